Context: an optimization exercise on an open-source flow, tuned for small area. The choices shown serve that exercise and are no tape-out recipe.
RTL that was checked went through simulation tests only; none was proved equivalent to the original.
Order is by start time. A run may have started before the one above it ended, and the first run may already hold edits.
Not every run is shown, and edits may drop behaviour that the tests do not exercise.
Only the layout flow was run in runs 5 to 7; the RTL was not checked for function there.
No activity file was given, so power comes from the tool's default toggle rates.

==> design/flow/design.v <==
package payload_pkg;
    localparam int BYTE_W = 8;
    localparam int DEF_CIPHER_BYTES = 183;
    localparam int DEF_TAG_BYTES = 16;
    localparam int INDEX_W = 8;
    typedef logic [INDEX_W-1:0] byte_index_t;
endpackage
package readout_pkg;
    typedef enum logic
    {
        FIELD_CIPHER = 1'b0,
        FIELD_TAG    = 1'b1
    } field_e;
    typedef enum logic
    {
        ST_IDLE   = 1'b0,
        ST_STREAM = 1'b1
    } readout_state_e;
endpackage
module payload_store
#(
    parameter int CIPHER_BYTES = payload_pkg::DEF_CIPHER_BYTES,
    parameter int TAG_BYTES    = payload_pkg::DEF_TAG_BYTES
)
(
    input  logic                                    clock_i,
    input  logic                                    reset_i,
    input  logic                                    write_valid_i,
    input  logic [CIPHER_BYTES*payload_pkg::BYTE_W-1:0] cipher_i,
    input  logic [TAG_BYTES*payload_pkg::BYTE_W-1:0]    tag_i,
    input  logic                                    fetch_field,
    input  logic [payload_pkg::INDEX_W-1:0]         fetch_index,
    input  logic                                    fetch_write_open,
    output logic [payload_pkg::BYTE_W-1:0]          fetch_byte_data
);
    logic [CIPHER_BYTES-1:0][payload_pkg::BYTE_W-1:0] cipher_q;
    logic [TAG_BYTES-1:0][payload_pkg::BYTE_W-1:0]    tag_q;
    logic write_accept;
    assign write_accept = write_valid_i && fetch_write_open;
    always_ff @(posedge clock_i or posedge reset_i)
    begin
        if (reset_i)
        begin
            cipher_q <= '0;
            tag_q <= '0;
        end
        else if (write_accept)
        begin
            cipher_q <= cipher_i;
            tag_q <= tag_i;
        end
    end
    always_comb
    begin
        fetch_byte_data = '0;
        if (fetch_field == readout_pkg::FIELD_TAG)
        begin
            if (fetch_index < TAG_BYTES)
            begin
                fetch_byte_data = tag_q[fetch_index];
            end
        end
        else
        begin
            if (fetch_index < CIPHER_BYTES)
            begin
                fetch_byte_data = cipher_q[fetch_index];
            end
        end
    end
endmodule
module readout_fsm
#(
    parameter int CIPHER_BYTES = payload_pkg::DEF_CIPHER_BYTES,
    parameter int TAG_BYTES    = payload_pkg::DEF_TAG_BYTES
)
(
    input  logic                            clock_i,
    input  logic                            reset_i,
    input  logic                            read_valid_i,
    input  logic                            write_valid_i,
    input  logic                            read_field_i,
    output logic                            read_ready_o,
    output logic                            byte_valid_o,
    input  logic                            byte_ready_i,
    output logic [payload_pkg::BYTE_W-1:0]  byte_o,
    output logic                            byte_last_o,
    output logic                            fetch_field,
    output logic [payload_pkg::INDEX_W-1:0] fetch_index,
    output logic                            fetch_write_open,
    input  logic [payload_pkg::BYTE_W-1:0]  fetch_byte_data
);
    localparam payload_pkg::byte_index_t CIPHER_LAST =
        payload_pkg::byte_index_t'(CIPHER_BYTES - 1);
    localparam payload_pkg::byte_index_t TAG_LAST =
        payload_pkg::byte_index_t'(TAG_BYTES - 1);
    logic                           state_q;
    logic                           field_q;
    payload_pkg::byte_index_t       index_q;
    payload_pkg::byte_index_t       last_index;
    logic                           idle;
    logic                           read_accept;
    logic                           byte_accept;
    assign idle = (state_q == readout_pkg::ST_IDLE);
    assign read_ready_o = idle && !write_valid_i;
    assign read_accept = read_valid_i && read_ready_o;
    assign last_index = (field_q == readout_pkg::FIELD_TAG) ? TAG_LAST : CIPHER_LAST;
    assign byte_valid_o = (state_q == readout_pkg::ST_STREAM);
    assign byte_last_o = byte_valid_o && (index_q == last_index);
    assign byte_accept = byte_valid_o && byte_ready_i;
    assign byte_o = fetch_byte_data;
    assign fetch_field = field_q;
    assign fetch_index = index_q;
    assign fetch_write_open = idle;
    always_ff @(posedge clock_i or posedge reset_i)
    begin
        if (reset_i)
        begin
            state_q <= readout_pkg::ST_IDLE;
            field_q <= readout_pkg::FIELD_CIPHER;
            index_q <= '0;
        end
        else
        begin
            case (state_q)
                readout_pkg::ST_IDLE:
                begin
                    if (read_accept)
                    begin
                        state_q <= readout_pkg::ST_STREAM;
                        field_q <= read_field_i;
                        index_q <= '0;
                    end
                end
                readout_pkg::ST_STREAM:
                begin
                    if (byte_accept)
                    begin
                        if (byte_last_o)
                        begin
                            state_q <= readout_pkg::ST_IDLE;
                        end
                        else
                        begin
                            index_q <= index_q + 1'b1;
                        end
                    end
                end
                default:
                begin
                    state_q <= readout_pkg::ST_IDLE;
                end
            endcase
        end
    end
endmodule
module uart_payload_top
#(
    parameter int CIPHER_BYTES = payload_pkg::DEF_CIPHER_BYTES,
    parameter int TAG_BYTES    = payload_pkg::DEF_TAG_BYTES
)
(
    input  logic                                        clock_i,
    input  logic                                        reset_i,
    input  logic                                        write_valid_i,
    output logic                                        write_ready_o,
    input  logic [CIPHER_BYTES*payload_pkg::BYTE_W-1:0] cipher_i,
    input  logic [TAG_BYTES*payload_pkg::BYTE_W-1:0]    tag_i,
    input  logic                                        read_valid_i,
    input  logic                                        read_field_i,
    output logic                                        read_ready_o,
    output logic                                        byte_valid_o,
    input  logic                                        byte_ready_i,
    output logic [payload_pkg::BYTE_W-1:0]              byte_o,
    output logic                                        byte_last_o
);
    logic                               fetch_field;
    logic [payload_pkg::INDEX_W-1:0]    fetch_index;
    logic                               fetch_write_open;
    logic [payload_pkg::BYTE_W-1:0]     fetch_byte_data;
    payload_store
    #(
        .CIPHER_BYTES (CIPHER_BYTES),
        .TAG_BYTES    (TAG_BYTES)
    )
    store_i
    (
        .clock_i          (clock_i),
        .reset_i          (reset_i),
        .write_valid_i    (write_valid_i),
        .cipher_i         (cipher_i),
        .tag_i            (tag_i),
        .fetch_field      (fetch_field),
        .fetch_index      (fetch_index),
        .fetch_write_open (fetch_write_open),
        .fetch_byte_data  (fetch_byte_data)
    );
    readout_fsm
    #(
        .CIPHER_BYTES (CIPHER_BYTES),
        .TAG_BYTES    (TAG_BYTES)
    )
    fsm_i
    (
        .clock_i          (clock_i),
        .reset_i          (reset_i),
        .read_valid_i     (read_valid_i),
        .write_valid_i    (write_valid_i),
        .read_field_i     (read_field_i),
        .read_ready_o     (read_ready_o),
        .byte_valid_o     (byte_valid_o),
        .byte_ready_i     (byte_ready_i),
        .byte_o           (byte_o),
        .byte_last_o      (byte_last_o),
        .fetch_field      (fetch_field),
        .fetch_index      (fetch_index),
        .fetch_write_open (fetch_write_open),
        .fetch_byte_data  (fetch_byte_data)
    );
    assign write_ready_o = fetch_write_open;
endmodule
==> design/flow/constraint.sdc <==
create_clock -name core_clock -period 8.0 [get_ports {clock_i}]
set_input_delay 1.6000 -clock core_clock [delete_from_list [all_inputs] [get_ports {clock_i}]]
set_output_delay 1.6000 -clock core_clock [all_outputs]
set_load 0.01 [all_outputs]
==> design/flow/run.sh <==
#!/bin/bash
# synth_recipe.tcl (not shown) runs the flow's synth.tcl, then flattens the netlist and writes it again
# the make line also repeats each setting of config.mk as NAME=value (left out here)
make -C /OpenROAD-flow-scripts/flow DESIGN_CONFIG=/design/flow/config.mk WORK_HOME=/design/flow/orfs CLKGATE_MAP_FILE= SYNTH_SCRIPT=/design/flow/synth_recipe.tcl finish
==> design/flow/config.mk <==
export PLATFORM = sky130hd
export DESIGN_NAME = uart_payload_top
export DESIGN_NICKNAME = uart_payload_top
export VERILOG_FILES = /design/flow/design.v
export SDC_FILE = /design/flow/constraint.sdc
export NUM_CORES = 4
export LEC_CHECK = 0
export CAP_MARGIN = 20
export CORE_AREA = 10 10 590 590
export DIE_AREA = 0 0 600 600
export SLEW_MARGIN = 20
==> results of run 1 <==
[logic make-up after synthesis]
kind of cell,Yosys count,synth area share (%)
simple gates,4952,25.6
flops,1602,54.8
mux,564,13.5
buf+inv,523,3.40
compound gates,261,2.58
xor+xnor,7,0.0838
fa+ha+maj,1,0.0171
[path summary, 6_finish.rpt]
| kind | endpoint | slack (ns) | cells past startpoint |
|---|---|---|---|
| min in group asynchronous | store_i.tag_q[55] | 1.32 | 2 |
| worst max register to register | store_i.cipher_q[189] | 4.74 | 7 |
| worst max-delay path | byte_o[7] | 0.39 | 9 |
| max in group asynchronous | store_i.cipher_q[75] | 4.73 | 4 |
| worst min register to register | store_i.cipher_q[1220] | 0.47 | 2 |
| worst min-delay path | store_i.cipher_q[1220] | 0.47 | 2 |
[sequential cells by signal, summed over array words and instances, names as in the netlist]
signal,cells
fsm_i.state_q,1
store_i.cipher_q,1464
fsm_i.field_q,1
store_i.tag_q,128
fsm_i.index_q,8
[metrics by stage]
stage / instance area (sq um) / hold WS, ns / total power [W]
floorplan: 73200 / 0.437 / 0.0241
CTS: 100000 / 0.471 / 0.0411
finish: 100000 / 0.467 / 0.0405
detailed placement: 94000 / 0.457 / 0.0321
global route: 100000 / 0.479 / 0.0430
global placement: 94000 / 0.452 / 0.0320
[layer usage]
layer / GRT usage, % / vias to the layer above
met5: 0 / -
met4: 7.81 / 76
met3: 6.06 / 584
met2: 34.8 / 2605
met1: 26.0 / 31900
li1: - / 28400
[tightest hold or removal path: stages, from the launching register on]
cell and delay, ns:
dfrtp_1 0.33, nand2_1 0.05, nand2_1 0.06
[cells in the mapped netlist, types with 4 or more instances]
| master | instances |
|---|---|
| buf_4 | 7 |
| nor4_1 | 6 |
| buf_1 | 13 |
| a221o_1 | 5 |
| mux2i_1 | 199 |
| o311ai_1 | 4 |
| o31ai_1 | 5 |
| nor2b_1 | 6 |
| mux4_1 | 8 |
| or2_2 | 5 |
| o21ai_0 | 36 |
| buf_8 | 10 |
| a22oi_1 | 42 |
| nor3_1 | 8 |
| buf_6 | 36 |
| a221oi_1 | 48 |
| inv_1 | 9 |
| buf_2 | 39 |
| a32oi_1 | 5 |
| o2111ai_1 | 7 |
| a21oi_1 | 39 |
| buf_12 | 4 |
| clkbuf_1 | 402 |
| mux2_2 | 31 |
| nand2b_1 | 7 |
| o211ai_1 | 5 |
| o22ai_1 | 7 |
| nand2_1 | 4833 |
| nand3_1 | 22 |
| mux4_2 | 325 |
| nor2_1 | 38 |
| o22a_1 | 8 |
| a31oi_1 | 11 |
| dfrtp_1 | 1602 |
| a211oi_1 | 8 |
| xnor2_1 | 7 |
| o221ai_1 | 10 |
| nand4_1 | 12 |
[layout make-up]
| cell class | count | share of cell area, % |
|---|---|---|
| diodes | 72 | 0.180 |
| clock buffers | 267 | 5.37 |
| clock inverters | 64 | 0.681 |
| inverters | 12 | 0.0611 |
| multi-input cells | 5785 | 30.6 |
| flip-flops and latches | 1602 | 40.0 |
| well taps | 4387 | 5.47 |
| repair buffers | 1756 | 17.6 |
[power by group through the flow]
stage	clock [W]	combinational, W	sequential (W)
floorplan	0	0.0104	0.0136
global placement	0	0.0167	0.0153
detailed placement	0	0.0169	0.0152
CTS	0.00890	0.0171	0.0151
global route	0.00919	0.0183	0.0155
finish	0.00870	0.0166	0.0152
[what timing repair did]
item,CTS,global route
pin swaps,0,0
endpoints found under the hold margin,0,0
resized for setup,0,1
setup endpoints to repair,2,1
gates cloned,0,0
setup buffers,1,0
hold buffers,0,0
==> results_dict.tcl, run 1 <==
set metrics [dict create \
    status "complete, no violations" \
    place_inst 13500 \
    initial_core_util_pct 21.9 \
    yosysWarningCount 2 \
    hold_class "flop to flop" \
    path_clk_slew_ns 0.06 \
    drtPass1Iterations 6 \
    synthFlopType "dfrtp_1" \
    nets 10900 \
    pwr-share-clk_pct 21.5 \
    wl_met2_um 191000 \
    fill_cells 35100 \
    die-area_sq_um 360000 \
    core_sq_um 334000 \
    die_h_um 600 \
    multi_input_area_sq_um 30700 \
    rsz0062_at_grt "no" \
    cp_cell_sequence "buf_12 > mux4_2 > nor2_1 > a2bb2oi_1 > o221ai_1 > o221ai_1 > buf_4 > o211ai_1 > clkdlybuf4s50_1" \
    antenna_left 0 \
    r2r-start "fsm_i.state_q" \
    yosys.area.top_type "dfrtp_1" \
    dr_wl_met3_um 33600 \
    critPathRequiredTime_ns 6.40 \
    peakVddDrop_v 0.000190 \
    avgSynthCellArea_sq_um 9.25 \
    post_drt_wl_per_cell_um 28.5 \
    period_share_pct 95.2 \
    seqCellArea_sq_um 40100 \
    row_count 212 \
    final_cells 13900 \
    crit_buf_inv 3 \
    critical-path-max-stage-delay_ns 0.90 \
    clock-skew-final_ns 0.0599 \
    clk_latency_ns 0.87 \
    final_cell_mix "4,832 x nand2_1, 1,609 x clkdlybuf4s50_1, 1,596 x dfrtp_1" \
    tightest_slew_ns 1.19 \
    synthDistinctLibCells 63 \
    vias 63600 \
    grt_max_degree 245 \
    fin_ws_ns 0.386 \
    seqPwrFrac_pct 37.5 \
    wl_um 397000 \
    ys_seq_area_share_pct 54.8 \
    slew_headroom_pct 20.7 \
    synth_edf_count 0 \
    switching_share_pct 41.8 \
    p_int_w 0.0236 \
    powerDensity_nw_per_um2 404 \
    switchingPower_w 0.0169 \
    post-route-util_pct 30.0 \
    ioPinCount 1610 \
    grt_pass1_wl_um 532000 \
    vias_per_cell 4.56 \
    fin_setup_tns_ns 0 \
    place_congestion 0.915 \
    grt_pass1_vias 64100 \
    cts_max_path_buffers 4 \
    portBuffers 1609 \
    crit_type "flop to output pin" \
    cts.sinks 1602 \
    crit_family "compound AO/OA/AOI/OAI gates" \
    worst-path-max-fanout 25 \
    grt_overflow_total 0 \
    drc 0 \
    worstSetupEndpointType "output pin" \
    syn_nets 9509 \
    synth.area.top_cells "dfrtp_1 55%, nand2_1 25%, mux4_2 10%" \
    grt_antenna_before_repair 163 \
    async_flop_share_pct 100 \
    period_needed_ns 7.61 \
    finalSetupViolations 0 \
    cts_htree_levels 4 \
    cts_made_buffers 188 \
    crit_path_frequent_cell "o221ai_1" \
    yosys.area.top_type_share_pct 54.8 \
    syn_inst 7910 \
    cts_tree "built" \
    timing.fmax_mhz 131 \
    drive_above_1_share_pct 8.76 \
    hold_viol 0 \
    hpwl_um 310000 \
    worstHoldStart "store_i.cipher_q[1220]" \
    die_w_um 600 \
    maxCapViolCount 0 \
    synthToLayoutAreaGrowth_pct 37.0 \
    wl_met1_um 157000 \
    ys_seq_elements 1602 \
    syn_area_sq_um 73200 \
    crit_slowest_cell "dfrtp_4" \
    drv_slew 0 \
    pre_cts_slack_ns 0.856 \
    grt.total_usage_pct 21.0 \
    cp-start-kind "flop" \
    maxUsedRoutingLayer "met5" \
    p_leak_nw 47.5 \
    drt-initial-drc-count 6185 \
    final_common_cell "nand2_1" \
    combPwrFrac_pct 41.0 \
    root_buffer "clkbuf_16" \
    cp.arrival_ns 6.01 \
    crit_start "fsm_i.index_q[0]" \
]
==> inputs of run 2 (changes only) <==
==> design/flow/design.v (replaced) <==
package payload_pkg;
    localparam int BYTE_W = 8;
    localparam int DEF_CIPHER_BYTES = 183;
    localparam int DEF_TAG_BYTES = 16;
    localparam int INDEX_W = 8;
    typedef logic [INDEX_W-1:0] byte_index_t;
endpackage
package readout_pkg;
    typedef enum logic
    {
        FIELD_CIPHER = 1'b0,
        FIELD_TAG    = 1'b1
    } field_e;
    typedef enum logic
    {
        ST_IDLE   = 1'b0,
        ST_STREAM = 1'b1
    } readout_state_e;
endpackage
module payload_store
#(
    parameter int CIPHER_BYTES = payload_pkg::DEF_CIPHER_BYTES,
    parameter int TAG_BYTES    = payload_pkg::DEF_TAG_BYTES
)
(
    input  logic                                        clock_i,
    input  logic                                        reset_i,
    input  logic                                        write_valid_i,
    input  logic [CIPHER_BYTES*payload_pkg::BYTE_W-1:0] cipher_i,
    input  logic [TAG_BYTES*payload_pkg::BYTE_W-1:0]    tag_i,
    input  logic [payload_pkg::INDEX_W-1:0]             fetch_addr,
    input  logic                                        fetch_write_open,
    output logic [payload_pkg::BYTE_W-1:0]              fetch_byte_data
);
    localparam int BYTES = CIPHER_BYTES + TAG_BYTES;
    logic [BYTES-1:0][payload_pkg::BYTE_W-1:0] data_q;
    logic                                      loaded_q;
    logic                                      write_accept;
    assign write_accept = write_valid_i && fetch_write_open;
    always_ff @(posedge clock_i)
    begin
        if (write_accept)
        begin
            data_q <= {tag_i, cipher_i};
        end
    end
    always_ff @(posedge clock_i or posedge reset_i)
    begin
        if (reset_i)
        begin
            loaded_q <= 1'b0;
        end
        else if (write_accept)
        begin
            loaded_q <= 1'b1;
        end
    end
    logic [BYTES-1:0] byte_sel;
    byte_decode
    #(
        .BYTES (BYTES)
    )
    decode_i
    (
        .enable_i (loaded_q),
        .addr_i   (fetch_addr),
        .sel_o    (byte_sel)
    );
    for (genvar b = 0; b < payload_pkg::BYTE_W; b++)
    begin : g_lane
        logic [BYTES-1:0] lane_bits;
        for (genvar i = 0; i < BYTES; i++)
        begin : g_bit
            assign lane_bits[i] = data_q[i][b];
        end
        byte_lane
        #(
            .BYTES (BYTES)
        )
        lane_i
        (
            .sel_i  (byte_sel),
            .data_i (lane_bits),
            .bit_o  (fetch_byte_data[b])
        );
    end
endmodule
module byte_lane
#(
    parameter int BYTES = 199
)
(
    input  logic [BYTES-1:0] sel_i,
    input  logic [BYTES-1:0] data_i,
    output logic             bit_o
);
    localparam int GROUPS = (BYTES + 2) / 3;
    logic [3*GROUPS-1:0] sel_pad;
    logic [3*GROUPS-1:0] data_pad;
    logic [GROUPS-1:0]   group_n;
    assign sel_pad = (3*GROUPS)'(sel_i);
    assign data_pad = (3*GROUPS)'(data_i);
    for (genvar g = 0; g < GROUPS; g++)
    begin : g_group
        if (3*g + 2 < BYTES)
        begin : g_three
            and_or3_n group_i
            (
                .a_i (sel_pad[3*g+2:3*g]),
                .b_i (data_pad[3*g+2:3*g]),
                .y_n (group_n[g])
            );
        end
        else
        begin : g_rest
            assign group_n[g] = !(|(sel_pad[3*g+2:3*g] & data_pad[3*g+2:3*g]));
        end
    end
    assign bit_o = !(&group_n);
endmodule
module and_or3_n
(
    input  logic [2:0] a_i,
    input  logic [2:0] b_i,
    output logic       y_n
);
    assign y_n = !((a_i[0] && b_i[0]) || (a_i[1] && b_i[1]) || (a_i[2] && b_i[2]));
endmodule
module byte_decode
#(
    parameter int BYTES = 199
)
(
    input  logic                            enable_i,
    input  logic [payload_pkg::INDEX_W-1:0] addr_i,
    output logic [BYTES-1:0]                sel_o
);
    logic [15:0] hi_n;
    logic [15:0] lo_n;
    always_comb
    begin
        for (int k = 0; k < 16; k++)
        begin
            hi_n[k] = !(enable_i && (addr_i[7:4] == 4'(k)));
            lo_n[k] = !(addr_i[3:0] == 4'(k));
        end
    end
    for (genvar i = 0; i < BYTES; i++)
    begin : g_sel
        nor2_sel sel_i
        (
            .a_n (hi_n[i / 16]),
            .b_n (lo_n[i % 16]),
            .y   (sel_o[i])
        );
    end
endmodule
module nor2_sel
(
    input  logic a_n,
    input  logic b_n,
    output logic y
);
    assign y = !(a_n || b_n);
endmodule
module readout_fsm
#(
    parameter int CIPHER_BYTES = payload_pkg::DEF_CIPHER_BYTES,
    parameter int TAG_BYTES    = payload_pkg::DEF_TAG_BYTES
)
(
    input  logic                            clock_i,
    input  logic                            reset_i,
    input  logic                            read_valid_i,
    input  logic                            write_valid_i,
    input  logic                            read_field_i,
    output logic                            read_ready_o,
    output logic                            byte_valid_o,
    input  logic                            byte_ready_i,
    output logic [payload_pkg::BYTE_W-1:0]  byte_o,
    output logic                            byte_last_o,
    output logic [payload_pkg::INDEX_W-1:0] fetch_addr,
    output logic                            fetch_write_open,
    input  logic [payload_pkg::BYTE_W-1:0]  fetch_byte_data
);
    localparam logic [payload_pkg::INDEX_W-1:0] CIPHER_FIRST = 0;
    localparam logic [payload_pkg::INDEX_W-1:0] CIPHER_LAST = CIPHER_BYTES - 1;
    localparam logic [payload_pkg::INDEX_W-1:0] TAG_FIRST = CIPHER_BYTES;
    localparam logic [payload_pkg::INDEX_W-1:0] TAG_LAST = CIPHER_BYTES + TAG_BYTES - 1;
    logic                           state_q;
    payload_pkg::byte_index_t       addr_q;
    logic                           idle;
    logic                           read_accept;
    logic                           byte_accept;
    logic                           at_last;
    assign idle = (state_q == readout_pkg::ST_IDLE);
    assign read_ready_o = idle && !write_valid_i;
    assign read_accept = read_valid_i && read_ready_o;
    assign at_last = (addr_q == CIPHER_LAST) || (addr_q == TAG_LAST);
    assign byte_valid_o = (state_q == readout_pkg::ST_STREAM);
    assign byte_last_o = byte_valid_o && at_last;
    assign byte_accept = byte_valid_o && byte_ready_i;
    assign byte_o = fetch_byte_data;
    assign fetch_addr = addr_q;
    assign fetch_write_open = idle;
    always_ff @(posedge clock_i or posedge reset_i)
    begin
        if (reset_i)
        begin
            state_q <= readout_pkg::ST_IDLE;
        end
        else if (read_accept)
        begin
            state_q <= readout_pkg::ST_STREAM;
        end
        else if (byte_accept && at_last)
        begin
            state_q <= readout_pkg::ST_IDLE;
        end
    end
    always_ff @(posedge clock_i)
    begin
        if (read_accept)
        begin
            addr_q <= (read_field_i == readout_pkg::FIELD_TAG) ? TAG_FIRST : CIPHER_FIRST;
        end
        else if (byte_accept)
        begin
            addr_q <= addr_q + 1'b1;
        end
    end
endmodule
module uart_payload_top
#(
    parameter int CIPHER_BYTES = payload_pkg::DEF_CIPHER_BYTES,
    parameter int TAG_BYTES    = payload_pkg::DEF_TAG_BYTES
)
(
    input  logic                                        clock_i,
    input  logic                                        reset_i,
    input  logic                                        write_valid_i,
    output logic                                        write_ready_o,
    input  logic [CIPHER_BYTES*payload_pkg::BYTE_W-1:0] cipher_i,
    input  logic [TAG_BYTES*payload_pkg::BYTE_W-1:0]    tag_i,
    input  logic                                        read_valid_i,
    input  logic                                        read_field_i,
    output logic                                        read_ready_o,
    output logic                                        byte_valid_o,
    input  logic                                        byte_ready_i,
    output logic [payload_pkg::BYTE_W-1:0]              byte_o,
    output logic                                        byte_last_o
);
    logic [payload_pkg::INDEX_W-1:0]    fetch_addr;
    logic                               fetch_write_open;
    logic [payload_pkg::BYTE_W-1:0]     fetch_byte_data;
    payload_store
    #(
        .CIPHER_BYTES (CIPHER_BYTES),
        .TAG_BYTES    (TAG_BYTES)
    )
    store_i
    (
        .clock_i          (clock_i),
        .reset_i          (reset_i),
        .write_valid_i    (write_valid_i),
        .cipher_i         (cipher_i),
        .tag_i            (tag_i),
        .fetch_addr       (fetch_addr),
        .fetch_write_open (fetch_write_open),
        .fetch_byte_data  (fetch_byte_data)
    );
    readout_fsm
    #(
        .CIPHER_BYTES (CIPHER_BYTES),
        .TAG_BYTES    (TAG_BYTES)
    )
    fsm_i
    (
        .clock_i          (clock_i),
        .reset_i          (reset_i),
        .read_valid_i     (read_valid_i),
        .write_valid_i    (write_valid_i),
        .read_field_i     (read_field_i),
        .read_ready_o     (read_ready_o),
        .byte_valid_o     (byte_valid_o),
        .byte_ready_i     (byte_ready_i),
        .byte_o           (byte_o),
        .byte_last_o      (byte_last_o),
        .fetch_addr       (fetch_addr),
        .fetch_write_open (fetch_write_open),
        .fetch_byte_data  (fetch_byte_data)
    );
    assign write_ready_o = fetch_write_open;
endmodule
==> design/flow/flow/run.sh (new file) <==
#!/bin/bash
# The standard layout, with the input and output ports buffered by the
# smallest buffer instead of the one buffer_ports picks by default.
set -euo pipefail
export BUFFER_PORTS_ARGS="-buffer_cell sky130_fd_sc_hd__buf_1"
bash standard.sh > standard.log 2>&1
==> design/flow/standard.sh (new file) <==
#!/bin/bash
# synth_recipe.tcl (not shown) runs the flow's synth.tcl, then flattens the netlist and writes it again
# the make line also repeats each setting of config.mk as NAME=value (left out here)
make -C /OpenROAD-flow-scripts/flow DESIGN_CONFIG=/design/flow/config.mk WORK_HOME=/design/flow/orfs CLKGATE_MAP_FILE= SYNTH_SCRIPT=/design/flow/synth_recipe.tcl "${@:-finish}"
--- a/design/flow/config.mk
+++ b/design/flow/config.mk
@@ -7,5 +7,8 @@
 export LEC_CHECK = 0
 export CAP_MARGIN = 20
-export CORE_AREA = 10 10 590 590
-export DIE_AREA = 0 0 600 600
+export CORE_AREA = 10 10 310 310
+export DIE_AREA = 0 0 320 320
+export PLACE_DENSITY = 0.85
 export SLEW_MARGIN = 20
+export SYNTH_HIERARCHICAL = 1
+export SYNTH_MINIMUM_KEEP_SIZE = 0
removed: design/flow/run.sh
==> results_dict.tcl, run 2 <==
set metrics [dict create \
    syn_nets 4208 \
    yosys.area.top_type_share_pct 85.9 \
    yosysWarningCount 9 \
    synth.area.top_cells "edfxtp_1 86%, a222oi_1 9.5%, nand4_1 1.6%" \
    row_count 109 \
    ys_seq_area_share_pct 86.0 \
    async_flop_share_pct 0.125 \
    synth_common_cells "1,600 x edfxtp_1, 528 x a222oi_1, 205 x nor2_1" \
    die_h_um 320 \
    haltStage "I/O pin placement (3_2_place_iop)" \
    syn_area_sq_um 55900 \
    status "did not finish" \
    initial_core_util_pct 63.0 \
    synthFlopType "edfxtp_1" \
    synthDistinctLibCells 40 \
    syn_inst 2608 \
    avgSynthCellArea_sq_um 21.4 \
    yosys.area.top_type "edfxtp_1" \
    tool.error "[ERROR PPL-0024] Number of IO pins (1610) exceeds maximum number of available positions (1154). Increase the die perimeter from 1280.00um to 2189.60um." \
    synth_edf_count 1600 \
    yosysMostFrequentCell "edfxtp_1" \
    ys_seq_elements 1602 \
    die_w_um 320 \
]
## run 2: kinds of logic after synthesis
logic type                 after synthesis  share of synthesized area, %
DFF                                   1602                          86.0
AOI/OAI and AO/OA                      548                          9.79
and+or+nand+nor                        440                          3.95
buffers and inverters                   13                         0.154
xor gates and xnor gates                 3                        0.0470
adders and majority gates                2                        0.0447
## run 2: per-module statistics from Yosys (local to each module, per instance), a selection
| module | copies in the design | flip-flops and latches | cells inside | cell area [sq um] |
|---|---|---|---|---|
| nor2_sel | 199 | 0 | 1 | 3.75 |
| and_or3_n | 528 | 0 | 1 | 10.0 |
==> inputs of run 3 (changes only) <==
==> design/flow/flow/run.sh (replaced) <==
#!/bin/bash
# The standard layout, with the ports buffered by the smallest buffer
# instead of the one buffer_ports picks by default.
set -euo pipefail
export BUFFER_PORTS_ARGS="-buffer_cell sky130_fd_sc_hd__buf_1"
bash standard.sh > standard.log 2>&1
--- a/design/flow/config.mk
+++ b/design/flow/config.mk
@@ -7,7 +7,7 @@
 export LEC_CHECK = 0
 export CAP_MARGIN = 20
-export CORE_AREA = 10 10 310 310
-export DIE_AREA = 0 0 320 320
-export PLACE_DENSITY = 0.85
+export CORE_AREA = 10 10 590 590
+export CTS_BUF_LIST = sky130_fd_sc_hd__clkbuf_8
+export DIE_AREA = 0 0 600 600
 export SLEW_MARGIN = 20
 export SYNTH_HIERARCHICAL = 1
==> results_dict.tcl, run 3 <==
set metrics [dict create \
    final_area_sq_um 75500 \
    cp_cell_sequence "and3b_1 > nand2_1 > nor2_2 > buf_4 > a222oi_1 > buf_4 > nand4_1 > nor4_1 > nand4_1 > buf_1" \
    rr_worst_depth 4 \
    place_congestion 0.913 \
    tightest_slew_ns 1.26 \
    row_count 212 \
    cp-start-kind "flop" \
    syn_inst 2608 \
    slew_headroom_pct 15.8 \
    path_clk_slew_ns 0.07 \
    grt_max_degree 183 \
    clk_latency_ns 1.04 \
    powerDensity_nw_per_um2 285 \
    maxCapViolCount 0 \
    whs_ns 0.424 \
    synthDistinctLibCells 40 \
    placed_area_sq_um 69800 \
    timing.rr.end "store_i.data_q[224]" \
    critical-path-max-stage-delay_ns 0.73 \
    synth_edf_count 1600 \
    vias 41400 \
    yosysMostFrequentCell "edfxtp_1" \
    core_sq_um 334000 \
    peakVddDrop_v 0.000144 \
    cts_tree "built" \
    pre_cts_slack_ns 0.556 \
    ys_seq_elements 1602 \
    initial_core_util_pct 16.7 \
    post_drt_wl_per_cell_um 38.5 \
    p_leak_nw 22.8 \
    root_buffer "clkbuf_8" \
    post-route-util_pct 22.6 \
    status "complete, no violations" \
    synthFlopType "edfxtp_1" \
    wl_um 363000 \
    vias_per_cell 4.38 \
    grt_pass1_vias 42500 \
    die_w_um 600 \
    fin_ws_ns 0.431 \
    crit_buf_inv 3 \
    yosys.area.top_type "edfxtp_1" \
    hpwl_um 301000 \
    avgSynthCellArea_sq_um 21.4 \
    drtPass1Iterations 15 \
    hold_viol 0 \
    finalSetupViolations 0 \
    cts.sinks 1602 \
    synthToLayoutAreaGrowth_pct 35.1 \
    top_register "store_i.data_q" \
    crit_family "simple AND/OR/NAND/NOR gates" \
    ioPinCount 1610 \
    hold_class "primary input to async pin" \
    period_share_pct 94.6 \
    syn_area_sq_um 55900 \
    period_needed_ns 7.57 \
    grt.total_usage_pct 19.0 \
    ys_seq_area_share_pct 86.0 \
    drt-initial-drc-count 7155 \
    drive_above_1_share_pct 14.5 \
    r2r_setup_slack_ns 4.62 \
    rsz0062_at_grt "no" \
    async_flop_share_pct 0.125 \
    syn_nets 4208 \
    yosys.area.top_type_share_pct 85.9 \
    antenna_left 0 \
    final_cell_mix "1,609 x buf_1, 1,600 x edfxtp_1, 528 x a222oi_1" \
    grt_overflow_total 0 \
    grt_pass1_wl_um 447000 \
    top_regs "store_i.data_q: 1592 flops, fsm_i.addr_q: 8 flops" \
    cts_made_buffers 288 \
    synth.area.top_cells "edfxtp_1 86%, a222oi_1 9.5%, nand4_1 1.6%" \
    critPathRequiredTime_ns 6.40 \
    cts_htree_levels 5 \
    nets 6354 \
    worst-path-max-fanout 14 \
    drc 0 \
    timing.fmax_mhz 132 \
    yosysWarningCount 9 \
    die_h_um 600 \
    final_common_cell "buf_1" \
    worstSetupEndpointType "output pin" \
    largest_register_ffs 1592 \
    drv_slew 0 \
    synth_common_cells "1,600 x edfxtp_1, 528 x a222oi_1, 205 x nor2_1" \
    portBuffers 1609 \
    grt_antenna_before_repair 152 \
    cts_max_path_buffers 4 \
    crit_slowest_cell "nor4_1" \
    die-area_sq_um 360000 \
    crit_type "flop to output pin" \
    cp.arrival_ns 5.97 \
    fin_setup_tns_ns 0 \
    clock-skew-final_ns 0.101 \
    r2r-start "fsm_i.state_q" \
]
-- run 3: Yosys stat by module (local to each module, per instance), a selection --
module	times used	area, sq um
and_or3_n	528	10.0
nor2_sel	199	3.75
-- run 3: cells by family (layout without fill, tap and decap cells) --
| kind of cell | after synthesis | after routing | share of synthesized area (%) |
|---|---|---|---|
| buffers and inverters | 13 | 2376 | 0.154 |
| flip-flops | 1602 | 1602 | 86.0 |
| AND/OR/NAND/NOR | 440 | 440 | 3.95 |
| other | 0 | 79 | 0 |
| adder cells (fa/ha/maj) | 2 | 2 | 0.0447 |
| AO/OA/AOI/OAI | 548 | 548 | 9.79 |
| XOR/XNOR | 3 | 3 | 0.0470 |
-- run 3: how the worst max path moves through the flow --
stage                     from           endpoint  slack (ns)  depth (start not counted)
5_1_grt        fsm_i.addr_q[5]          byte_o[5]        0.11                         12
3_3_place_gp   fsm_i.addr_q[2]          byte_o[0]       -0.72                         10
2_1_floorplan    write_valid_i  store_i.data_q[0]       -5.01                          1
3_5_place_dp   fsm_i.addr_q[2]          byte_o[3]        0.56                         10
6_report       fsm_i.addr_q[4]          byte_o[1]        0.43                         10
4_1_cts        fsm_i.addr_q[4]          byte_o[1]        0.03                         10
-- run 3: layer usage --
layer	GRT usage [%]	vias to the layer above	wire length, um
met5	0	-	310
met4	6.12	46	11600
met3	5.03	561	31400
met2	33.0	3094	182000
met1	22.9	21100	138000
li1	-	16600	-
-- run 3: report_power, final --
group / switching (W) / internal [W] / total, W
Clock: 0.00366 / 0.00383 / 0.00749
Sequential: 0.000482 / 0.0105 / 0.0110
Combinational: 0.00237 / 0.000743 / 0.00312
-- run 3: per-stage QoR --
step,std cells,power [W]
floorplan,2608,0.0124
global placement,8788,0.0143
detailed placement,8838,0.0143
CTS,9355,0.0219
global route,9395,0.0224
finish,9437,0.0216
-- run 3: layout make-up --
cell class | instances | area (sq um)
clock buffers | 292 | 4020
multi-input cells | 993 | 8200
repair buffers | 1865 | 8140
diodes | 79 | 198
flip-flops and latches | 1602 | 48100
fillers | 35200 | 259000
well taps | 4387 | 5490
inverters | 4 | 15.0
clock inverters | 215 | 1380
-- run 3: what timing repair did --
action,in CTS,in global routing
resized for setup,9,0
endpoints found under the setup margin,7,0
setup buffers,10,0
hold buffers,0,0
==> inputs of run 4 (changes only) <==
==> design/flow/flow/run.sh (replaced) <==
#!/bin/bash
# The standard layout, with three changes: the ports are buffered by the
# smallest buffer instead of the one buffer_ports picks by default, the pins
# may sit on neighbouring tracks so that the 1610 ports fit a small die, and
# the clock tree uses larger sink clusters and no dummy loads.
set -euo pipefail
export BUFFER_PORTS_ARGS="-buffer_cell sky130_fd_sc_hd__buf_1"
export PLACE_PINS_ARGS="-min_distance 1 -min_distance_in_tracks"
export CTS_ARGS="-sink_clustering_enable -repair_clock_nets -dont_use_dummy_load -sink_clustering_size 30 -sink_clustering_max_diameter 100"
bash standard.sh > standard.log 2>&1
--- a/design/flow/config.mk
+++ b/design/flow/config.mk
@@ -7,7 +7,6 @@
 export LEC_CHECK = 0
 export CAP_MARGIN = 20
-export CORE_AREA = 10 10 590 590
-export CTS_BUF_LIST = sky130_fd_sc_hd__clkbuf_8
-export DIE_AREA = 0 0 600 600
+export CORE_AREA = 10 10 410 410
+export DIE_AREA = 0 0 420 420
 export SLEW_MARGIN = 20
 export SYNTH_HIERARCHICAL = 1
==> results_dict.tcl, run 4 <==
set metrics [dict create \
    yosysMostFrequentCell "edfxtp_1" \
    fin_setup_tns_ns 0 \
    ys_seq_elements 1602 \
    cts_tree "built" \
    tightest_slew_ns 1.09 \
    cp_cell_sequence "and2b_4 > nand3_2 > nor2_1 > a222oi_1 > nand4_1 > or4_1 > a2111oi_2 > nand4_1 > buf_1" \
    timing.fmax_mhz 139 \
    timing.rr.end "store_i.data_q[96]" \
    core_sq_um 159000 \
    syn_area_sq_um 55900 \
    synth_edf_count 1600 \
    hpwl_um 210000 \
    cts_htree_levels 3 \
    portBuffers 1609 \
    largest_register_ffs 1592 \
    status "complete, no violations" \
    critPathRequiredTime_ns 6.40 \
    top_register "store_i.data_q" \
    yosys.area.top_type "edfxtp_1" \
    final_common_cell "buf_1" \
    crit_type "flop to output pin" \
    ioPinCount 1610 \
    place_congestion 0.993 \
    critical-path-max-stage-delay_ns 0.73 \
    root_buffer "clkbuf_16" \
    drtPass1Iterations 14 \
    cts_made_buffers 67 \
    grt_pass1_vias 39000 \
    postCtsSetupBuffers 0 \
    grt_max_degree 181 \
    top_regs "store_i.data_q: 1592 flops, fsm_i.addr_q: 8 flops" \
    crit_path_frequent_cell "nand4_1" \
    die_h_um 420 \
    place_inst 6327 \
    p_leak_nw 19.5 \
    r2r_setup_slack_ns 5.26 \
    ys_seq_area_share_pct 86.0 \
    grt_pass1_wl_um 342000 \
    cts_resized 0 \
    cts.sinks 1602 \
    async_flop_share_pct 0.125 \
    hold_buffers 0 \
    worst-path-max-fanout 13 \
    slew_headroom_pct 27.3 \
    yosysWarningCount 9 \
    seqCellArea_sq_um 48100 \
    hold_class "flop to flop" \
    synthFlopType "edfxtp_1" \
    synthToLayoutAreaGrowth_pct 20.3 \
    antenna_left 0 \
    crit_buf_inv 1 \
    die-area_sq_um 176000 \
    rr_worst_depth 4 \
    final_cell_mix "1,609 x buf_1, 1,600 x edfxtp_1, 528 x a222oi_1" \
    pre_cts_slack_ns 1.42 \
    r2r-start "fsm_i.state_q" \
    synth.area.top_cells "edfxtp_1 86%, a222oi_1 9.5%, nand4_1 1.6%" \
    vias_per_cell 6.11 \
    final_area_sq_um 67300 \
    grt_antenna_before_repair 243 \
    crit_family "simple AND/OR/NAND/NOR gates" \
    synthDistinctLibCells 40 \
    drive_above_1_share_pct 3.61 \
    hold_viol 0 \
    finalSetupViolations 0 \
    cp-start-kind "flop" \
    die_w_um 420 \
    period_needed_ns 7.22 \
    syn_inst 2608 \
    drt-initial-drc-count 8410 \
    placed_area_sq_um 65000 \
    path_clk_slew_ns 0.09 \
    period_share_pct 90.2 \
    worstSetupEndpointType "output pin" \
    crit_path_end "byte_o[3]" \
    grt.total_usage_pct 28.9 \
    grt_overflow_total 0 \
    fin_ws_ns 0.784 \
    post_drt_wl_per_cell_um 40.6 \
    wl_um 268000 \
    hold_path_depth 1 \
    rsz0062_at_grt "no" \
    fill_cells 14400 \
    cts_max_path_buffers 3 \
    drv_slew 0 \
    syn_nets 4208 \
    avgSynthCellArea_sq_um 21.4 \
    crit_cells 9 \
    yosys.area.top_type_share_pct 85.9 \
    drc 0 \
    row_count 146 \
    cp.arrival_ns 5.62 \
    synth_common_cells "1,600 x edfxtp_1, 528 x a222oi_1, 205 x nor2_1" \
    final_cells 6612 \
    clock-skew-final_ns 0.0720 \
    peakVddDrop_v 0.000178 \
    maxCapViolCount 0 \
    nets 5927 \
    clk_latency_ns 0.72 \
    crit_slowest_cell "a2111oi_2" \
    crit_start "fsm_i.addr_q[2]" \
    multi_input_area_sq_um 7820 \
    vias 40400 \
    powerDensity_nw_per_um2 257 \
    initial_core_util_pct 35.2 \
]
-- run 4: worst min-delay path by stage --
stage	from	end	slack [ns]
3_3_place_gp	store_i.loaded_q	store_i.loaded_q	0.56
5_1_grt	store_i.loaded_q	store_i.loaded_q	0.66
2_1_floorplan	store_i.loaded_q	store_i.loaded_q	0.52
3_5_place_dp	store_i.loaded_q	store_i.loaded_q	0.58
4_1_cts	store_i.loaded_q	store_i.loaded_q	0.60
6_report	store_i.loaded_q	store_i.loaded_q	0.59
-- run 4: layout make-up --
type | instances | area share (%)
sequential | 1602 | 71.5
multi-input combinational | 993 | 11.6
timing repair buffer | 1659 | 9.71
tap | 2072 | 3.85
clock buffer | 67 | 2.49
antenna | 215 | 0.800
inverter | 4 | 0.0223
-- run 4: Yosys stat by module (local to each module, per instance), excerpt --
module,copies in the design,flops+latches,area (sq um),cells
and_or3_n,528,0,10.0,1
nor2_sel,199,0,3.75,1
-- run 4: routing by layer --
metal	global-route usage [%]	vias to the layer above	part of all wire, %
met1	32.5	19900	33
met5	1.26	-	0.15
met3	12.1	953	13
met2	42.2	3762	45
li1	-	15700	-
met4	25.1	68	9.4
-- run 4: kinds of logic after synthesis --
logic type | synth area share, %
compound gates | 9.79
flops | 86.0
buf+inv | 0.154
xor+xnor | 0.0470
simple gates | 3.95
fa+ha+maj | 0.0447
-- run 4: metrics by stage --
step           power (W)  utilization [%]  hold slack [ns]
2_1_floorplan     0.0124                -            0.522
3_3_place_gp      0.0134             40.9            0.555
3_5_place_dp      0.0135             40.9            0.582
4_1_cts           0.0173             42.0            0.602
5_1_grt           0.0178             42.3            0.656
6_report          0.0173             42.4            0.594
-- run 4: power breakdown --
group | switching (W) | leakage (nW) | total (W) | internal [W]
clock network | 0.00247 | 0.827 | 0.00399 | 0.00152
registers | 0.000423 | 14.6 | 0.0109 | 0.0104
logic | 0.00189 | 4.13 | 0.00245 | 0.000555
total | 0.00479 | 19.5 | 0.0173 | 0.0125
==> inputs of run 5 (changes only) <==
--- a/design/flow/design.v
+++ b/design/flow/design.v
@@ -146,10 +146,11 @@
         end
     end
+    localparam int FIRST = 256 - BYTES;
     for (genvar i = 0; i < BYTES; i++)
     begin : g_sel
         nor2_sel sel_i
         (
-            .a_n (hi_n[i / 16]),
-            .b_n (lo_n[i % 16]),
+            .a_n (hi_n[(FIRST + i) / 16]),
+            .b_n (lo_n[(FIRST + i) % 16]),
             .y   (sel_o[i])
         );
@@ -184,21 +185,19 @@
     input  logic [payload_pkg::BYTE_W-1:0]  fetch_byte_data
 );
-    localparam logic [payload_pkg::INDEX_W-1:0] CIPHER_FIRST = 0;
-    localparam logic [payload_pkg::INDEX_W-1:0] CIPHER_LAST = CIPHER_BYTES - 1;
-    localparam logic [payload_pkg::INDEX_W-1:0] TAG_FIRST = CIPHER_BYTES;
-    localparam logic [payload_pkg::INDEX_W-1:0] TAG_LAST = CIPHER_BYTES + TAG_BYTES - 1;
+    localparam logic [payload_pkg::INDEX_W-1:0] TAG_FIRST = 256 - TAG_BYTES;
+    localparam logic [payload_pkg::INDEX_W-1:0] CIPHER_FIRST = 256 - TAG_BYTES - CIPHER_BYTES;
     logic                           state_q;
-    payload_pkg::byte_index_t       addr_q;
+    logic [payload_pkg::INDEX_W-1:0] addr_q;
     logic                           idle;
-    logic                           read_accept;
-    logic                           byte_accept;
+    logic                           read_take;
     logic                           at_last;
+    logic                           addr_en;
+    logic [payload_pkg::INDEX_W-1:0] addr_d;
     assign idle = (state_q == readout_pkg::ST_IDLE);
     assign read_ready_o = idle && !write_valid_i;
-    assign read_accept = read_valid_i && read_ready_o;
-    assign at_last = (addr_q == CIPHER_LAST) || (addr_q == TAG_LAST);
-    assign byte_valid_o = (state_q == readout_pkg::ST_STREAM);
-    assign byte_last_o = byte_valid_o && at_last;
-    assign byte_accept = byte_valid_o && byte_ready_i;
+    assign read_take = read_valid_i && !write_valid_i;
+    assign at_last = (&addr_q[7:5]) && (&addr_q[3:0]);
+    assign byte_valid_o = state_q;
+    assign byte_last_o = state_q && at_last;
     assign byte_o = fetch_byte_data;
     assign fetch_addr = addr_q;
@@ -210,22 +209,22 @@
             state_q <= readout_pkg::ST_IDLE;
         end
-        else if (read_accept)
-        begin
-            state_q <= readout_pkg::ST_STREAM;
-        end
-        else if (byte_accept && at_last)
-        begin
-            state_q <= readout_pkg::ST_IDLE;
-        end
-    end
+        else if (idle)
+        begin
+            state_q <= read_take;
+        end
+        else
+        begin
+            state_q <= !(byte_ready_i && at_last);
+        end
+    end
+    assign addr_en = idle ? read_take : byte_ready_i;
+    assign addr_d = idle
+        ? ((read_field_i == readout_pkg::FIELD_TAG) ? TAG_FIRST : CIPHER_FIRST)
+        : addr_q + 1'b1;
     always_ff @(posedge clock_i)
     begin
-        if (read_accept)
-        begin
-            addr_q <= (read_field_i == readout_pkg::FIELD_TAG) ? TAG_FIRST : CIPHER_FIRST;
-        end
-        else if (byte_accept)
-        begin
-            addr_q <= addr_q + 1'b1;
+        if (addr_en)
+        begin
+            addr_q <= addr_d;
         end
     end
==> design/flow/flow/run.sh (replaced) <==
#!/bin/bash
# The standard layout, with these changes: the ports are buffered by the
# smallest buffer instead of the one buffer_ports picks by default, the pins
# may sit on neighbouring tracks so that the 1610 ports fit a small die, the
# clock tree uses larger sink clusters and no dummy loads, and antennas are
# repaired after detailed routing only.
set -euo pipefail
export BUFFER_PORTS_ARGS="-buffer_cell sky130_fd_sc_hd__buf_1"
export PLACE_PINS_ARGS="-min_distance 1 -min_distance_in_tracks"
export CTS_ARGS="-sink_clustering_enable -repair_clock_nets -dont_use_dummy_load -sink_clustering_size 30 -sink_clustering_max_diameter 80"
export SKIP_ANTENNA_REPAIR=1
bash standard.sh > standard.log 2>&1
==> results_dict.tcl, run 5 <==
set metrics [dict create \
    fill_cells 14400 \
    rsz0062_at_grt "no" \
    seqCellArea_sq_um 48100 \
    crit_slowest_cell "a2111oi_2" \
    top_regs "store_i.data_q: 1592 flops, fsm_i.addr_q: 8 flops" \
    ys_seq_elements 1602 \
    die_w_um 420 \
    grt_pass1_vias 39100 \
    drtPass1Iterations 13 \
    cts_tree "built" \
    yosysWarningCount 9 \
    final_common_cell "buf_1" \
    cts_made_buffers 88 \
    final_cell_mix "1,609 x buf_1, 1,600 x edfxtp_1, 528 x a222oi_1" \
    post_drt_wl_per_cell_um 39.7 \
    crit_buf_inv 1 \
    antenna_left 0 \
    synth_common_cells "1,600 x edfxtp_1, 528 x a222oi_1, 205 x nor2_1" \
    avgSynthCellArea_sq_um 21.4 \
    period_share_pct 89.7 \
    drive_above_1_share_pct 3.83 \
    path_clk_slew_ns 0.08 \
    syn_area_sq_um 55800 \
    hold_viol 0 \
    drc 0 \
    die_h_um 420 \
    crit_type "flop to output pin" \
    finalSetupViolations 0 \
    drt-initial-drc-count 8628 \
    period_needed_ns 7.18 \
    synthDistinctLibCells 28 \
    grt_pass1_wl_um 341000 \
    hpwl_um 211000 \
    yosys.area.top_type_share_pct 86.1 \
    cp-start-kind "flop" \
    hold_buffers 0 \
    vias 41000 \
    cts_htree_levels 3 \
    drv_slew 0 \
    nets 5934 \
    critical-path-max-stage-delay_ns 0.78 \
    crit_family "simple AND/OR/NAND/NOR gates" \
    hold_class "flop to flop" \
    top_register "store_i.data_q" \
    multi_input_area_sq_um 7760 \
    cp_cell_sequence "nor2b_1 > nand2_2 > nor2_1 > a222oi_1 > nand4_1 > or4_1 > a2111oi_2 > nand4_1 > buf_1" \
    ioPinCount 1610 \
    crit_path_frequent_cell "nand4_1" \
    postCtsSetupBuffers 0 \
    cts_max_path_buffers 3 \
    p_leak_nw 19.7 \
    wl_um 266000 \
    final_area_sq_um 67900 \
    clock-skew-final_ns 0.0870 \
    cts.sinks 1602 \
    row_count 146 \
    cp.arrival_ns 5.58 \
    initial_core_util_pct 35.2 \
    syn_nets 4203 \
    vias_per_cell 6.12 \
    die-area_sq_um 176000 \
    powerDensity_nw_per_um2 266 \
    critPathRequiredTime_ns 6.40 \
    grt_overflow_total 0 \
    portBuffers 1609 \
    fin_ws_ns 0.824 \
    status "complete, no violations" \
    timing.fmax_mhz 139 \
    worst-path-max-fanout 12 \
    clk_latency_ns 0.73 \
    yosys.area.top_type "edfxtp_1" \
    placed_area_sq_um 64900 \
    largest_register_ffs 1592 \
    place_congestion 0.978 \
    worstSetupEndpointType "output pin" \
    yosysMostFrequentCell "edfxtp_1" \
    grt_max_degree 213 \
    ys_seq_area_share_pct 86.2 \
    synthFlopType "edfxtp_1" \
    synth.area.top_cells "edfxtp_1 86%, a222oi_1 9.5%, nand4_1 1.6%" \
    maxCapViolCount 0 \
    pre_cts_slack_ns 1.66 \
    slew_headroom_pct 19.8 \
    async_flop_share_pct 0.125 \
    core_sq_um 159000 \
    synthToLayoutAreaGrowth_pct 21.6 \
    tightest_slew_ns 1.20 \
    cts_resized 0 \
    root_buffer "clkbuf_16" \
    peakVddDrop_v 0.000227 \
    grt.total_usage_pct 28.8 \
    syn_inst 2604 \
    synth_edf_count 1600 \
]
run 5: cell count changes after synthesis, moves of 3 or more:
cell	before	now
nor2b_1	1	7
nand2_1	29	25
nor3_1	8	11
a21oi_1	6	2
nand3_1	10	13
o21ai_0	2	5
run 5: logic make-up (layout without fill, tap and decap cells):
logic type	count (synthesis)	count (layout)	share of synthesized area, %
compound gates	547	547	9.80
buf+inv	15	1744	0.155
other cells	0	293	0
fa+ha+maj	1	1	0.0224
flops	1602	1602	86.2
simple gates	437	437	3.84
xor+xnor	2	2	0.0314
run 5: path summary, 6_finish.rpt:
path / slack, ns / end / from / cells past startpoint
min in group asynchronous: 0.80 / fsm_i.state_q / reset_i / 2
setup reg to reg: 4.45 / store_i.data_q[972] / fsm_i.state_q / 4
hold reg to reg: 0.64 / store_i.loaded_q / store_i.loaded_q / 1
max in group asynchronous: 7.10 / store_i.loaded_q / reset_i / 2
hold / removal: 0.64 / store_i.loaded_q / store_i.loaded_q / 1
setup / recovery: 0.82 / byte_o[2] / fsm_i.addr_q[0] / 9
run 5: per-module statistics from Yosys (local to each module, per instance), a selection:
module	area, sq um	flops+latches
and_or3_n	10.0	0
nor2_sel	3.75	0
run 5: cell type report:
class / instances / share of cell area [%]
Sequential cell: 1602 / 70.8
Multi-Input combinational cell: 987 / 11.4
Timing Repair Buffer: 1650 / 9.56
Tap cell: 2072 / 3.82
Clock buffer: 88 / 3.24
Antenna cell: 293 / 1.08
Inverter: 6 / 0.0332
run 5: where the power goes:
group / leakage [nW] / switching (W) / internal (W) / total [W]
clock network: 1.09 / 0.00260 / 0.00196 / 0.00456
logic: 4.05 / 0.00197 / 0.000575 / 0.00255
registers: 14.6 / 0.000441 / 0.0105 / 0.0110
total: 19.7 / 0.00501 / 0.0130 / 0.0181
run 5: worst reg2reg max path, stage by stage, from the launching register on:
cell	delay [ns]
dfrtp_1	0.64
inv_1	0.47
and2_4	0.74
buf_12	0.48
buf_12	0.64
run 5: per-layer routing:
metal  part of all wire, %  global-route usage [%]  vias to the layer above
met2                    48                    43.0                     3804
met1                    34                    33.9                    20600
met3                    11                    9.64                      790
met4                   5.8                    23.0                        0
li1                      -                       -                    15800
met5                     0                   0.929                        -
run 5: metrics by stage:
stage / setup TNS [ns] / total power (W) / hold slack, ns / util, % / cells
finish: 0 / 0.0181 / 0.642 / 42.8 / 6698
CTS: 0 / 0.0181 / 0.630 / 42.3 / 6404
detailed placement: 0 / 0.0136 / 0.613 / 40.9 / 6316
global route: 0 / 0.0185 / 0.662 / 42.3 / 6405
floorplan: -7970.72 / 0.0126 / 0.534 / - / 2604
global placement: 0 / 0.0136 / 0.575 / 40.9 / 6316
==> inputs of run 6 (changes only) <==
--- a/design/flow/config.mk
+++ b/design/flow/config.mk
@@ -7,6 +7,6 @@
 export LEC_CHECK = 0
 export CAP_MARGIN = 20
-export CORE_AREA = 10 10 410 410
-export DIE_AREA = 0 0 420 420
+export CORE_AREA = 10 10 370 370
+export DIE_AREA = 0 0 380 380
 export SLEW_MARGIN = 20
 export SYNTH_HIERARCHICAL = 1
==> results_dict.tcl, run 6 <==
set metrics [dict create \
    period_needed_ns 7.10 \
    hold_path_depth 1 \
    post_drt_wl_per_cell_um 38.9 \
    core_sq_um 129000 \
    synth.area.top_cells "edfxtp_1 86%, a222oi_1 9.5%, nand4_1 1.6%" \
    status "complete, no violations" \
    synthFlopType "edfxtp_1" \
    portBuffers 1609 \
    yosys.area.top_type_share_pct 86.1 \
    final_common_cell "buf_1" \
    hold_buffers 0 \
    cts_htree_levels 3 \
    yosys.area.top_type "edfxtp_1" \
    grt_max_degree 213 \
    avgSynthCellArea_sq_um 21.4 \
    worstSetupEndpointType "output pin" \
    post-route-util_pct 52.0 \
    clock-skew-final_ns 0.0580 \
    finalSetupViolations 0 \
    wl_um 247000 \
    peakVddDrop_v 0.000183 \
    cp_cell_sequence "nor3b_1 > nand2_1 > nor2_1 > a222oi_1 > nand4_1 > or4_1 > a2111oi_2 > nand4_1 > buf_1" \
    drc 0 \
    grt.total_usage_pct 33.1 \
    drive_above_1_share_pct 3.04 \
    top_regs "store_i.data_q: 1592 flops, fsm_i.addr_q: 8 flops" \
    cts.sinks 1602 \
    hold_class "flop to flop" \
    cts_tree "built" \
    slew_headroom_pct 21.0 \
    nets 5910 \
    whs_ns 0.641 \
    syn_nets 4203 \
    clk_latency_ns 0.70 \
    async_flop_share_pct 0.125 \
    cts_made_buffers 76 \
    timing.rr.end "store_i.data_q[1581]" \
    powerDensity_nw_per_um2 262 \
    pre_cts_slack_ns 1.71 \
    crit_type "flop to output pin" \
    ys_seq_area_share_pct 86.2 \
    ioPinCount 1610 \
    postCtsSetupBuffers 0 \
    final_cells 6360 \
    p_leak_nw 19.5 \
    yosysWarningCount 9 \
    die_h_um 380 \
    maxCapViolCount 0 \
    vias_per_cell 6.32 \
    drv_slew 0 \
    grt_overflow_total 0 \
    yosysMostFrequentCell "edfxtp_1" \
    root_buffer "clkbuf_16" \
    worst-path-max-fanout 16 \
    r2r_setup_slack_ns 4.78 \
    row_count 132 \
    top_register "store_i.data_q" \
    final_cell_mix "1,609 x buf_1, 1,600 x edfxtp_1, 528 x a222oi_1" \
    fill_cells 10900 \
    path_clk_slew_ns 0.07 \
    place_congestion 1.02 \
    cts_max_path_buffers 3 \
    die_w_um 380 \
    rr_worst_depth 4 \
    synthToLayoutAreaGrowth_pct 20.2 \
    rsz0062_at_grt "no" \
    grt_pass1_wl_um 326000 \
    cp.arrival_ns 5.50 \
    drt-initial-drc-count 8006 \
    period_share_pct 88.7 \
    synthDistinctLibCells 28 \
    r2r-start "fsm_i.state_q" \
    cp-start-kind "flop" \
    cts_resized 0 \
    crit_path_frequent_cell "nand4_1" \
    synth_edf_count 1600 \
    worstHoldStart "store_i.loaded_q" \
    vias 40200 \
    hold_viol 0 \
    min_to "store_i.loaded_q" \
    place_inst 5974 \
    initial_core_util_pct 43.2 \
    syn_inst 2604 \
    synth_common_cells "1,600 x edfxtp_1, 528 x a222oi_1, 205 x nor2_1" \
    hpwl_um 196000 \
    critPathRequiredTime_ns 6.40 \
    timing.fmax_mhz 141 \
    crit_slowest_cell "nand2_1" \
    fin_ws_ns 0.904 \
    grt_pass1_vias 38400 \
    fin_setup_tns_ns 0 \
    tightest_slew_ns 1.19 \
    critical-path-max-stage-delay_ns 0.79 \
    ys_seq_elements 1602 \
    syn_area_sq_um 55800 \
    largest_register_ffs 1592 \
    antenna_left 0 \
    drtPass1Iterations 10 \
    die-area_sq_um 144000 \
]
[run 6: cell counts after synthesis]
No cell type changed its count.
[run 6: cells by family after synthesis]
kind of cell             synth area share (%)
AND/OR/NAND/NOR                          3.84
buffers and inverters                   0.155
XOR/XNOR                               0.0314
adder cells (fa/ha/maj)                0.0224
AO/OA/AOI/OAI                            9.80
flip-flops                               86.2
[run 6: worst max-delay path by stage]
stage | from | to | slack [ns] | depth (start not counted)
global placement | fsm_i.addr_q[6] | byte_o[4] | 1.74 | 9
detailed placement | fsm_i.addr_q[6] | byte_o[4] | 1.71 | 9
floorplan | write_valid_i | store_i.data_q[0] | -5.01 | 1
global route | fsm_i.addr_q[4] | byte_o[3] | 0.77 | 9
finish | fsm_i.addr_q[6] | byte_o[6] | 0.90 | 9
CTS | fsm_i.addr_q[6] | byte_o[4] | 0.98 | 9
[run 6: cell type report]
cell class	instances	area, sq um	share of cell area (%)
multi-input cells	987	7710	11.5
inverters	6	22.5	0.0336
well taps	1742	2180	3.25
clock buffers	76	1900	2.83
flip-flops and latches	1602	48100	71.7
diodes	309	773	1.15
repair buffers	1638	6420	9.57
[run 6: per-stage QoR]
step | power [W] | area [sq um]
after floorplan | 0.0126 | 55800
after global placement | 0.0135 | 64400
after detailed placement | 0.0135 | 64400
after CTS | 0.0176 | 66300
after global routing | 0.0181 | 66300
final | 0.0176 | 67100
[run 6: power by group]
part	leakage (nW)	switching, W	internal, W	total [W]
clock	0.939	0.00252	0.00171	0.00423
sequential	14.6	0.000395	0.0105	0.0109
combinational	3.98	0.00191	0.000562	0.00247
total	19.5	0.00482	0.0128	0.0176
[run 6: routing by layer]
| metal | share of wire (%) | up-vias | global-route usage (%) |
|---|---|---|---|
| met5 | 0.065 | - | 2.61 |
| met4 | 5.9 | 2 | 26.5 |
| met3 | 13 | 679 | 14.0 |
| met2 | 46 | 3808 | 46.1 |
| met1 | 35 | 19900 | 40.0 |
| li1 | - | 15800 | - |
[run 6: per-module statistics from Yosys (local to each module, per instance), excerpt]
module	flip-flops and latches	times used	area, sq um
and_or3_n	0	528	10.0
nor2_sel	0	199	3.75
[run 6: critical path: cells and delay by family (launching register included)]
family	cells	cell delay [ns]
and+or+nand+nor	6	2.72
AOI/OAI and AO/OA	2	1.33
DFF	1	0.52
buffers and inverters	1	0.26
==> inputs of run 7 (changes only) <==
==> design/flow/flow/run.sh (replaced) <==
#!/bin/bash
# The standard layout, with these changes: the ports are buffered by the
# smallest buffer instead of the one buffer_ports picks by default, the pins
# may sit on neighbouring tracks so that the 1610 ports fit a small die, the
# clock tree uses larger sink clusters and no dummy loads, and antennas are
# repaired after detailed routing only; gates with timing slack are sized
# down after global routing.
set -euo pipefail
export BUFFER_PORTS_ARGS="-buffer_cell sky130_fd_sc_hd__buf_1"
export PLACE_PINS_ARGS="-min_distance 1 -min_distance_in_tracks"
export CTS_ARGS="-sink_clustering_enable -repair_clock_nets -dont_use_dummy_load -sink_clustering_size 30 -sink_clustering_max_diameter 90"
export SKIP_ANTENNA_REPAIR=1
export RECOVER_POWER=100
bash standard.sh > standard.log 2>&1
--- a/design/flow/config.mk
+++ b/design/flow/config.mk
@@ -7,6 +7,6 @@
 export LEC_CHECK = 0
 export CAP_MARGIN = 20
-export CORE_AREA = 10 10 370 370
-export DIE_AREA = 0 0 380 380
+export CORE_AREA = 10 10 410 410
+export DIE_AREA = 0 0 420 420
 export SLEW_MARGIN = 20
 export SYNTH_HIERARCHICAL = 1
==> results_dict.tcl, run 7 <==
set metrics [dict create \
    status "finished with violations" \
    violations "max-capacitance violations, max-slew violations" \
    cp.arrival_ns 5.98 \
    cts_max_path_buffers 3 \
    crit_type "flop to output pin" \
    worstSetupEndpointType "output pin" \
    maxCapViolCount 8 \
    fin_ws_ns 0.418 \
    top_regs "store_i.data_q: 1592 flops, fsm_i.addr_q: 8 flops" \
    drive_above_1_share_pct 3.26 \
    crit_slowest_cell "a2111oi_1" \
    cp_cell_sequence "nor2b_1 > nand2_2 > nor2_1 > a222oi_1 > nand4_1 > or4_1 > a2111oi_1 > nand4_1 > buf_1" \
    drv_slew 848 \
    hold_buffers 0 \
    period_needed_ns 7.58 \
    met3_usage_pct 9.52 \
    final_area_sq_um 67400 \
    pre_cts_slack_ns 1.66 \
    yosysMostFrequentCell "edfxtp_1" \
    grt.total_usage_pct 28.7 \
    crit_path_frequent_cell "nand4_1" \
    hold_class "flop to flop" \
    critical-path-max-stage-delay_ns 1.43 \
    vias 40600 \
    top_usage_layer "met2" \
    drc 0 \
    place_inst 6316 \
    drt-initial-drc-count 8298 \
    synthFlopType "edfxtp_1" \
    place_congestion 0.978 \
    top_register "store_i.data_q" \
    clock-skew-final_ns 0.0549 \
    cts.sinks 1602 \
    avgSynthCellArea_sq_um 21.4 \
    die-area_sq_um 176000 \
    worst-path-max-fanout 12 \
    nets 5920 \
    cts_resized 0 \
    cts_made_buffers 74 \
    synth_edf_count 1600 \
    die_h_um 420 \
    yosysWarningCount 9 \
    final_cells 6682 \
    largest_register_ffs 1592 \
    final_cell_mix "1,600 x edfxtp_1, 1,588 x buf_1, 528 x a222oi_1" \
    grt_overflow_total 0 \
    final_common_cell "edfxtp_1" \
    yosys.area.top_type "edfxtp_1" \
    tightest_slew_ns 3.33 \
    syn_nets 4203 \
    p_leak_nw 19.5 \
    synth.area.top_cells "edfxtp_1 86%, a222oi_1 9.5%, nand4_1 1.6%" \
    hpwl_um 211000 \
    core_sq_um 159000 \
    syn_area_sq_um 55800 \
    antenna_left 0 \
    ys_seq_area_share_pct 86.2 \
    grt_max_degree 213 \
    vias_per_cell 6.08 \
    die_w_um 420 \
    ys_seq_elements 1602 \
    ioPinCount 1610 \
    grt_use_met1_pct 33.7 \
    period_share_pct 94.8 \
    whs_ns 0.625 \
    grt_pass1_vias 39000 \
    async_flop_share_pct 0.125 \
    yosys.area.top_type_share_pct 86.1 \
    post_drt_wl_per_cell_um 39.6 \
    grt_pass1_wl_um 340000 \
    portBuffers 1609 \
    synthDistinctLibCells 28 \
    hold_viol 0 \
    powerDensity_nw_per_um2 263 \
    rsz0062_at_grt "no" \
    wl_um 265000 \
    cts_tree "built" \
    crit_family "simple AND/OR/NAND/NOR gates" \
    cts_htree_levels 3 \
    cp-start-kind "flop" \
    path_clk_slew_ns 0.09 \
    synthToLayoutAreaGrowth_pct 20.8 \
    grt_use_met2_pct 42.4 \
    slew_headroom_pct -122 \
    critPathRequiredTime_ns 6.40 \
    row_count 146 \
    crit_buf_inv 1 \
    postCtsSetupBuffers 0 \
    post-route-util_pct 42.5 \
    drtPass1Iterations 12 \
    peakVddDrop_v 0.000166 \
    placed_area_sq_um 64900 \
    clk_latency_ns 0.73 \
    synth_common_cells "1,600 x edfxtp_1, 528 x a222oi_1, 205 x nor2_1" \
    syn_inst 2604 \
    initial_core_util_pct 35.2 \
    root_buffer "clkbuf_16" \
    finalSetupViolations 0 \
    timing.fmax_mhz 132 \
]
-- run 7: path summary, 6_finish.rpt --
kind	to	cells past startpoint	slack, ns	start
min in group asynchronous	fsm_i.state_q	2	0.84	reset_i
worst min register to register	store_i.loaded_q	1	0.62	store_i.loaded_q
worst max register to register	store_i.data_q[1058]	4	1.14	fsm_i.state_q
worst min-delay path	store_i.loaded_q	1	0.62	store_i.loaded_q
max in group asynchronous	store_i.loaded_q	2	7.07	reset_i
worst max-delay path	byte_o[4]	9	0.42	fsm_i.addr_q[3]
-- run 7: metal layers --
layer  routed length (um)  share of wire, %
met1                90300                34
met2               128000                48
met3                30100                11
met4                16300               6.2
met5                    0                 0
-- run 7: cells by family (layout without fill, tap and decap cells) --
group           Yosys count  count (layout)  share of synthesized area [%]
flops                  1602            1602                           86.2
compound gates          547             547                           9.80
simple gates            437             437                           3.84
buf+inv                  15            1730                          0.155
xor+xnor                  2               2                         0.0314
fa+ha+maj                 1               1                         0.0224
other cells               0             291                              0
-- run 7: power breakdown --
group	internal (W)	switching (W)	total [W]
logic	0.000545	0.00196	0.00250
clock network	0.00167	0.00254	0.00420
registers	0.0106	0.000439	0.0110
total	0.0128	0.00493	0.0177
-- run 7: layout make-up --
| cell class | instances | area, sq um |
|---|---|---|
| well taps | 2072 | 2590 |
| clock buffers | 74 | 1850 |
| multi-input cells | 987 | 7730 |
| fillers | 14400 | 91300 |
| inverters | 6 | 22.5 |
| diodes | 291 | 728 |
| repair buffers | 1650 | 6400 |
| flip-flops and latches | 1602 | 48100 |
-- run 7: stage by stage --
stage / setup TNS (ns) / total power [W]
floorplan: -7970.72 / 0.0126
global placement: 0 / 0.0136
detailed placement: 0 / 0.0136
CTS: 0 / 0.0177
global route: 0 / 0.0182
finish: 0 / 0.0177
-- run 7: per-module statistics from Yosys, one instance, submodules excluded, excerpt --
| module | flip-flops and latches | times used |
|---|---|---|
| and_or3_n | 0 | 528 |
| nor2_sel | 0 | 199 |
-- run 7: worst register-to-register path: cells and delay by family, from the launching register on --
| family | cells | cell delay, ns |
|---|---|---|
| buf+inv | 3 | 3.16 |
| flops | 1 | 0.65 |
| simple gates | 1 | 2.40 |
==> inputs of run 8 (changes only) <==
--- a/design/flow/design.v
+++ b/design/flow/design.v
@@ -34,14 +34,33 @@
 );
     localparam int BYTES = CIPHER_BYTES + TAG_BYTES;
+    localparam int BITS = BYTES * payload_pkg::BYTE_W;
     logic [BYTES-1:0][payload_pkg::BYTE_W-1:0] data_q;
+    logic [BITS-1:0]                           data_in;
+    logic [BITS-1:0]                           data_d;
+    logic                                      phase_q;
     logic                                      loaded_q;
     logic                                      write_accept;
+    logic                                      write_accept_n;
     assign write_accept = write_valid_i && fetch_write_open;
+    assign write_accept_n = !write_accept;
+    assign data_in = {tag_i, cipher_i};
+    for (genvar k = 0; k < BITS; k++)
+    begin : g_next
+        mux_inv next_i
+        (
+            .sel_i   (write_accept),
+            .sel_n_i (write_accept_n),
+            .a_i     (data_in[k]),
+            .b_i     (data_q[k / payload_pkg::BYTE_W][k % payload_pkg::BYTE_W]),
+            .y_o     (data_d[k])
+        );
+    end
     always_ff @(posedge clock_i)
     begin
-        if (write_accept)
-        begin
-            data_q <= {tag_i, cipher_i};
-        end
+        data_q <= data_d;
+    end
+    always_ff @(posedge clock_i)
+    begin
+        phase_q <= !(write_accept_n && phase_q);
     end
     always_ff @(posedge clock_i or posedge reset_i)
@@ -67,4 +86,6 @@
         .sel_o    (byte_sel)
     );
+    logic [payload_pkg::BYTE_W-1:0] lane_data;
+    assign fetch_byte_data = lane_data ^ {payload_pkg::BYTE_W{phase_q && loaded_q}};
     for (genvar b = 0; b < payload_pkg::BYTE_W; b++)
     begin : g_lane
@@ -82,5 +103,5 @@
             .sel_i  (byte_sel),
             .data_i (lane_bits),
-            .bit_o  (fetch_byte_data[b])
+            .bit_o  (lane_data[b])
         );
     end
@@ -165,4 +186,14 @@
     assign y = !(a_n || b_n);
 endmodule
+module mux_inv
+(
+    input  logic sel_i,
+    input  logic sel_n_i,
+    input  logic a_i,
+    input  logic b_i,
+    output logic y_o
+);
+    assign y_o = !((sel_n_i || a_i) && (sel_i || b_i));
+endmodule
 module readout_fsm
 #(
==> design/flow/flow/run.sh (replaced) <==
#!/bin/bash
# The standard layout, with these changes: the ports are buffered by the
# smallest buffer instead of the one buffer_ports picks by default, the pins
# may sit on neighbouring tracks so that the 1610 ports fit a small die, the
# clock tree uses larger sink clusters and no dummy loads, and antennas are
# repaired after detailed routing only.
set -euo pipefail
export BUFFER_PORTS_ARGS="-buffer_cell sky130_fd_sc_hd__buf_1"
export PLACE_PINS_ARGS="-min_distance 1 -min_distance_in_tracks"
export CTS_ARGS="-sink_clustering_enable -repair_clock_nets -dont_use_dummy_load -sink_clustering_size 30 -sink_clustering_max_diameter 90"
export SKIP_ANTENNA_REPAIR=1
bash standard.sh > standard.log 2>&1
==> results_dict.tcl, run 8 <==
set metrics [dict create \
    path_clk_slew_ns 0.09 \
    synth_common_cells "1,593 x dfxtp_1, 1,592 x o22ai_1, 528 x a222oi_1" \
    grt.total_usage_pct 33.1 \
    worstHoldStart "store_i.phase_q" \
    top_register "store_i.data_q" \
    row_count 146 \
    portBuffers 1609 \
    postCtsSetupBuffers 0 \
    rr_worst_depth 6 \
    ys_seq_elements 1603 \
    crit_family "simple AND/OR/NAND/NOR gates" \
    rsz0062_at_grt "no" \
    yosys.area.top_type_share_pct 63.8 \
    grt_pass1_wl_um 412000 \
    period_needed_ns 7.54 \
    synthFlopType "dfxtp_1" \
    root_buffer "clkbuf_16" \
    status "complete, no violations" \
    final_cell_mix "1,609 x buf_1, 1,593 x dfxtp_1, 1,592 x o22ai_1" \
    peakVddDrop_v 0.000213 \
    grt_overflow_total 0 \
    yosysMostFrequentCell "dfxtp_1" \
    critPathRequiredTime_ns 6.40 \
    yosysWarningCount 9 \
    clock-skew-final_ns 0.0515 \
    maxUsedRoutingLayer "met4" \
    dr_wl_met3_um 32300 \
    die-area_sq_um 176000 \
    nets 7532 \
    synthToLayoutAreaGrowth_pct 23.4 \
    hold_path_depth 1 \
    cts_tree "built" \
    synthDistinctLibCells 31 \
    initial_core_util_pct 31.5 \
    wl_um 304000 \
    syn_inst 4208 \
    ioPinCount 1610 \
    drive_above_1_share_pct 2.60 \
    powerDensity_nw_per_um2 432 \
    cts_made_buffers 70 \
    cp_cell_sequence "nor2b_1 > nand2_2 > nor2_1 > a222oi_1 > nand4_1 > or4_1 > a2111oi_2 > nand4_1 > xnor2_1 > buf_1" \
    tightest_slew_ns 1.21 \
    core_sq_um 159000 \
    cts_max_path_buffers 3 \
    largest_register_ffs 1592 \
    drtPass1Iterations 13 \
    finalSetupViolations 0 \
    crit_type "flop to output pin" \
    avgSynthCellArea_sq_um 11.9 \
    drt-initial-drc-count 10000 \
    slew_headroom_pct 19.5 \
    period_share_pct 94.3 \
    worst-path-max-fanout 12 \
    crit_slowest_cell "a2111oi_2" \
    hold_class "flop to flop" \
    timing.fmax_mhz 133 \
    timing.rr.end "store_i.data_q[253]" \
    post-route-util_pct 38.8 \
    hold_viol 0 \
    cts.sinks 1603 \
    r2r_setup_slack_ns 3.59 \
    vias 53800 \
    ys_seq_area_share_pct 64.4 \
    maxCapViolCount 0 \
    wl_met1_um 111000 \
    crit_path_frequent_cell "nand4_1" \
    hpwl_um 233000 \
    fin_setup_tns_ns 0 \
    post_drt_wl_per_cell_um 36.8 \
    drv_slew 0 \
    grt_pass1_vias 50300 \
    crit_buf_inv 1 \
    crit_cells 10 \
    place_congestion 1.03 \
    die_h_um 420 \
    cts_htree_levels 3 \
    final_common_cell "buf_1" \
    wl_met2_um 136000 \
    syn_area_sq_um 50000 \
    clk_latency_ns 0.73 \
    place_inst 7930 \
    grt_max_degree 266 \
    yosys.area.top_type "dfxtp_1" \
    syn_nets 5807 \
    synth.area.top_cells "dfxtp_1 64%, o22ai_1 20%, a222oi_1 11%" \
    final_cells 8273 \
    cts_resized 0 \
    cp.arrival_ns 5.94 \
    critical-path-max-stage-delay_ns 0.79 \
    cp-start-kind "flop" \
    antenna_left 0 \
    r2r-start "fsm_i.state_q" \
    vias_per_cell 6.51 \
    async_flop_share_pct 0.125 \
    drc 0 \
    worstSetupEndpointType "output pin" \
    top_regs "store_i.data_q: 1592 flops, fsm_i.addr_q: 8 flops" \
    hold_buffers 0 \
    p_leak_nw 20.9 \
    min_to "store_i.phase_q" \
    die_w_um 420 \
    synth_edf_count 8 \
]
==> run 8: worst max-delay path by stage <==
stage                     slack, ns                 to        startpoint
after global placement         1.35          byte_o[2]  store_i.loaded_q
after detailed placement       1.24          byte_o[5]   fsm_i.addr_q[2]
after global routing           0.34          byte_o[5]  store_i.loaded_q
final                          0.46          byte_o[4]   fsm_i.addr_q[2]
after CTS                      0.49          byte_o[5]   fsm_i.addr_q[2]
after floorplan              -33.67  store_i.data_q[0]     write_valid_i
==> run 8: final cells by class <==
| cell class | count | area [sq um] |
|---|---|---|
| Clock buffer | 70 | 1750 |
| Sequential cell | 1603 | 32200 |
| Inverter | 7 | 33.8 |
| Timing Repair Buffer | 1662 | 6630 |
| Antenna cell | 270 | 676 |
| Tap cell | 2072 | 2590 |
| Multi-Input combinational cell | 2589 | 17800 |
| Fill cell | 15800 | 97100 |
==> run 8: cell families after synthesis <==
kind of cell	after synthesis	synth area share, %
adder cells (fa/ha/maj)	1	0.0250
AND/OR/NAND/NOR	440	4.33
buffers and inverters	16	0.180
AO/OA/AOI/OAI	2138	30.9
flip-flops	1603	64.4
XOR/XNOR	10	0.175
==> run 8: power breakdown <==
| group | switching, W | internal, W | leakage (nW) | total (W) |
|---|---|---|---|---|
| Clock | 0.00256 | 0.00158 | 0.864 | 0.00414 |
| Combinational | 0.00379 | 0.00269 | 6.46 | 0.00649 |
| Sequential | 0.00350 | 0.0125 | 13.5 | 0.0160 |
==> run 8: per-module statistics from Yosys (local to each module, per instance), a selection <==
module     flip-flops and latches  cells inside  area, sq um
nor2_sel                        0             1         3.75
mux_inv                         0             1         6.26
and_or3_n                       0             1         10.0
==> run 8: metal layers <==
metal,track usage [%],vias up
li1,-,22400
met1,39.0,26000
met3,12.7,1060
met4,28.8,0
met5,1.59,-
met2,46.7,4377
==> run 8: metrics by stage <==
| stage | hold WS (ns) | setup WS (ns) | power [W] | cell area, sq um |
|---|---|---|---|---|
| 2_1_floorplan | 0.393 | -33.67 | 0.0190 | 50000 |
| 5_1_grt | 0.459 | 0.338 | 0.0276 | 61000 |
| 4_1_cts | 0.426 | 0.486 | 0.0262 | 60900 |
| 3_3_place_gp | 0.402 | 1.35 | 0.0221 | 59100 |
| 3_5_place_dp | 0.405 | 1.24 | 0.0222 | 59100 |
| 6_report | 0.427 | 0.455 | 0.0266 | 61600 |
==> inputs of run 9 (changes only) <==
==> design/flow/design.v (replaced) <==
package payload_pkg;
    localparam int BYTE_W = 8;
    localparam int DEF_CIPHER_BYTES = 183;
    localparam int DEF_TAG_BYTES = 16;
    localparam int INDEX_W = 8;
    typedef logic [INDEX_W-1:0] byte_index_t;
endpackage
package readout_pkg;
    typedef enum logic
    {
        FIELD_CIPHER = 1'b0,
        FIELD_TAG    = 1'b1
    } field_e;
    typedef enum logic
    {
        ST_IDLE   = 1'b0,
        ST_STREAM = 1'b1
    } readout_state_e;
endpackage
module payload_store
#(
    parameter int CIPHER_BYTES = payload_pkg::DEF_CIPHER_BYTES,
    parameter int TAG_BYTES    = payload_pkg::DEF_TAG_BYTES
)
(
    input  logic                                        clock_i,
    input  logic                                        reset_i,
    input  logic                                        write_valid_i,
    input  logic [CIPHER_BYTES*payload_pkg::BYTE_W-1:0] cipher_i,
    input  logic [TAG_BYTES*payload_pkg::BYTE_W-1:0]    tag_i,
    input  logic                                        fetch_field,
    input  logic                                        fetch_take,
    input  logic                                        fetch_write_open,
    output logic [payload_pkg::BYTE_W-1:0]              fetch_byte_data
);
    logic [CIPHER_BYTES-1:0][payload_pkg::BYTE_W-1:0] cipher_q;
    logic [TAG_BYTES-1:0][payload_pkg::BYTE_W-1:0]    tag_q;
    logic                                             phase_q;
    logic                                             loaded_q;
    logic                                             write_accept;
    logic                                             cipher_turn;
    logic                                             cipher_hold;
    logic                                             tag_turn;
    logic                                             tag_hold;
    assign write_accept = write_valid_i && fetch_write_open;
    assign cipher_turn = fetch_take && (fetch_field == readout_pkg::FIELD_CIPHER);
    assign tag_turn = fetch_take && (fetch_field == readout_pkg::FIELD_TAG);
    assign cipher_hold = !(write_accept || cipher_turn);
    assign tag_hold = !(write_accept || tag_turn);
    byte_ring
    #(
        .BYTES (CIPHER_BYTES)
    )
    cipher_ring_i
    (
        .clock_i  (clock_i),
        .load_i   (write_accept),
        .turn_i   (cipher_turn),
        .hold_i   (cipher_hold),
        .data_i   (cipher_i),
        .ring_q   (cipher_q)
    );
    byte_ring
    #(
        .BYTES (TAG_BYTES)
    )
    tag_ring_i
    (
        .clock_i  (clock_i),
        .load_i   (write_accept),
        .turn_i   (tag_turn),
        .hold_i   (tag_hold),
        .data_i   (tag_i),
        .ring_q   (tag_q)
    );
    always_ff @(posedge clock_i)
    begin
        phase_q <= write_accept || !phase_q;
    end
    always_ff @(posedge clock_i or posedge reset_i)
    begin
        if (reset_i)
        begin
            loaded_q <= 1'b0;
        end
        else if (write_accept)
        begin
            loaded_q <= 1'b1;
        end
    end
    always_comb
    begin
        fetch_byte_data = (fetch_field == readout_pkg::FIELD_TAG) ? tag_q[0] : cipher_q[0];
        fetch_byte_data = loaded_q
            ? (fetch_byte_data ^ {payload_pkg::BYTE_W{phase_q}})
            : '0;
    end
endmodule
module byte_ring
#(
    parameter int BYTES = 16
)
(
    input  logic                                 clock_i,
    input  logic                                 load_i,
    input  logic                                 turn_i,
    input  logic                                 hold_i,
    input  logic [BYTES*payload_pkg::BYTE_W-1:0] data_i,
    output logic [BYTES-1:0][payload_pkg::BYTE_W-1:0] ring_q
);
    localparam int BITS = BYTES * payload_pkg::BYTE_W;
    logic [BITS-1:0] ring_flat;
    logic [BITS-1:0] ring_d;
    assign ring_flat = ring_q;
    for (genvar k = 0; k < BITS; k++)
    begin : g_next
        select3_inv next_i
        (
            .sel_i ({hold_i, turn_i, load_i}),
            .in_i  ({ring_flat[k], ring_flat[(k + payload_pkg::BYTE_W) % BITS], data_i[k]}),
            .y_o   (ring_d[k])
        );
    end
    always_ff @(posedge clock_i)
    begin
        ring_q <= ring_d;
    end
endmodule
module select3_inv
(
    input  logic [2:0] sel_i,
    input  logic [2:0] in_i,
    output logic       y_o
);
    assign y_o = !((sel_i[0] && in_i[0]) || (sel_i[1] && in_i[1]) || (sel_i[2] && in_i[2]));
endmodule
module readout_fsm
#(
    parameter int CIPHER_BYTES = payload_pkg::DEF_CIPHER_BYTES,
    parameter int TAG_BYTES    = payload_pkg::DEF_TAG_BYTES
)
(
    input  logic                            clock_i,
    input  logic                            reset_i,
    input  logic                            read_valid_i,
    input  logic                            write_valid_i,
    input  logic                            read_field_i,
    output logic                            read_ready_o,
    output logic                            byte_valid_o,
    input  logic                            byte_ready_i,
    output logic [payload_pkg::BYTE_W-1:0]  byte_o,
    output logic                            byte_last_o,
    output logic                            fetch_field,
    output logic                            fetch_take,
    output logic                            fetch_write_open,
    input  logic [payload_pkg::BYTE_W-1:0]  fetch_byte_data
);
    localparam logic [payload_pkg::INDEX_W-1:0] TAG_FIRST = 256 - TAG_BYTES;
    localparam logic [payload_pkg::INDEX_W-1:0] CIPHER_FIRST = 256 - TAG_BYTES - CIPHER_BYTES;
    logic                           state_q;
    logic [payload_pkg::INDEX_W-1:0] addr_q;
    logic                           idle;
    logic                           read_take;
    logic                           at_last;
    logic                           addr_en;
    logic [payload_pkg::INDEX_W-1:0] addr_d;
    assign idle = (state_q == readout_pkg::ST_IDLE);
    assign read_ready_o = idle && !write_valid_i;
    assign read_take = read_valid_i && !write_valid_i;
    assign at_last = (&addr_q[7:5]) && (&addr_q[3:0]);
    assign byte_valid_o = state_q;
    assign byte_last_o = state_q && at_last;
    assign byte_o = fetch_byte_data;
    assign fetch_field = &addr_q[7:4];
    assign fetch_take = state_q && byte_ready_i;
    assign fetch_write_open = idle;
    always_ff @(posedge clock_i or posedge reset_i)
    begin
        if (reset_i)
        begin
            state_q <= readout_pkg::ST_IDLE;
        end
        else if (idle)
        begin
            state_q <= read_take;
        end
        else
        begin
            state_q <= !(byte_ready_i && at_last);
        end
    end
    assign addr_en = idle ? read_take : byte_ready_i;
    assign addr_d = idle
        ? ((read_field_i == readout_pkg::FIELD_TAG) ? TAG_FIRST : CIPHER_FIRST)
        : addr_q + 1'b1;
    always_ff @(posedge clock_i)
    begin
        if (addr_en)
        begin
            addr_q <= addr_d;
        end
    end
endmodule
module uart_payload_top
#(
    parameter int CIPHER_BYTES = payload_pkg::DEF_CIPHER_BYTES,
    parameter int TAG_BYTES    = payload_pkg::DEF_TAG_BYTES
)
(
    input  logic                                        clock_i,
    input  logic                                        reset_i,
    input  logic                                        write_valid_i,
    output logic                                        write_ready_o,
    input  logic [CIPHER_BYTES*payload_pkg::BYTE_W-1:0] cipher_i,
    input  logic [TAG_BYTES*payload_pkg::BYTE_W-1:0]    tag_i,
    input  logic                                        read_valid_i,
    input  logic                                        read_field_i,
    output logic                                        read_ready_o,
    output logic                                        byte_valid_o,
    input  logic                                        byte_ready_i,
    output logic [payload_pkg::BYTE_W-1:0]              byte_o,
    output logic                                        byte_last_o
);
    logic                               fetch_field;
    logic                               fetch_take;
    logic                               fetch_write_open;
    logic [payload_pkg::BYTE_W-1:0]     fetch_byte_data;
    payload_store
    #(
        .CIPHER_BYTES (CIPHER_BYTES),
        .TAG_BYTES    (TAG_BYTES)
    )
    store_i
    (
        .clock_i          (clock_i),
        .reset_i          (reset_i),
        .write_valid_i    (write_valid_i),
        .cipher_i         (cipher_i),
        .tag_i            (tag_i),
        .fetch_field      (fetch_field),
        .fetch_take       (fetch_take),
        .fetch_write_open (fetch_write_open),
        .fetch_byte_data  (fetch_byte_data)
    );
    readout_fsm
    #(
        .CIPHER_BYTES (CIPHER_BYTES),
        .TAG_BYTES    (TAG_BYTES)
    )
    fsm_i
    (
        .clock_i          (clock_i),
        .reset_i          (reset_i),
        .read_valid_i     (read_valid_i),
        .write_valid_i    (write_valid_i),
        .read_field_i     (read_field_i),
        .read_ready_o     (read_ready_o),
        .byte_valid_o     (byte_valid_o),
        .byte_ready_i     (byte_ready_i),
        .byte_o           (byte_o),
        .byte_last_o      (byte_last_o),
        .fetch_field      (fetch_field),
        .fetch_take       (fetch_take),
        .fetch_write_open (fetch_write_open),
        .fetch_byte_data  (fetch_byte_data)
    );
    assign write_ready_o = fetch_write_open;
endmodule
==> design/flow/flow/run.sh (replaced) <==
#!/bin/bash
# The standard layout, with these changes: the ports are buffered by the
# smallest buffer instead of the one buffer_ports picks by default, the pins
# may sit on neighbouring tracks so that the 1610 ports fit a small die, the
# clock tree uses larger sink clusters and no dummy loads.
set -euo pipefail
export BUFFER_PORTS_ARGS="-buffer_cell sky130_fd_sc_hd__buf_1"
export PLACE_PINS_ARGS="-min_distance 1 -min_distance_in_tracks"
export CTS_ARGS="-sink_clustering_enable -repair_clock_nets -dont_use_dummy_load -sink_clustering_size 30 -sink_clustering_max_diameter 90"
bash standard.sh > standard.log 2>&1
==> results_dict.tcl, run 9 <==
set metrics [dict create \
    avgSynthCellArea_sq_um 14.9 \
    tightest_slew_ns 1.16 \
    whs_ns 0.376 \
    syn_inst 3270 \
    hold_viol 0 \
    die_h_um 420 \
    cts.sinks 1603 \
    grt_max_degree 268 \
    placed_area_sq_um 57700 \
    post_drt_wl_per_cell_um 29.6 \
    drt-initial-drc-count 12600 \
    fin_setup_tns_ns 0 \
    maxCapViolCount 0 \
    nets 6591 \
    async_flop_share_pct 0.125 \
    ys_seq_elements 1603 \
    top_register "store_i.cipher_ring_i.ring_q" \
    die-area_sq_um 176000 \
    crit_path_end "store_i.cipher_ring_i.ring_q[1070]" \
    postCtsSetupBuffers 0 \
    r2r-start "fsm_i.addr_q[6]" \
    top_regs "store_i.cipher_ring_i.ring_q: 1464 flops, store_i.tag_ring_i.ring_q: 128 flops, fsm_i.addr_q: 8 flops" \
    initial_core_util_pct 30.6 \
    yosysMostFrequentCell "dfxtp_1" \
    powerDensity_nw_per_um2 344 \
    synth_common_cells "1,593 x dfxtp_1, 1,592 x a222oi_1, 16 x mux2i_1" \
    hold_class "flop to flop" \
    yosys.area.top_type_share_pct 65.6 \
    yosys.area.top_type "dfxtp_1" \
    synthFlopType "dfxtp_1" \
    slew_headroom_pct 22.6 \
    die_w_um 420 \
    wl_um 216000 \
    place_congestion 0.939 \
    final_area_sq_um 60200 \
    drive_above_1_share_pct 2.67 \
    finalSetupViolations 0 \
    status "complete, no violations" \
    peakVddDrop_v 0.000176 \
    period_needed_ns 4.45 \
    ioPinCount 1610 \
    final_cell_mix "1,609 x buf_1, 1,593 x dfxtp_1, 1,592 x a222oi_1" \
    p_leak_nw 20.9 \
    vias_per_cell 6.38 \
    grt.total_usage_pct 22.2 \
    syn_nets 4869 \
    cp-start-kind "primary input" \
    final_common_cell "buf_1" \
    crit_start "byte_ready_i" \
    synthDistinctLibCells 31 \
    cts_resized 0 \
    root_buffer "clkbuf_16" \
    hold_buffers 0 \
    clock-skew-final_ns 0.0734 \
    drtPass1Iterations 22 \
    timing.fmax_mhz 225 \
    drc 0 \
    worst-path-max-fanout 184 \
    core_sq_um 159000 \
    synth.area.top_cells "dfxtp_1 66%, a222oi_1 33%, edfxtp_1 0.49%" \
    finalPower_w 0.0207 \
    ys_seq_area_share_pct 66.2 \
    cp.arrival_ns 4.92 \
    cts_tree "built" \
    antenna_left 0 \
    cts_htree_levels 3 \
    yosysWarningCount 10 \
    grt_overflow_total 0 \
    largest_register_ffs 1464 \
    drv_slew 0 \
    clk_latency_ns 0.69 \
    path_clk_slew_ns 0.11 \
    critPathRequiredTime_ns 8.47 \
    cts_made_buffers 72 \
    row_count 146 \
    hpwl_um 151000 \
    worstSetupEndpointType "flop" \
    rr_worst_depth 8 \
    vias 46700 \
    syn_area_sq_um 48600 \
    rsz0062_at_grt "no" \
    post-route-util_pct 37.9 \
    synthToLayoutAreaGrowth_pct 23.8 \
    grt_pass1_vias 42800 \
    grt_pass1_wl_um 293000 \
    timing.rr.end "store_i.cipher_ring_i.ring_q[1070]" \
    synth_edf_count 8 \
    crit_type "primary input to flop" \
    cts_max_path_buffers 3 \
    grt_antenna_before_repair 317 \
    period_share_pct 55.6 \
    portBuffers 1609 \
    r2r_setup_slack_ns 3.81 \
]
[run 9: cell count changes after synthesis, sizes merged, moves of 8 or more]
cell and delta:
o22ai -1592, a222oi +1064, nor2 -197, nand4 -141, nand2 -25, mux2i +16
nor4 -16, nand3 -10, nor3 -9, a2111oi -8, or4 -8, xnor2 -8
[run 9: cells by family (layout without fill, tap and decap cells)]
family	Yosys count	count (layout)	synth area share, %
flip-flops	1603	1603	66.2
AO/OA/AOI/OAI	1603	1603	32.9
other	0	249	0
AND/OR/NAND/NOR	29	29	0.329
adder cells (fa/ha/maj)	1	1	0.0257
XOR/XNOR	2	2	0.0360
multiplexers	16	16	0.329
buffers and inverters	16	1736	0.201
[run 9: layout make-up]
cell class	count	area (sq um)
inverter	5	18.8
timing repair buffer	1659	6610
sequential	1603	32200
fill	15800	98500
multi-input combinational	1651	16400
tap	2072	2590
clock buffer	72	1800
antenna	249	623
[run 9: where the power goes]
group	switching [W]	internal, W	leakage, nW
registers	0.00189	0.0112	13.5
logic	0.00154	0.00199	6.43
clock network	0.00247	0.00162	0.889
[run 9: worst min-delay path by stage]
stage	start	end	slack [ns]	cells after the start
2_1_floorplan	store_i.phase_q	store_i.phase_q	0.38	1
3_3_place_gp	store_i.phase_q	store_i.phase_q	0.39	1
3_5_place_dp	store_i.phase_q	store_i.phase_q	0.40	1
4_1_cts	store_i.cipher_ring_i.ring_q[1044]	store_i.cipher_ring_i.ring_q[1036]	0.38	1
5_1_grt	store_i.cipher_ring_i.ring_q[523]	store_i.cipher_ring_i.ring_q[515]	0.38	1
6_report	store_i.cipher_ring_i.ring_q[1044]	store_i.cipher_ring_i.ring_q[1036]	0.38	1
[run 9: worst max-delay path: stages]
cell,delay (ns)
buf_1,0.08
and2_4,0.16
nor2b_4,0.24
buf_4,0.74
buf_12,0.66
buf_4,0.87
a222oi_1,0.17
[run 9: per-stage QoR]
| stage | setup WS [ns] | instances |
|---|---|---|
| 6_report | 3.55 | 7311 |
| 5_1_grt | 3.52 | 7266 |
| 4_1_cts | 3.78 | 7060 |
| 3_5_place_dp | 3.06 | 6988 |
| 3_3_place_gp | 3.15 | 6988 |
| 2_1_floorplan | -198.70 | 3270 |
[run 9: per-layer routing]
| layer | routed length [um] | share of wire [%] | global-route usage (%) | up-vias |
|---|---|---|---|---|
| met5 | 968 | 0.45 | 1.48 | - |
| met4 | 21600 | 10 | 21.5 | 170 |
| met3 | 27500 | 13 | 11.3 | 948 |
| met2 | 91000 | 42 | 29.9 | 2889 |
| met1 | 75200 | 35 | 24.5 | 22600 |
| li1 | - | - | - | 20100 |
==> inputs of run 10 (changes only) <==
--- a/design/flow/flow/run.sh
+++ b/design/flow/flow/run.sh
@@ -7,4 +7,4 @@
 export BUFFER_PORTS_ARGS="-buffer_cell sky130_fd_sc_hd__buf_1"
 export PLACE_PINS_ARGS="-min_distance 1 -min_distance_in_tracks"
-export CTS_ARGS="-sink_clustering_enable -repair_clock_nets -dont_use_dummy_load -sink_clustering_size 30 -sink_clustering_max_diameter 90"
+export CTS_ARGS="-sink_clustering_enable -repair_clock_nets -dont_use_dummy_load -sink_clustering_size 30 -sink_clustering_max_diameter 95"
 bash standard.sh > standard.log 2>&1
==> results_dict.tcl, run 10 <==
set metrics [dict create \
    row_count 146 \
    pwr-share-clk_pct 19.3 \
    cts_max_path_buffers 3 \
    grt_overflow_total 0 \
    drt-initial-drc-count 12700 \
    period_needed_ns 4.45 \
    hpwl_um 151000 \
    drv_slew 0 \
    final_cell_mix "1,609 x buf_1, 1,593 x dfxtp_1, 1,592 x a222oi_1" \
    cts.sinks 1603 \
    period_share_pct 55.6 \
    critical-path-max-stage-delay_ns 0.88 \
    cp-start-kind "primary input" \
    crit_slowest_cell "buf_4" \
    grt_pass1_vias 42500 \
    placed_area_sq_um 57700 \
    syn_area_sq_um 48600 \
    r2r_setup_slack_ns 3.81 \
    ioPinCount 1610 \
    status "complete, no violations" \
    fill_cells 15800 \
    tightest_slew_ns 1.13 \
    switching_share_pct 28.6 \
    grt_antenna_before_repair 322 \
    wl_um 216000 \
    initial_core_util_pct 30.6 \
    hold_viol 0 \
    fin_setup_tns_ns 0 \
    p_leak_nw 20.8 \
    nets 6586 \
    post_drt_wl_per_cell_um 29.5 \
    critPathRequiredTime_ns 8.52 \
    clock-skew-final_ns 0.103 \
    drtPass1Iterations 22 \
    yosys.area.top_type_share_pct 65.6 \
    antenna_left 0 \
    die_h_um 420 \
    path_clk_slew_ns 0.11 \
    peakVddDrop_v 0.000185 \
    vias_per_cell 6.39 \
    drive_above_1_share_pct 2.57 \
    whs_ns 0.324 \
    root_buffer "clkbuf_16" \
    p_int_w 0.0147 \
    combPwrFrac_pct 17.2 \
    die_w_um 420 \
    multi_input_area_sq_um 16400 \
    seqPwrFrac_pct 63.5 \
    grt.total_usage_pct 22.2 \
    maxCapViolCount 0 \
    crit_family "buffers and inverters" \
    yosysMostFrequentCell "dfxtp_1" \
    cts_resized 0 \
    grt_pass1_wl_um 293000 \
    cts_made_buffers 67 \
    seqCellArea_sq_um 32200 \
    cts_tree "built" \
    ys_seq_elements 1603 \
    crit_path_frequent_cell "buf_4" \
    clk_latency_ns 0.71 \
    core_sq_um 159000 \
    final_area_sq_um 60100 \
    largest_register_ffs 1464 \
    syn_inst 3270 \
    ys_seq_area_share_pct 66.2 \
    die-area_sq_um 176000 \
    hold_class "flop to flop" \
    vias 46800 \
    top_regs "store_i.cipher_ring_i.ring_q: 1464 flops, store_i.tag_ring_i.ring_q: 128 flops, fsm_i.addr_q: 8 flops" \
    synthFlopType "dfxtp_1" \
    cp.arrival_ns 4.96 \
    worst-path-max-fanout 184 \
    grt_max_degree 268 \
    place_congestion 0.939 \
    synthDistinctLibCells 31 \
    cp_cell_sequence "buf_1 > and2_4 > nor2b_4 > buf_4 > buf_12 > buf_4 > a222oi_1" \
    crit_buf_inv 4 \
    syn_nets 4869 \
    switchingPower_w 0.00591 \
    worstSetupEndpointType "flop" \
    drc 0 \
    timing.fmax_mhz 225 \
    top_register "store_i.cipher_ring_i.ring_q" \
    final_common_cell "buf_1" \
    async_flop_share_pct 0.125 \
    avgSynthCellArea_sq_um 14.9 \
    yosysWarningCount 10 \
    yosys.area.top_type "dfxtp_1" \
    hold_buffers 0 \
    rsz0062_at_grt "no" \
    powerDensity_nw_per_um2 343 \
    crit_type "primary input to flop" \
    synth.area.top_cells "dfxtp_1 66%, a222oi_1 33%, edfxtp_1 0.49%" \
    synthToLayoutAreaGrowth_pct 23.6 \
    postCtsSetupBuffers 0 \
    portBuffers 1609 \
    synth_edf_count 8 \
    synth_common_cells "1,593 x dfxtp_1, 1,592 x a222oi_1, 16 x mux2i_1" \
    finalSetupViolations 0 \
    cts_htree_levels 3 \
    slew_headroom_pct 24.5 \
]
-- run 10: path summary, 6_finish.rpt --
check | start | depth (start not counted) | end
max in group asynchronous | reset_i | 2 | store_i.loaded_q
setup / recovery | byte_ready_i | 7 | store_i.cipher_ring_i.ring_q[167]
hold reg to reg | store_i.cipher_ring_i.ring_q[937] | 1 | store_i.cipher_ring_i.ring_q[929]
setup reg to reg | fsm_i.addr_q[6] | 8 | store_i.cipher_ring_i.ring_q[167]
min in group asynchronous | reset_i | 2 | fsm_i.state_q
hold / removal | store_i.cipher_ring_i.ring_q[937] | 1 | store_i.cipher_ring_i.ring_q[929]
-- run 10: final cells by class --
type                            count  share of cell area (%)
Antenna cell                      266                    1.11
Tap cell                         2072                    4.31
Multi-Input combinational cell   1651                    27.2
Clock buffer                       67                    2.79
Sequential cell                  1603                    53.5
Timing Repair Buffer             1659                    11.0
Inverter                            5                  0.0312
-- run 10: kinds of logic (layout without fill, tap and decap cells) --
family / count (synthesis) / after routing / share of synthesized area, %
mux: 16 / 16 / 0.329
flops: 1603 / 1603 / 66.2
other cells: 0 / 266 / 0
fa+ha+maj: 1 / 1 / 0.0257
simple gates: 29 / 29 / 0.329
compound gates: 1603 / 1603 / 32.9
buf+inv: 16 / 1731 / 0.201
xor+xnor: 2 / 2 / 0.0360
-- run 10: power groups by stage --
stage	Sequential (W)	Clock [W]	Combinational [W]
after floorplan	0.0131	0	0.00329
after global placement	0.0132	0	0.00329
after detailed placement	0.0132	0	0.00347
after CTS	0.0130	0.00410	0.00347
after global routing	0.0134	0.00437	0.00390
final	0.0131	0.00398	0.00354
-- run 10: through the flow --
step / cells / setup WS, ns / utilization (%) / power (W)
final: 7323 / 3.55 / 37.9 / 0.0206
after global routing: 7278 / 3.52 / 37.8 / 0.0217
after CTS: 7055 / 3.76 / 37.4 / 0.0206
after detailed placement: 6988 / 3.06 / 36.4 / 0.0167
after global placement: 6988 / 3.15 / 36.4 / 0.0165
after floorplan: 3270 / -198.70 / - / 0.0164
-- run 10: per-layer routing --
metal / wire [um] / vias to the layer above / GRT usage [%]
met5: 946 / - / 1.72
met4: 21500 / 156 / 22.9
met3: 26900 / 896 / 11.2
met2: 90500 / 2895 / 29.4
met1: 76100 / 22700 / 24.6
li1: - / 20100 / -

what the ideal ports hide:
No port has a modelled driver above. Below, the same layouts with a new extraction and two added sets of constraints. Step 1 (the two cells are an assumption about what drives the block):
set clk [get_ports {clock_i}]
set_driving_cell -lib_cell sky130_fd_sc_hd__clkbuf_16 $clk
set_driving_cell -lib_cell sky130_fd_sc_hd__buf_2 [delete_from_list [all_inputs] $clk]
Step 2 moves the port delays by t, midway between the first and last clock arrival at a register: inputs arrive t later, outputs are due t later. That takes back most of the time a late clock gives input paths. Slacks: ideal / step 1 / step 2; pairs: ideal / step 1.
run	t (ns)	setup slack, ns	worst slew at a driven data input, ns
run 1	0.954	0.386 / 0.287 / 1.241	0.44
run 3	1.078	0.431 / 0.349 / 1.427	0.55
run 4	0.752	0.784 / 0.705 / 1.457	0.36
run 5	0.788	0.824 / 0.749 / 1.537	0.32
run 6	0.735	0.904 / 0.827 / 1.562	0.24
run 7	0.754	0.418 / 0.341 / -0.039	0.29
run 8	0.767	0.455 / 0.379 / 1.146	0.33
run 9	0.738	3.551 / 3.568 / 2.830	0.35
run 10	0.740	3.551 / 3.573 / 2.834	0.36
For run 9, which loses most, drivers alone change the setup slack by +0.017 ns; drivers and shift together by -0.721 ns.
